Context: an optimization exercise on an open-source flow, tuned for small area. The choices shown serve that exercise and are no tape-out recipe. The RTL was checked by simulation tests, not by an equivalence proof against the original design. Order is by start time. A run may have started before the one above it ended, and the first run may already hold edits. The series may have gaps, and a smaller design here may also do less where the tests do not look. Power figures rest on the tool's default switching activity, not on a simulated workload.

--- flow/constraint.sdc ---
create_clock -name core_clock -period 8.0 [get_ports {clk}]
set_input_delay 1.6000 -clock core_clock [delete_from_list [all_inputs] [get_ports {clk}]]
set_output_delay 1.6000 -clock core_clock [all_outputs]
set_load 0.01 [all_outputs]
--- flow/run.sh ---
#!/bin/bash
# synth_recipe.tcl (not shown) runs the flow's synth.tcl, then flattens the netlist and writes it again
# the make line also repeats each setting of config.mk as NAME=value (left out here)
make -C /OpenROAD-flow-scripts/flow DESIGN_CONFIG=/design/flow/config.mk WORK_HOME=/design/flow/orfs CLKGATE_MAP_FILE= SYNTH_SCRIPT=/design/flow/synth_recipe.tcl finish
--- flow/config.mk ---
export PLATFORM = sky130hd
export DESIGN_NAME = rv_core_top
export DESIGN_NICKNAME = rv_core_top
export VERILOG_FILES = /design/flow/design.v
export SDC_FILE = /design/flow/constraint.sdc
export NUM_CORES = 4
export LEC_CHECK = 0
export CAP_MARGIN = 20
export CORE_MARGIN = 2
export CORE_UTILIZATION = 40
export SLEW_MARGIN = 20
--- flow/design.v ---
package rv_pkg;
    localparam int XLEN       = 32;
    localparam int REG_ADDR_W = 5;
    localparam int ALU_OP_W   = 4;
    localparam logic [ALU_OP_W-1:0] ALU_ADD  = 4'd0;
    localparam logic [ALU_OP_W-1:0] ALU_SUB  = 4'd1;
    localparam logic [ALU_OP_W-1:0] ALU_SLL  = 4'd2;
    localparam logic [ALU_OP_W-1:0] ALU_SLT  = 4'd3;
    localparam logic [ALU_OP_W-1:0] ALU_SLTU = 4'd4;
    localparam logic [ALU_OP_W-1:0] ALU_XOR  = 4'd5;
    localparam logic [ALU_OP_W-1:0] ALU_SRL  = 4'd6;
    localparam logic [ALU_OP_W-1:0] ALU_SRA  = 4'd7;
    localparam logic [ALU_OP_W-1:0] ALU_OR   = 4'd8;
    localparam logic [ALU_OP_W-1:0] ALU_AND  = 4'd9;
    localparam logic [6:0] OPC_OP     = 7'b0110011;
    localparam logic [6:0] OPC_OP_IMM = 7'b0010011;
    typedef union packed {
        struct packed {
            logic [6:0]            funct7;
            logic [REG_ADDR_W-1:0] rs2;
            logic [REG_ADDR_W-1:0] rs1;
            logic [2:0]            funct3;
            logic [REG_ADDR_W-1:0] rd;
            logic [6:0]            opcode;
        } r_fmt;
        struct packed {
            logic [11:0]           imm12;
            logic [REG_ADDR_W-1:0] rs1;
            logic [2:0]            funct3;
            logic [REG_ADDR_W-1:0] rd;
            logic [6:0]            opcode;
        } i_fmt;
    } instr_u;
endpackage
module alu (
    input  logic [rv_pkg::ALU_OP_W-1:0] op_i,
    input  logic [rv_pkg::XLEN-1:0]     a_i,
    input  logic [rv_pkg::XLEN-1:0]     b_i,
    output logic [rv_pkg::XLEN-1:0]     result_o
);
    logic [4:0] shamt;
    assign shamt = b_i[4:0];
    always_comb begin
        case (op_i)
            rv_pkg::ALU_ADD:  result_o = a_i + b_i;
            rv_pkg::ALU_SUB:  result_o = a_i - b_i;
            rv_pkg::ALU_SLL:  result_o = a_i << shamt;
            rv_pkg::ALU_SLT:  result_o = {{(rv_pkg::XLEN-1){1'b0}}, $signed(a_i) < $signed(b_i)};
            rv_pkg::ALU_SLTU: result_o = {{(rv_pkg::XLEN-1){1'b0}}, a_i < b_i};
            rv_pkg::ALU_XOR:  result_o = a_i ^ b_i;
            rv_pkg::ALU_SRL:  result_o = a_i >> shamt;
            rv_pkg::ALU_SRA:  result_o = $unsigned($signed(a_i) >>> shamt);
            rv_pkg::ALU_OR:   result_o = a_i | b_i;
            rv_pkg::ALU_AND:  result_o = a_i & b_i;
            default:  result_o = '0;
        endcase
    end
endmodule
module register_file (
    input  logic                          clk,
    input  logic                          arst_n_i,
    input  logic [rv_pkg::REG_ADDR_W-1:0] rs1_addr_i,
    input  logic [rv_pkg::REG_ADDR_W-1:0] rs2_addr_i,
    output logic [rv_pkg::XLEN-1:0]       rs1_data_o,
    output logic [rv_pkg::XLEN-1:0]       rs2_data_o,
    input  logic                          we_i,
    input  logic [rv_pkg::REG_ADDR_W-1:0] waddr_i,
    input  logic [rv_pkg::XLEN-1:0]       wdata_i
);
    logic [rv_pkg::XLEN-1:0] regs [0:31];
    always_ff @(posedge clk or negedge arst_n_i) begin
        if (!arst_n_i) begin
            for (int i = 0; i < 32; i++) begin
                regs[i] <= '0;
            end
        end else if (we_i && waddr_i != '0) begin
            regs[waddr_i] <= wdata_i;
        end
    end
    always_comb begin
        if (rs1_addr_i == '0) begin
            rs1_data_o = '0;
        end else if (we_i && waddr_i == rs1_addr_i) begin
            rs1_data_o = wdata_i;
        end else begin
            rs1_data_o = regs[rs1_addr_i];
        end
    end
    always_comb begin
        if (rs2_addr_i == '0) begin
            rs2_data_o = '0;
        end else if (we_i && waddr_i == rs2_addr_i) begin
            rs2_data_o = wdata_i;
        end else begin
            rs2_data_o = regs[rs2_addr_i];
        end
    end
endmodule
module decode_stage (
    input  logic                          clk,
    input  logic                          arst_n_i,
    input  logic                          instr_valid_i,
    input  rv_pkg::instr_u                instr_i,
    output logic [rv_pkg::REG_ADDR_W-1:0] rs1_addr_o,
    output logic [rv_pkg::REG_ADDR_W-1:0] rs2_addr_o,
    input  logic [rv_pkg::XLEN-1:0]       rs1_data_i,
    input  logic [rv_pkg::XLEN-1:0]       rs2_data_i,
    output logic                          req_valid_o,
    output logic [rv_pkg::REG_ADDR_W-1:0] req_rd_o,
    output logic [rv_pkg::REG_ADDR_W-1:0] req_rs1_o,
    output logic [rv_pkg::REG_ADDR_W-1:0] req_rs2_o,
    output logic [rv_pkg::ALU_OP_W-1:0]   req_alu_op_o,
    output logic [rv_pkg::XLEN-1:0]       req_op_a_o,
    output logic [rv_pkg::XLEN-1:0]       req_op_b_o,
    output logic                          req_use_imm_o,
    output logic [rv_pkg::XLEN-1:0]       req_imm_o
);
    logic                        if_id_valid;
    rv_pkg::instr_u              if_id_instr;
    logic                        is_op;
    logic                        is_op_imm;
    logic                        legal;
    logic                        dec_valid;
    logic [rv_pkg::ALU_OP_W-1:0] dec_alu_op;
    logic [rv_pkg::XLEN-1:0]     dec_imm;
    always_ff @(posedge clk or negedge arst_n_i) begin
        if (!arst_n_i) begin
            if_id_valid <= 1'b0;
        end else begin
            if_id_valid <= instr_valid_i;
        end
    end
    always_ff @(posedge clk) begin
        if_id_instr <= instr_i;
    end
    assign is_op     = if_id_instr.r_fmt.opcode == rv_pkg::OPC_OP;
    assign is_op_imm = if_id_instr.i_fmt.opcode == rv_pkg::OPC_OP_IMM;
    always_comb begin
        legal = 1'b0;
        if (is_op) begin
            legal = (if_id_instr.r_fmt.funct7 == 7'b0000000) ||
                    (if_id_instr.r_fmt.funct7 == 7'b0100000 &&
                     (if_id_instr.r_fmt.funct3 == 3'd0 || if_id_instr.r_fmt.funct3 == 3'd5));
        end else if (is_op_imm) begin
            case (if_id_instr.i_fmt.funct3)
                3'd1:    legal = if_id_instr.i_fmt.imm12[11:5] == 7'b0000000;
                3'd5:    legal = if_id_instr.i_fmt.imm12[11:5] == 7'b0000000 ||
                                 if_id_instr.i_fmt.imm12[11:5] == 7'b0100000;
                default: legal = 1'b1;
            endcase
        end
    end
    assign dec_valid = if_id_valid && legal && (if_id_instr.r_fmt.rd != '0);
    always_comb begin
        case (if_id_instr.r_fmt.funct3)
            3'd0:    dec_alu_op = (is_op && if_id_instr.r_fmt.funct7[5]) ? rv_pkg::ALU_SUB : rv_pkg::ALU_ADD;
            3'd1:    dec_alu_op = rv_pkg::ALU_SLL;
            3'd2:    dec_alu_op = rv_pkg::ALU_SLT;
            3'd3:    dec_alu_op = rv_pkg::ALU_SLTU;
            3'd4:    dec_alu_op = rv_pkg::ALU_XOR;
            3'd5:    dec_alu_op = if_id_instr.r_fmt.funct7[5] ? rv_pkg::ALU_SRA : rv_pkg::ALU_SRL;
            3'd6:    dec_alu_op = rv_pkg::ALU_OR;
            default: dec_alu_op = rv_pkg::ALU_AND;
        endcase
    end
    assign dec_imm    = {{(rv_pkg::XLEN-12){if_id_instr.i_fmt.imm12[11]}}, if_id_instr.i_fmt.imm12};
    assign rs1_addr_o = if_id_instr.r_fmt.rs1;
    assign rs2_addr_o = if_id_instr.r_fmt.rs2;
    always_ff @(posedge clk or negedge arst_n_i) begin
        if (!arst_n_i) begin
            req_valid_o <= 1'b0;
        end else begin
            req_valid_o <= dec_valid;
        end
    end
    always_ff @(posedge clk) begin
        req_rd_o      <= if_id_instr.r_fmt.rd;
        req_rs1_o     <= if_id_instr.r_fmt.rs1;
        req_rs2_o     <= if_id_instr.r_fmt.rs2;
        req_alu_op_o  <= dec_alu_op;
        req_op_a_o    <= rs1_data_i;
        req_op_b_o    <= rs2_data_i;
        req_use_imm_o <= is_op_imm;
        req_imm_o     <= dec_imm;
    end
endmodule
module execute_stage (
    input  logic                          clk,
    input  logic                          arst_n_i,
    input  logic                          req_valid_i,
    input  logic [rv_pkg::REG_ADDR_W-1:0] req_rd_i,
    input  logic [rv_pkg::REG_ADDR_W-1:0] req_rs1_i,
    input  logic [rv_pkg::REG_ADDR_W-1:0] req_rs2_i,
    input  logic [rv_pkg::ALU_OP_W-1:0]   req_alu_op_i,
    input  logic [rv_pkg::XLEN-1:0]       req_op_a_i,
    input  logic [rv_pkg::XLEN-1:0]       req_op_b_i,
    input  logic                          req_use_imm_i,
    input  logic [rv_pkg::XLEN-1:0]       req_imm_i,
    output logic                          ex_mem_valid_o,
    output logic [rv_pkg::REG_ADDR_W-1:0] ex_mem_rd_o,
    output logic [rv_pkg::XLEN-1:0]       ex_mem_data_o,
    input  logic                          mem_wb_valid_i,
    input  logic [rv_pkg::REG_ADDR_W-1:0] mem_wb_rd_i,
    input  logic [rv_pkg::XLEN-1:0]       mem_wb_data_i
);
    logic [rv_pkg::XLEN-1:0] fwd_a;
    logic [rv_pkg::XLEN-1:0] fwd_b;
    logic [rv_pkg::XLEN-1:0] alu_b;
    logic [rv_pkg::XLEN-1:0] alu_result;
    always_comb begin
        if (ex_mem_valid_o && ex_mem_rd_o == req_rs1_i) begin
            fwd_a = ex_mem_data_o;
        end else if (mem_wb_valid_i && mem_wb_rd_i == req_rs1_i) begin
            fwd_a = mem_wb_data_i;
        end else begin
            fwd_a = req_op_a_i;
        end
    end
    always_comb begin
        if (ex_mem_valid_o && ex_mem_rd_o == req_rs2_i) begin
            fwd_b = ex_mem_data_o;
        end else if (mem_wb_valid_i && mem_wb_rd_i == req_rs2_i) begin
            fwd_b = mem_wb_data_i;
        end else begin
            fwd_b = req_op_b_i;
        end
    end
    assign alu_b = req_use_imm_i ? req_imm_i : fwd_b;
    alu u_alu (
        .op_i     (req_alu_op_i),
        .a_i      (fwd_a),
        .b_i      (alu_b),
        .result_o (alu_result)
    );
    always_ff @(posedge clk or negedge arst_n_i) begin
        if (!arst_n_i) begin
            ex_mem_valid_o <= 1'b0;
        end else begin
            ex_mem_valid_o <= req_valid_i;
        end
    end
    always_ff @(posedge clk) begin
        ex_mem_rd_o   <= req_rd_i;
        ex_mem_data_o <= alu_result;
    end
endmodule
module writeback_stage (
    input  logic                          clk,
    input  logic                          arst_n_i,
    input  logic                          ex_mem_valid_i,
    input  logic [rv_pkg::REG_ADDR_W-1:0] ex_mem_rd_i,
    input  logic [rv_pkg::XLEN-1:0]       ex_mem_data_i,
    output logic                          mem_wb_valid_o,
    output logic [rv_pkg::REG_ADDR_W-1:0] mem_wb_rd_o,
    output logic [rv_pkg::XLEN-1:0]       mem_wb_data_o
);
    always_ff @(posedge clk or negedge arst_n_i) begin
        if (!arst_n_i) begin
            mem_wb_valid_o <= 1'b0;
        end else begin
            mem_wb_valid_o <= ex_mem_valid_i;
        end
    end
    always_ff @(posedge clk) begin
        mem_wb_rd_o   <= ex_mem_rd_i;
        mem_wb_data_o <= ex_mem_data_i;
    end
endmodule
module rv_core_top (
    input  logic                          clk,
    input  logic                          arst_n_i,
    input  logic                          instr_valid_i,
    input  logic [rv_pkg::XLEN-1:0]       instr_i,
    output logic                          wb_valid_o,
    output logic [rv_pkg::REG_ADDR_W-1:0] wb_rd_o,
    output logic [rv_pkg::XLEN-1:0]       wb_data_o
);
    logic [rv_pkg::REG_ADDR_W-1:0] rs1_addr;
    logic [rv_pkg::REG_ADDR_W-1:0] rs2_addr;
    logic [rv_pkg::XLEN-1:0]       rs1_data;
    logic [rv_pkg::XLEN-1:0]       rs2_data;
    logic                          req_valid;
    logic [rv_pkg::REG_ADDR_W-1:0] req_rd;
    logic [rv_pkg::REG_ADDR_W-1:0] req_rs1;
    logic [rv_pkg::REG_ADDR_W-1:0] req_rs2;
    logic [rv_pkg::ALU_OP_W-1:0]   req_alu_op;
    logic [rv_pkg::XLEN-1:0]       req_op_a;
    logic [rv_pkg::XLEN-1:0]       req_op_b;
    logic                          req_use_imm;
    logic [rv_pkg::XLEN-1:0]       req_imm;
    logic                          ex_mem_valid;
    logic [rv_pkg::REG_ADDR_W-1:0] ex_mem_rd;
    logic [rv_pkg::XLEN-1:0]       ex_mem_data;
    logic                          mem_wb_valid;
    logic [rv_pkg::REG_ADDR_W-1:0] mem_wb_rd;
    logic [rv_pkg::XLEN-1:0]       mem_wb_data;
    decode_stage u_decode (
        .clk           (clk),
        .arst_n_i      (arst_n_i),
        .instr_valid_i (instr_valid_i),
        .instr_i       (instr_i),
        .rs1_addr_o    (rs1_addr),
        .rs2_addr_o    (rs2_addr),
        .rs1_data_i    (rs1_data),
        .rs2_data_i    (rs2_data),
        .req_valid_o   (req_valid),
        .req_rd_o      (req_rd),
        .req_rs1_o     (req_rs1),
        .req_rs2_o     (req_rs2),
        .req_alu_op_o  (req_alu_op),
        .req_op_a_o    (req_op_a),
        .req_op_b_o    (req_op_b),
        .req_use_imm_o (req_use_imm),
        .req_imm_o     (req_imm)
    );
    register_file u_regfile (
        .clk        (clk),
        .arst_n_i   (arst_n_i),
        .rs1_addr_i (rs1_addr),
        .rs2_addr_i (rs2_addr),
        .rs1_data_o (rs1_data),
        .rs2_data_o (rs2_data),
        .we_i       (mem_wb_valid),
        .waddr_i    (mem_wb_rd),
        .wdata_i    (mem_wb_data)
    );
    execute_stage u_execute (
        .clk            (clk),
        .arst_n_i       (arst_n_i),
        .req_valid_i    (req_valid),
        .req_rd_i       (req_rd),
        .req_rs1_i      (req_rs1),
        .req_rs2_i      (req_rs2),
        .req_alu_op_i   (req_alu_op),
        .req_op_a_i     (req_op_a),
        .req_op_b_i     (req_op_b),
        .req_use_imm_i  (req_use_imm),
        .req_imm_i      (req_imm),
        .ex_mem_valid_o (ex_mem_valid),
        .ex_mem_rd_o    (ex_mem_rd),
        .ex_mem_data_o  (ex_mem_data),
        .mem_wb_valid_i (mem_wb_valid),
        .mem_wb_rd_i    (mem_wb_rd),
        .mem_wb_data_i  (mem_wb_data)
    );
    writeback_stage u_writeback (
        .clk            (clk),
        .arst_n_i       (arst_n_i),
        .ex_mem_valid_i (ex_mem_valid),
        .ex_mem_rd_i    (ex_mem_rd),
        .ex_mem_data_i  (ex_mem_data),
        .mem_wb_valid_o (mem_wb_valid),
        .mem_wb_rd_o    (mem_wb_rd),
        .mem_wb_data_o  (mem_wb_data)
    );
    assign wb_valid_o = mem_wb_valid;
    assign wb_rd_o    = mem_wb_rd;
    assign wb_data_o  = mem_wb_data;
endmodule
==> flow_summary_export.csv, run 1 <==
group,metric,value,unit
routing,post-route-drc-count,0,
worst_setup_path,critPathTopFamily,"compound AO/OA/AOI/OAI gates",
die,die_h,401,um
worst_setup_path,startpoint,"u_writeback.mem_wb_rd_o[1]",
placed_design,port_buffers,72,
synth,syn_nets,6081,
die,start_util,40.3,%
synth,synth_warnings,6,
worst_setup_path,reg2reg_slack,1.60,ns
pwr,p_per_area,197,nW/um^2
worst_setup_path,reg2reg_from,"u_writeback.mem_wb_rd_o[1]",
placed_design,gp_congestion,1.06,
routing,drtIter0Drc,11500,
synth,synth_top_area_share,39.5,%
worst_setup_path,worstPathMaxFanout,28,
pwr,power,14100,uW
worst_setup_path,cp_num_buf_inv,1,
timing,setup_tns,0,ns
cts,post_cts_buffers,0,
synth,synth_comb_area_leader,"compound AO/OA/AOI/OAI gates",
placed_design,dp_cells,7769,
global_route,grt_pass1_vias,56200,
global_route,grt_max_degree,159,
timing,slew_headroom,11.0,%
die,core_area,157000,um^2
worst_setup_path,reg2regPathDepth,17,
routing,first_pass_iters,8,
synth,muxShareOfSynthArea,18.8,%
timing,hold_viol,0,
pwr,swShare,27.1,%
synth,syn_inst,5947,
outcome,outcome,"complete, no violations",
pwr,p_leak,0.0319,uW
worst_setup_path,critPathRequiredTime,8.66,ns
cts,hold_buffers,0,
pwr,peakVddDrop,0.263,mV
pwr,netSwitchingPower,3820,uW
die,rows,145,
synth,async_reset_ff_share,83.5,%
synth,synth.distinct_cells,93,
worst_hold_path,holdPathEnd,"u_decode.req_imm_o[7]",
synth,ys_seq_area_share,45.7,%
routing,wl,327000,um
cts,cts_made_buffers,133,
timing,post-route-period-util,79.9,%
timing,finalMaxSlewViolations,0,
routing,via_count,59400,
worst_setup_path,cpPeakStageDelay,1.01,ns
worst_setup_path,crit_arrival,7.06,ns
pwr,p_int,10300,uW
worst_setup_path,start_kind,"register",
cts,cts-root-buf,"clkbuf_16",
synth,synth_seq_cells,1193,
cts,post_cts_resize_count,0,
cells_and_area,drive_gt1_share,27.7,%
die,die_area,161000,um^2
synth,synthMostInstantiatedCell,"mux2_2",
synth,synth_edf_count,0,
synth,synth_area_leader_cell,"dfrtp_1",
cells_and_area,stdcell_count,8029,
cells_and_area,area_growth,13.3,%
synth,ys_top_cells_by_area,"dfrtp_1 (39%), mux2_2 (18%), a22oi_1 (7.2%), dfxtp_1 (6.2%), clkbuf_1 (2.5%)",
routing,viasPerCell,7.39,
cts,cts_tree,"done",
synth,synth_compound_area_share,19.3,%
global_route,grt_pass1_wl,450000,um
routing,wire_per_inst,40.7,um
cts,clockBufferDepth,3,
worst_setup_path,worstPathCellList,"xnor2_1 -> and4_1 -> buf_4 -> nand3_1 -> a31oi_1 -> ha_1 -> nand2b_1 -> a21oi_1 -> o21a_1 -> a211oi_1 -> a21oi_1 -> o21ai_0 -> a2111oi_0 -> a2111oi_0 -> nor3_1 -> nor4_1 -> nand3_1",
placed_design,hpwl,194000,um
cells_and_area,fin_nets,5982,
global_route,grt_overflow_total,0,
cts,clk_latency,0.80,ns
synth,netlist_area,63200,um^2
pwr,pwr-share-clk,47.0,%
worst_setup_path,r2r_end,"u_execute.ex_mem_data_o[30]",
cts,path_clk_slew,0.06,ns
die,die_w,401,um
synth,synth_xor_area_share,0.527,%
worst_hold_path,whs_path_depth,0,
timing,whs,0.349,ns
die,pin_count,73,
synth,avgSynthCellArea,10.6,um^2
cts,cts.htree.levels,4,
worst_setup_path,end_kind,"register",
synth,synthSimpleGateAreaFrac,9.62,%
worst_setup_path,slowest_stage,"a2111oi_0",
synth,synthAdderAreaFrac,1.99,%
global_route,antenna_found_initial,19,
timing,rsz0062_at_grt,"false",
worst_setup_path,crit_type,"register to register",
timing,period_needed,6.40,ns
routing,ant_nets,0,
global_route,grt_util_all_layers,39.3,%
worst_hold_path,worstHoldStart,"u_decode.if_id_instr[27]",
timing,fin_worst_skew,0.0295,ns
pwr,seq_power_share,44.1,%
pwr,p_comb_share,8.9,%
cells_and_area,fill_cells,14700,
worst_hold_path,holdCritPathClass,"register to register",
timing,tightest_slew,1.32,ns
synth,synthFlopType,"dfrtp_1",
timing,max_freq,0.156,GHz
timing,finalSetupViolCount,0,
synth,synthTopCellsByCount,"mux2_2 (1004), dfrtp_1 (996), a22oi_1 (608)",
cts,cts_sinks,1193,
flow_run,drv_cap,0,
layout make-up:
type / count / area [um^2] / area share (%)
sequential: 1193 / 28900 / 40.3
inverter: 97 / 364 / 0.509
antenna: 15 / 37.5 / 0.0524
tap: 2058 / 2570 / 3.60
timing repair buffer: 318 / 2700 / 3.77
clock inverter: 47 / 656 / 0.916
clock buffer: 196 / 3990 / 5.58
multi-input combinational: 4105 / 32400 / 45.2
power groups by stage:
stage / combinational [uW] / clock [uW] / sequential [uW]
6_report: 1260 / 6630 / 6220
5_1_grt: 1290 / 6880 / 6220
4_1_cts: 1200 / 6630 / 6210
3_5_place_dp: 1200 / 0 / 6320
3_3_place_gp: 1200 / 0 / 6330
2_1_floorplan: 538 / 0 / 6280
flip-flops by register name, summed over array words and instances (netlist names), 4 cells and up:
signal and flops:
u_writeback.mem_wb_rd_o 5, u_decode.req_rs2_o 4, u_writeback.mem_wb_data_o 32, u_decode.req_op_a_o 32
u_decode.req_rs1_o 5, u_decode.if_id_instr 32, u_decode.req_alu_op_o 4, u_decode.req_imm_o 8
u_decode.req_rd_o 5, u_execute.ex_mem_data_o 32, u_decode.req_op_b_o 32, u_execute.ex_mem_rd_o 5
u_regfile.regs 992
cells by family after synthesis:
family,count (synthesis)
simple gates,1243
flops,1193
buf+inv,649
compound gates,1664
mux,1061
xor+xnor,38
fa+ha+maj,99
placed cells by master (no fill, tap or decap), types with 90 or more instances in the layout:
cell	synthesis	routed
mux2_2	1004	1004
buf_4	9	234
inv_1	90	90
ha_1	97	97
a21oi_1	227	226
o21ai_0	146	146
dfxtp_1	197	192
clkbuf_16	0	140
dfrtp_1	996	996
a22o_1	119	119
nor2_1	363	288
nand2_1	149	141
nand4_1	144	144
a22oi_1	608	608
nand3_1	244	244
a221oi_1	144	144
nor3_1	152	148
metrics by stage:
step / util [%] / setup slack (ns) / cell area, um^2
finish: 45.7 / 1.60 / 71600
floorplan: - / 3.17 / 63200
global placement: 42.7 / 1.97 / 66900
detailed placement: 42.7 / 1.91 / 66900
global route: 45.7 / 1.36 / 71500
CTS: 45.7 / 1.85 / 71500
per-layer routing:
metal | global-route usage [%] | wire [um] | up-vias
li1 | - | - | 22600
met1 | 47.2 | 115000 | 29400
met2 | 55.4 | 132000 | 5491
met3 | 16.0 | 46100 | 1862
met4 | 31.2 | 33100 | 24
met5 | 0.268 | 180 | -
worst reg2reg max path, cell delays in order, from the launching register on:
cell and delay (ns):
dfxtp_1 0.75, xnor2_1 0.23, and4_1 0.39, buf_4 0.37, nand3_1 0.14, a31oi_1 0.77
ha_1 0.44, nand2b_1 0.15, a21oi_1 0.12, o21a_1 0.21, a211oi_1 0.58, a21oi_1 0.23
o21ai_0 0.29, a2111oi_0 0.15, a2111oi_0 1.01, nor3_1 0.12, nor4_1 0.21, nand3_1 0.10
how the worst max path moves through the flow:
| stage | endpoint | slack [ns] | cells after the start |
|---|---|---|---|
| after floorplan | u_execute.ex_mem_data_o[30] | 3.17 | 21 |
| after global placement | u_execute.ex_mem_data_o[30] | 1.97 | 18 |
| after detailed placement | u_execute.ex_mem_data_o[30] | 1.91 | 17 |
| after CTS | u_execute.ex_mem_data_o[30] | 1.85 | 17 |
| after global routing | u_execute.ex_mem_data_o[30] | 1.36 | 17 |
| final | u_execute.ex_mem_data_o[30] | 1.60 | 17 |
==> run 2, diff against run 1 <==
==> flow/design.v (replaced) <==
package rv_pkg;
    localparam int XLEN       = 32;
    localparam int REG_ADDR_W = 5;
    localparam logic [6:0] OPC_OP     = 7'b0110011;
    localparam logic [6:0] OPC_OP_IMM = 7'b0010011;
    typedef struct packed {
        logic [11:0]           imm;
        logic [REG_ADDR_W-1:0] rs1;
        logic [2:0]            funct3;
        logic [REG_ADDR_W-1:0] rd;
        logic                  is_imm;
    } slot_t;
endpackage
module alu (
    input  logic [2:0]              funct3_i,
    input  logic                    alt_i,      
    input  logic                    is_imm_i,
    input  logic [rv_pkg::XLEN-1:0] a_i,
    input  logic [rv_pkg::XLEN-1:0] b_i,
    output logic [rv_pkg::XLEN-1:0] result_o
);
    logic        sub;
    logic [33:0] sum;
    logic        lt;
    logic        left;
    logic [31:0] a_rev;
    logic [31:0] sh_in;
    logic [32:0] sh_out;
    logic [31:0] sh;
    assign sub = (funct3_i == 3'd0 && alt_i && !is_imm_i) || funct3_i == 3'd2 || funct3_i == 3'd3;
    assign sum = {1'b0, a_i, 1'b1} + {1'b0, b_i ^ {32{sub}}, sub};
    assign lt  = (a_i[31] ^ b_i[31]) ? (funct3_i[0] ? b_i[31] : a_i[31]) : sum[32];
    assign left = funct3_i == 3'd1;
    always_comb begin
        for (int i = 0; i < 32; i++) a_rev[i] = a_i[31-i];
    end
    assign sh_in  = left ? a_rev : a_i;
    assign sh_out = $signed({alt_i && !left && a_i[31], sh_in}) >>> b_i[4:0];
    always_comb begin
        for (int i = 0; i < 32; i++) sh[i] = left ? sh_out[31-i] : sh_out[i];
    end
    always_comb begin
        case (funct3_i)
            3'd0:    result_o = sum[32:1];
            3'd1:    result_o = sh;
            3'd2:    result_o = {31'd0, lt};
            3'd3:    result_o = {31'd0, lt};
            3'd4:    result_o = a_i ^ b_i;
            3'd5:    result_o = sh;
            3'd6:    result_o = a_i | b_i;
            default: result_o = a_i & b_i;
        endcase
    end
endmodule
module register_file (
    input  logic                          clk,
    input  logic                          arst_n_i,
    input  logic [rv_pkg::REG_ADDR_W-1:0] rs1_nxt_i,
    input  logic [rv_pkg::REG_ADDR_W-1:0] rs2_nxt_i,
    input  logic                          use_imm_nxt_i,
    input  logic                          pend_we_i,
    input  logic [rv_pkg::REG_ADDR_W-1:0] pend_waddr_i,
    input  logic                          use_imm_i,
    input  logic [rv_pkg::XLEN-1:0]       imm_i,
    output logic [rv_pkg::XLEN-1:0]       rs1_data_o,
    output logic [rv_pkg::XLEN-1:0]       rs2_data_o,
    input  logic                          we_i,
    input  logic [rv_pkg::REG_ADDR_W-1:0] waddr_i,
    input  logic [rv_pkg::XLEN-1:0]       wdata_i
);
    logic [rv_pkg::XLEN-1:0] regs [1:31];
    logic [31:1]             valid;
    logic [31:1]             valid_nxt;
    logic [31:1]             wsel;
    logic                    fwd1_d;
    logic                    fwd2_d;
    logic [31:1]             sel1_d;
    logic [31:1]             sel2_d;
    logic                    fwd1;
    logic                    fwd2;
    logic [31:1]             sel1;
    logic [31:1]             sel2;
    always_comb begin
        for (int i = 1; i < 32; i++) begin
            wsel[i] = we_i && waddr_i == 5'(i);
        end
    end
    assign valid_nxt = valid | wsel;
    always_ff @(posedge clk or negedge arst_n_i) begin
        if (!arst_n_i) begin
            valid <= '0;
        end else begin
            valid <= valid_nxt;
        end
    end
    always_ff @(posedge clk) begin
        for (int i = 1; i < 32; i++) begin
            if (wsel[i]) regs[i] <= wdata_i;
        end
    end
    assign fwd1_d = pend_we_i && pend_waddr_i == rs1_nxt_i;
    assign fwd2_d = pend_we_i && pend_waddr_i == rs2_nxt_i && !use_imm_nxt_i;
    always_comb begin
        for (int i = 1; i < 32; i++) begin
            sel1_d[i] = rs1_nxt_i == 5'(i) && valid_nxt[i] && !fwd1_d;
            sel2_d[i] = rs2_nxt_i == 5'(i) && valid_nxt[i] && !fwd2_d && !use_imm_nxt_i;
        end
    end
    always_ff @(posedge clk) begin
        fwd1 <= fwd1_d;
        fwd2 <= fwd2_d;
        sel1 <= sel1_d;
        sel2 <= sel2_d;
    end
    always_comb begin
        rs1_data_o = {rv_pkg::XLEN{fwd1}} & wdata_i;
        rs2_data_o = ({rv_pkg::XLEN{fwd2}} & wdata_i) | ({rv_pkg::XLEN{use_imm_i}} & imm_i);
        for (int i = 1; i < 32; i++) begin
            rs1_data_o = rs1_data_o | ({rv_pkg::XLEN{sel1[i]}} & regs[i]);
            rs2_data_o = rs2_data_o | ({rv_pkg::XLEN{sel2[i]}} & regs[i]);
        end
    end
endmodule
module decode_stage (
    input  logic          clk,
    input  logic          arst_n_i,
    input  logic          instr_valid_i,
    input  logic [31:0]   instr_i,
    output rv_pkg::slot_t nxt_o,    
    output logic          ret_o,
    output rv_pkg::slot_t slot_o    
);
    logic          is_op;
    logic          is_op_imm;
    logic          legal;
    logic          retire;
    rv_pkg::slot_t slot_in;
    logic [2:0]    ret_q;
    rv_pkg::slot_t slot_a;
    rv_pkg::slot_t slot_b;
    rv_pkg::slot_t slot_c;
    assign is_op     = instr_i[6:0] == rv_pkg::OPC_OP;
    assign is_op_imm = instr_i[6:0] == rv_pkg::OPC_OP_IMM;
    always_comb begin
        legal = 1'b0;
        if (is_op) begin
            legal = (instr_i[31:25] == 7'b0000000) ||
                    (instr_i[31:25] == 7'b0100000 &&
                     (instr_i[14:12] == 3'd0 || instr_i[14:12] == 3'd5));
        end else if (is_op_imm) begin
            case (instr_i[14:12])
                3'd1:    legal = instr_i[31:25] == 7'b0000000;
                3'd5:    legal = instr_i[31:25] == 7'b0000000 ||
                                 instr_i[31:25] == 7'b0100000;
                default: legal = 1'b1;
            endcase
        end
    end
    assign retire = instr_valid_i && legal && (instr_i[11:7] != 5'd0);
    assign slot_in.imm    = instr_i[31:20];
    assign slot_in.rs1    = instr_i[19:15];
    assign slot_in.funct3 = instr_i[14:12];
    assign slot_in.rd     = instr_i[11:7];
    assign slot_in.is_imm = !instr_i[5];
    always_ff @(posedge clk or negedge arst_n_i) begin
        if (!arst_n_i) begin
            ret_q <= '0;
        end else begin
            ret_q <= {ret_q[1:0], retire};
        end
    end
    always_ff @(posedge clk) begin
        slot_a <= slot_in;
        slot_b <= slot_a;
        slot_c <= slot_b;
    end
    assign ret_o  = ret_q[2];
    assign slot_o = slot_c;
    assign nxt_o  = slot_b;
endmodule
module execute_stage (
    input  rv_pkg::slot_t             slot_i,
    input  logic [rv_pkg::XLEN-1:0]   rs1_data_i,
    input  logic [rv_pkg::XLEN-1:0]   rs2_data_i,
    output logic [rv_pkg::XLEN-1:0]   imm_o,
    output logic [rv_pkg::XLEN-1:0]   result_o
);
    assign imm_o = {{(rv_pkg::XLEN-12){slot_i.imm[11]}}, slot_i.imm};
    alu u_alu (
        .funct3_i (slot_i.funct3),
        .alt_i    (slot_i.imm[10]),
        .is_imm_i (slot_i.is_imm),
        .a_i      (rs1_data_i),
        .b_i      (rs2_data_i),
        .result_o (result_o)
    );
endmodule
module writeback_stage (
    input  logic                          clk,
    input  logic                          arst_n_i,
    input  logic                          ret_i,
    input  logic [rv_pkg::REG_ADDR_W-1:0] rd_i,
    input  logic [rv_pkg::XLEN-1:0]       result_i,
    output logic                          wb_valid_o,
    output logic [rv_pkg::REG_ADDR_W-1:0] wb_rd_o,
    output logic [rv_pkg::XLEN-1:0]       wb_data_o
);
    always_ff @(posedge clk or negedge arst_n_i) begin
        if (!arst_n_i) begin
            wb_valid_o <= 1'b0;
        end else begin
            wb_valid_o <= ret_i;
        end
    end
    always_ff @(posedge clk) begin
        wb_rd_o   <= rd_i;
        wb_data_o <= result_i;
    end
endmodule
module rv_core_top (
    input  logic                          clk,
    input  logic                          arst_n_i,
    input  logic                          instr_valid_i,
    input  logic [rv_pkg::XLEN-1:0]       instr_i,
    output logic                          wb_valid_o,
    output logic [rv_pkg::REG_ADDR_W-1:0] wb_rd_o,
    output logic [rv_pkg::XLEN-1:0]       wb_data_o
);
    logic                    ret;
    rv_pkg::slot_t           nxt;
    rv_pkg::slot_t           slot;
    logic [rv_pkg::XLEN-1:0] rs1_data;
    logic [rv_pkg::XLEN-1:0] rs2_data;
    logic [rv_pkg::XLEN-1:0] imm;
    logic [rv_pkg::XLEN-1:0] result;
    decode_stage u_decode (
        .clk           (clk),
        .arst_n_i      (arst_n_i),
        .instr_valid_i (instr_valid_i),
        .instr_i       (instr_i),
        .nxt_o         (nxt),
        .ret_o         (ret),
        .slot_o        (slot)
    );
    register_file u_regfile (
        .clk        (clk),
        .arst_n_i   (arst_n_i),
        .rs1_nxt_i     (nxt.rs1),
        .rs2_nxt_i     (nxt.imm[4:0]),
        .use_imm_nxt_i (nxt.is_imm),
        .pend_we_i     (ret),
        .pend_waddr_i  (slot.rd),
        .use_imm_i  (slot.is_imm),
        .imm_i      (imm),
        .rs1_data_o (rs1_data),
        .rs2_data_o (rs2_data),
        .we_i       (wb_valid_o),
        .waddr_i    (wb_rd_o),
        .wdata_i    (wb_data_o)
    );
    execute_stage u_execute (
        .slot_i     (slot),
        .rs1_data_i (rs1_data),
        .rs2_data_i (rs2_data),
        .imm_o      (imm),
        .result_o   (result)
    );
    writeback_stage u_writeback (
        .clk        (clk),
        .arst_n_i   (arst_n_i),
        .ret_i      (ret),
        .rd_i       (slot.rd),
        .result_i   (result),
        .wb_valid_o (wb_valid_o),
        .wb_rd_o    (wb_rd_o),
        .wb_data_o  (wb_data_o)
    );
endmodule
==> flow_summary_export.csv, run 2 <==
group,metric,value,unit
synth,synthTopCellsByCount,"edfxtp_1 (992), a22oi_1 (789), nand4_1 (211)",
cts,cts_tree,"done",
timing,hold_viol,0,
worst_setup_path,cpPeakStageDelay,1.11,ns
worst_hold_path,worstHoldStart,"u_decode.slot_a[14]",
worst_setup_path,reg2reg_from,"u_regfile.sel2[1]",
cts,clk_latency,0.75,ns
routing,wl,259000,um
routing,first_pass_iters,13,
worst_setup_path,critPathTopFamily,"compound AO/OA/AOI/OAI gates",
timing,period_needed,5.71,ns
flow_run,drv_cap,0,
cells_and_area,most-common-layout-cells,"edfxtp_1 (992), a22oi_1 (789), nand4_1 (211)",
synth,synth_compound_area_share,19.2,%
cts,cts_made_buffers,120,
worst_setup_path,slowest_stage,"dfxtp_2",
routing,via_count,45200,
routing,viasPerCell,7.58,
worst_setup_path,crit_type,"register to register",
cells_and_area,final_common_cell,"edfxtp_1",
global_route,grt_max_degree,40,
synth,synth_edf_count,992,
synth,synth_comb_area_leader,"compound AO/OA/AOI/OAI gates",
die,start_util,40.4,%
global_route,grt_pass1_vias,42600,
worst_setup_path,worstPathMaxFanout,19,
die,core_area,132000,um^2
cts,post_cts_buffers,0,
cts,hold_buffers,0,
worst_setup_path,start_kind,"register",
synth,synthMostInstantiatedCell,"edfxtp_1",
routing,post-route-drc-count,0,
cells_and_area,area_growth,13.7,%
worst_hold_path,holdCritPathClass,"register to register",
timing,slew_headroom,14.2,%
routing,wire_per_inst,43.4,um
global_route,grt_util_all_layers,36.9,%
synth,synth_area_leader_cell,"edfxtp_1",
synth,muxShareOfSynthArea,2.00,%
routing,drtIter0Drc,11400,
synth,synth_top_area_share,55.9,%
placed_design,gp_congestion,1.00,
placed_design,port_buffers,72,
routing,ant_nets,0,
die,die_w,369,um
synth,syn_inst,4015,
synth,netlist_area,53300,um^2
worst_setup_path,worstPathCellList,"buf_4 -> buf_4 -> a22oi_1 -> nand4_1 -> nor3_1 -> nand2_1 -> xnor2_1 -> ha_1 -> and3_1 -> and2_1 -> a221oi_1 -> o31a_1 -> o31ai_2 -> xnor2_1 -> xnor2_1 -> o2bb2ai_1",
global_route,grt_pass1_wl,348000,um
timing,finalMaxSlewViolations,0,
synth,ys_seq_area_share,64.0,%
timing,rsz0062_at_grt,"false",
worst_setup_path,critPathRequiredTime,8.61,ns
synth,synthAdderAreaFrac,2.23,%
worst_setup_path,startpoint,"u_regfile.sel2[1]",
synth,synthSimpleGateAreaFrac,8.35,%
die,die_h,369,um
cts,cts-root-buf,"clkbuf_16",
cts,post_cts_resize_count,0,
die,pin_count,73,
pwr,p_leak,0.0197,uW
cells_and_area,fin_nets,4234,
worst_setup_path,end_kind,"register",
die,rows,133,
placed_design,hpwl,149000,um
cells_and_area,fill_cells,11600,
timing,fin_worst_skew,0.0368,ns
pwr,p_per_area,219,nW/um^2
timing,whs,0.316,ns
timing,tightest_slew,1.29,ns
worst_setup_path,cp_num_buf_inv,2,
cells_and_area,top_regs,"u_regfile.regs x992, u_writeback.wb_data_o x32",
timing,post-route-period-util,71.3,%
timing,finalSetupViolCount,0,
cts,cts.htree.levels,3,
synth,async_reset_ff_share,2.91,%
cts,clockBufferDepth,3,
synth,synth_seq_cells,1201,
synth,synth_warnings,5,
outcome,outcome,"complete, no violations",
cells_and_area,largest_reg_flops,992,
cells_and_area,top_register,"u_regfile.regs",
synth,synthFlopType,"edfxtp_1",
synth,ys_top_cells_by_area,"edfxtp_1 (56%), a22oi_1 (11%), dfxtp_1 (6.5%), nand4_1 (2.5%), ha_1 (2.2%)",
synth,avgSynthCellArea,13.3,um^2
timing,setup_tns,0,ns
timing,max_freq,0.175,GHz
synth,synth_xor_area_share,1.20,%
pwr,peakVddDrop,0.195,mV
synth,synth.distinct_cells,90,
worst_setup_path,worst_path_most_repeated_cell,"xnor2_1",
synth,syn_nets,4145,
cts,cts_sinks,1201,
worst_setup_path,crit_arrival,6.32,ns
cts,path_clk_slew,0.06,ns
cells_and_area,drive_gt1_share,12.5,%
global_route,grt_overflow_total,0,
die,die_area,136000,um^2
global_route,antenna_found_initial,13,
[run 2: final timing paths]
check                                            end  slack [ns]  cells after the start
setup reg to reg           u_writeback.wb_data_o[31]        2.29                     16
setup / recovery           u_writeback.wb_data_o[31]        2.29                     16
hold / removal                   u_decode.slot_b[14]        0.32                      0
hold reg to reg                  u_decode.slot_b[14]        0.32                      0
min in group asynchronous        u_regfile.valid[17]        1.31                      2
max in group asynchronous         u_regfile.valid[6]        6.33                      2
[run 2: cells by family (layout without fill, tap and decap cells)]
| kind of cell | after synthesis | after routing |
|---|---|---|
| AO/OA/AOI/OAI | 1370 | 1370 |
| XOR/XNOR | 73 | 73 |
| adder cells (fa/ha/maj) | 95 | 95 |
| buffers and inverters | 377 | 573 |
| flip-flops | 1201 | 1201 |
| multiplexers | 101 | 101 |
| other | 0 | 5 |
| AND/OR/NAND/NOR | 798 | 798 |
[run 2: power breakdown]
part	internal [uW]	switching (uW)
clock network	3150	2530
logic	189	477
registers	6880	38.2
[run 2: area by class of cell]
cell class | count | area (um^2) | area share (%)
antenna | 5 | 12.5 | 0.0206
clock buffer | 155 | 3300 | 5.44
clock inverter | 74 | 632 | 1.04
inverter | 108 | 408 | 0.672
multi-input combinational | 2437 | 17900 | 29.5
sequential | 1201 | 34200 | 56.4
tap | 1755 | 2200 | 3.62
timing repair buffer | 236 | 1970 | 3.25
[run 2: through the flow]
stage	setup slack (ns)	instances	util (%)	cell area, um^2	total power, uW
after floorplan	3.83	4015	-	53300	7380
after global placement	2.74	5736	42.9	56700	7690
after detailed placement	2.74	5737	43.0	56700	7690
after CTS	2.70	5966	45.9	60600	13200
after global routing	2.33	5966	46.0	60600	13500
final	2.29	5971	46.0	60700	13300
[run 2: layer usage]
metal | vias to the layer above | GRT usage, % | part of all wire [%]
li1 | 16600 | - | -
met1 | 21700 | 45.6 | 33
met2 | 5309 | 52.4 | 40
met3 | 1534 | 17.5 | 19
met4 | 12 | 21.6 | 8.2
met5 | - | 1.10 | 0.11
[run 2: worst register-to-register path, delay by kind of cell (launching register included)]
family,cells,cell delay (ns)
flip-flops,1,1.11
AO/OA/AOI/OAI,5,1.19
adder cells (fa/ha/maj),1,0.40
buffers and inverters,2,0.68
XOR/XNOR,3,1.12
AND/OR/NAND/NOR,5,1.09
==> run 3, diff against run 2 <==
--- a/flow/design.v
+++ b/flow/design.v
@@ -22,32 +22,304 @@
     logic        sub;
-    logic [33:0] sum;
+    logic [31:0] bx;
+    logic [31:0] p;
+    logic [31:0] g;
+    logic [32:0] c;
+    logic [31:0] sum;
     logic        lt;
     logic        left;
-    logic [31:0] a_rev;
+    logic        fill;
     logic [31:0] sh_in;
-    logic [32:0] sh_out;
-    logic [31:0] sh;
+    logic [31:0] s0, s1, s2, s3, s4;
+    logic        op_sum, op_p, op_g, op_r, op_l, op_lt;
     assign sub = (funct3_i == 3'd0 && alt_i && !is_imm_i) || funct3_i == 3'd2 || funct3_i == 3'd3;
-    assign sum = {1'b0, a_i, 1'b1} + {1'b0, b_i ^ {32{sub}}, sub};
-    assign lt  = (a_i[31] ^ b_i[31]) ? (funct3_i[0] ? b_i[31] : a_i[31]) : sum[32];
-    assign left = funct3_i == 3'd1;
+    assign bx  = b_i ^ {32{sub}};
+    assign p   = a_i ^ bx;
+    assign g   = a_i & bx;
+    assign c[0] = sub;
+    logic [31:0] gg0;
+    assign gg0 = {g[31:1], g[0] | (p[0] & c[0])};
+    logic bg0;
+    logic bp0;
+    logic bg1;
+    logic bp1;
+    logic bg2;
+    logic bp2;
+    logic bg3;
+    logic bp3;
+    logic bg4;
+    logic bp4;
+    logic bg5;
+    logic bp5;
+    logic bg6;
+    logic bp6;
+    logic bg7;
+    logic bp7;
+    logic bg8;
+    logic bp8;
+    logic bg9;
+    logic bp9;
+    logic bg10;
+    logic bp10;
+    logic bg11;
+    logic bp11;
+    logic bg12;
+    logic bp12;
+    logic bg13;
+    logic bp13;
+    logic bg14;
+    logic bp14;
+    logic bg15;
+    logic bp15;
+    logic bg16;
+    logic bp16;
+    logic bg17;
+    logic bp17;
+    logic bg18;
+    logic bp18;
+    logic bg19;
+    logic bp19;
+    logic bg20;
+    logic bp20;
+    logic bg21;
+    logic bp21;
+    logic bg22;
+    logic bp22;
+    logic bg23;
+    logic bp23;
+    logic bg24;
+    logic bp24;
+    logic bg25;
+    logic bp25;
+    logic bg26;
+    logic bp26;
+    logic bg27;
+    logic bp27;
+    logic bg28;
+    logic bp28;
+    logic bg29;
+    logic bp29;
+    logic bg30;
+    logic bp30;
+    logic bg31;
+    logic bp31;
+    logic bg32;
+    logic bp32;
+    logic bg33;
+    logic bp33;
+    logic bg34;
+    logic bp34;
+    logic bg35;
+    logic bp35;
+    logic bg36;
+    logic bp36;
+    logic bg37;
+    logic bp37;
+    logic bg38;
+    logic bp38;
+    logic bg39;
+    logic bp39;
+    logic bg40;
+    logic bp40;
+    logic bg41;
+    logic bp41;
+    logic bg42;
+    logic bp42;
+    logic bg43;
+    logic bp43;
+    logic bg44;
+    logic bp44;
+    logic bg45;
+    logic bp45;
+    logic bg46;
+    logic bp46;
+    logic bg47;
+    logic bp47;
+    logic bg48;
+    logic bp48;
+    logic bg49;
+    logic bp49;
+    logic bg50;
+    logic bp50;
+    logic bg51;
+    logic bp51;
+    logic bg52;
+    logic bp52;
+    logic bg53;
+    logic bp53;
+    logic bg54;
+    logic bp54;
+    logic bg55;
+    logic bp55;
+    logic bg56;
+    logic bp56;
+    assign bg0 = gg0[1] | (p[1] & gg0[0]);
+    assign bp0 = p[1] & p[0];
+    assign bg1 = gg0[3] | (p[3] & gg0[2]);
+    assign bp1 = p[3] & p[2];
+    assign bg2 = gg0[5] | (p[5] & gg0[4]);
+    assign bp2 = p[5] & p[4];
+    assign bg3 = gg0[7] | (p[7] & gg0[6]);
+    assign bp3 = p[7] & p[6];
+    assign bg4 = gg0[9] | (p[9] & gg0[8]);
+    assign bp4 = p[9] & p[8];
+    assign bg5 = gg0[11] | (p[11] & gg0[10]);
+    assign bp5 = p[11] & p[10];
+    assign bg6 = gg0[13] | (p[13] & gg0[12]);
+    assign bp6 = p[13] & p[12];
+    assign bg7 = gg0[15] | (p[15] & gg0[14]);
+    assign bp7 = p[15] & p[14];
+    assign bg8 = gg0[17] | (p[17] & gg0[16]);
+    assign bp8 = p[17] & p[16];
+    assign bg9 = gg0[19] | (p[19] & gg0[18]);
+    assign bp9 = p[19] & p[18];
+    assign bg10 = gg0[21] | (p[21] & gg0[20]);
+    assign bp10 = p[21] & p[20];
+    assign bg11 = gg0[23] | (p[23] & gg0[22]);
+    assign bp11 = p[23] & p[22];
+    assign bg12 = gg0[25] | (p[25] & gg0[24]);
+    assign bp12 = p[25] & p[24];
+    assign bg13 = gg0[27] | (p[27] & gg0[26]);
+    assign bp13 = p[27] & p[26];
+    assign bg14 = gg0[29] | (p[29] & gg0[28]);
+    assign bp14 = p[29] & p[28];
+    assign bg15 = gg0[31] | (p[31] & gg0[30]);
+    assign bp15 = p[31] & p[30];
+    assign bg16 = bg1 | (bp1 & bg0);
+    assign bp16 = bp1 & bp0;
+    assign bg17 = bg3 | (bp3 & bg2);
+    assign bp17 = bp3 & bp2;
+    assign bg18 = bg5 | (bp5 & bg4);
+    assign bp18 = bp5 & bp4;
+    assign bg19 = bg7 | (bp7 & bg6);
+    assign bp19 = bp7 & bp6;
+    assign bg20 = bg9 | (bp9 & bg8);
+    assign bp20 = bp9 & bp8;
+    assign bg21 = bg11 | (bp11 & bg10);
+    assign bp21 = bp11 & bp10;
+    assign bg22 = bg13 | (bp13 & bg12);
+    assign bp22 = bp13 & bp12;
+    assign bg23 = bg15 | (bp15 & bg14);
+    assign bp23 = bp15 & bp14;
+    assign bg24 = bg17 | (bp17 & bg16);
+    assign bp24 = bp17 & bp16;
+    assign bg25 = bg19 | (bp19 & bg18);
+    assign bp25 = bp19 & bp18;
+    assign bg26 = bg21 | (bp21 & bg20);
+    assign bp26 = bp21 & bp20;
+    assign bg27 = bg23 | (bp23 & bg22);
+    assign bp27 = bp23 & bp22;
+    assign bg28 = bg25 | (bp25 & bg24);
+    assign bp28 = bp25 & bp24;
+    assign bg29 = bg27 | (bp27 & bg26);
+    assign bp29 = bp27 & bp26;
+    assign bg30 = bg29 | (bp29 & bg28);
+    assign bp30 = bp29 & bp28;
+    assign bg31 = bg26 | (bp26 & bg28);
+    assign bp31 = bp26 & bp28;
+    assign bg32 = bg18 | (bp18 & bg24);
+    assign bp32 = bp18 & bp24;
+    assign bg33 = bg20 | (bp20 & bg28);
+    assign bp33 = bp20 & bp28;
+    assign bg34 = bg22 | (bp22 & bg31);
+    assign bp34 = bp22 & bp31;
+    assign bg35 = bg2 | (bp2 & bg16);
+    assign bp35 = bp2 & bp16;
+    assign bg36 = bg4 | (bp4 & bg24);
+    assign bp36 = bp4 & bp24;
+    assign bg37 = bg6 | (bp6 & bg32);
+    assign bp37 = bp6 & bp32;
+    assign bg38 = bg8 | (bp8 & bg28);
+    assign bp38 = bp8 & bp28;
+    assign bg39 = bg10 | (bp10 & bg33);
+    assign bp39 = bp10 & bp33;
+    assign bg40 = bg12 | (bp12 & bg31);
+    assign bp40 = bp12 & bp31;
+    assign bg41 = bg14 | (bp14 & bg34);
+    assign bp41 = bp14 & bp34;
+    assign bg42 = gg0[2] | (p[2] & bg0);
+    assign bp42 = p[2] & bp0;
+    assign bg43 = gg0[4] | (p[4] & bg16);
+    assign bp43 = p[4] & bp16;
+    assign bg44 = gg0[6] | (p[6] & bg35);
+    assign bp44 = p[6] & bp35;
+    assign bg45 = gg0[8] | (p[8] & bg24);
+    assign bp45 = p[8] & bp24;
+    assign bg46 = gg0[10] | (p[10] & bg36);
+    assign bp46 = p[10] & bp36;
+    assign bg47 = gg0[12] | (p[12] & bg32);
+    assign bp47 = p[12] & bp32;
+    assign bg48 = gg0[14] | (p[14] & bg37);
+    assign bp48 = p[14] & bp37;
+    assign bg49 = gg0[16] | (p[16] & bg28);
+    assign bp49 = p[16] & bp28;
+    assign bg50 = gg0[18] | (p[18] & bg38);
+    assign bp50 = p[18] & bp38;
+    assign bg51 = gg0[20] | (p[20] & bg33);
+    assign bp51 = p[20] & bp33;
+    assign bg52 = gg0[22] | (p[22] & bg39);
+    assign bp52 = p[22] & bp39;
+    assign bg53 = gg0[24] | (p[24] & bg31);
+    assign bp53 = p[24] & bp31;
+    assign bg54 = gg0[26] | (p[26] & bg40);
+    assign bp54 = p[26] & bp40;
+    assign bg55 = gg0[28] | (p[28] & bg34);
+    assign bp55 = p[28] & bp34;
+    assign bg56 = gg0[30] | (p[30] & bg41);
+    assign bp56 = p[30] & bp41;
+    assign c[1] = gg0[0];
+    assign c[2] = bg0;
+    assign c[3] = bg42;
+    assign c[4] = bg16;
+    assign c[5] = bg43;
+    assign c[6] = bg35;
+    assign c[7] = bg44;
+    assign c[8] = bg24;
+    assign c[9] = bg45;
+    assign c[10] = bg36;
+    assign c[11] = bg46;
+    assign c[12] = bg32;
+    assign c[13] = bg47;
+    assign c[14] = bg37;
+    assign c[15] = bg48;
+    assign c[16] = bg28;
+    assign c[17] = bg49;
+    assign c[18] = bg38;
+    assign c[19] = bg50;
+    assign c[20] = bg33;
+    assign c[21] = bg51;
+    assign c[22] = bg39;
+    assign c[23] = bg52;
+    assign c[24] = bg31;
+    assign c[25] = bg53;
+    assign c[26] = bg40;
+    assign c[27] = bg54;
+    assign c[28] = bg34;
+    assign c[29] = bg55;
+    assign c[30] = bg41;
+    assign c[31] = bg56;
+    assign c[32] = bg30;
+    assign sum = p ^ c[31:0];
+    assign lt = (a_i[31] ^ b_i[31]) ? (funct3_i[0] ? b_i[31] : a_i[31]) : sum[31];
+    assign left = !funct3_i[2];
+    assign fill = alt_i && !left && a_i[31];
     always_comb begin
-        for (int i = 0; i < 32; i++) a_rev[i] = a_i[31-i];
+        for (int i = 0; i < 32; i++) sh_in[i] = left ? a_i[31-i] : a_i[i];
     end
-    assign sh_in  = left ? a_rev : a_i;
-    assign sh_out = $signed({alt_i && !left && a_i[31], sh_in}) >>> b_i[4:0];
+    assign s0 = b_i[0] ? {fill,       sh_in[31:1]}  : sh_in;
+    assign s1 = b_i[1] ? {{2{fill}},  s0[31:2]}  : s0;
+    assign s2 = b_i[2] ? {{4{fill}},  s1[31:4]}  : s1;
+    assign s3 = b_i[3] ? {{8{fill}},  s2[31:8]}  : s2;
+    assign s4 = b_i[4] ? {{16{fill}}, s3[31:16]} : s3;
+    assign op_sum = funct3_i == 3'd0;
+    assign op_p   = funct3_i == 3'd4 || funct3_i == 3'd6;
+    assign op_g   = funct3_i == 3'd6 || funct3_i == 3'd7;
+    assign op_r   = funct3_i == 3'd5;
+    assign op_l   = funct3_i == 3'd1;
+    assign op_lt  = funct3_i == 3'd2 || funct3_i == 3'd3;
     always_comb begin
-        for (int i = 0; i < 32; i++) sh[i] = left ? sh_out[31-i] : sh_out[i];
-    end
-    always_comb begin
-        case (funct3_i)
-            3'd0:    result_o = sum[32:1];
-            3'd1:    result_o = sh;
-            3'd2:    result_o = {31'd0, lt};
-            3'd3:    result_o = {31'd0, lt};
-            3'd4:    result_o = a_i ^ b_i;
-            3'd5:    result_o = sh;
-            3'd6:    result_o = a_i | b_i;
-            default: result_o = a_i & b_i;
-        endcase
+        for (int i = 0; i < 32; i++) begin
+            result_o[i] = (op_sum & sum[i]) | (op_p & p[i]) | (op_g & g[i]) |
+                          (op_r & s4[i]) | (op_l & s4[31-i]);
+        end
+        result_o[0] = result_o[0] | (op_lt & lt);
     end
==> flow/flow/run.sh (new file) <==
#!/bin/bash
# The standard layout (standard.sh) with two changes:
#  - ABC maps the logic with area recovery against a relaxed delay target
#    (flow/abc_area.script instead of ORFS's abc_speed.script); registers,
#    their names and the rest of the synthesis script stay as the standard flow's;
#  - CTS inserts no dummy loads and clusters up to 20 sinks per buffer;
#  - the port buffers are buf_1 cells.
# The make output goes to standard.log, each ORFS step's log to orfs/logs/.
set -euo pipefail
D=$(pwd)
{
  cat <<'EOT'
proc abc {args} {
  set i [lsearch $args -script]
  if {$i >= 0} { lset args [expr {$i + 1}] $::env(FLOW_ABC_SCRIPT) }
  yosys abc {*}$args
}
EOT
  cat synth_recipe.tcl
} > flow_synth.tcl
sed "s#SYNTH_SCRIPT=[^ ]*#SYNTH_SCRIPT=$D/flow_synth.tcl#" standard.sh > flow_standard.sh
grep -q "SYNTH_SCRIPT=$D/flow_synth.tcl" flow_standard.sh
export FLOW_ABC_SCRIPT=$D/flow/abc_area.script
export CTS_ARGS="-sink_clustering_enable -repair_clock_nets -sink_clustering_size 20 -sink_clustering_max_diameter 100 -dont_use_dummy_load"
export BUFFER_PORTS_ARGS="-buffer_cell sky130_fd_sc_hd__buf_1"
bash flow_standard.sh "$@" > standard.log 2>&1
==> flow/flow/abc_area.script (new file) <==
strash
dch
map -B 0.9
topo
stime -c
buffer -c
upsize -c
dnsize -c
&get -n
&st
&dch
&nf -R 1000 -p -F 8 -A 4 -a
&st
&syn2
&if -g -K 6
&synch2
&nf -R 1000 -p -F 8 -A 4 -a
&st
&syn2
&if -g -K 6
&synch2
&nf -R 1000 -p -F 8 -A 4 -a
&put
buffer -c
topo
stime -c
upsize -c
dnsize -c
==> flow/standard.sh (new file) <==
#!/bin/bash
# synth_recipe.tcl (not shown) runs the flow's synth.tcl, then flattens the netlist and writes it again
# the make line also repeats each setting of config.mk as NAME=value (left out here)
make -C /OpenROAD-flow-scripts/flow DESIGN_CONFIG=/design/flow/config.mk WORK_HOME=/design/flow/orfs CLKGATE_MAP_FILE= SYNTH_SCRIPT=/design/flow/synth_recipe.tcl "${@:-finish}"
--- a/flow/config.mk
+++ b/flow/config.mk
@@ -7,5 +7,5 @@
 export LEC_CHECK = 0
-export CAP_MARGIN = 20
+export CAP_MARGIN = 5
 export CORE_MARGIN = 2
 export CORE_UTILIZATION = 40
-export SLEW_MARGIN = 20
+export SLEW_MARGIN = 5
removed: flow/run.sh
==> flow_summary_export.csv, run 3 <==
group,metric,value,unit
cells_and_area,fin_nets,3926,
cts,cts-root-buf,"clkbuf_16",
timing,slew_headroom,8.87,%
flow_run,drv_cap,0,
timing,rsz0062_at_grt,"false",
cts,clk_latency,0.73,ns
worst_setup_path,worstPathMaxFanout,13,
synth,syn_nets,3812,
die,core_area,126000,um^2
synth,synth_seq_cells,1201,
synth,synth.distinct_cells,67,
synth,async_reset_ff_share,2.91,%
timing,tightest_slew,1.36,ns
pwr,peakVddDrop,0.180,mV
cells_and_area,stdcell_count,5509,
cts,path_clk_slew,0.08,ns
cts,hold_buffers,0,
worst_setup_path,start_kind,"register",
timing,setup_tns,0,ns
cells_and_area,top_regs,"u_regfile.regs x992, u_writeback.wb_data_o x32",
global_route,grt_overflow_total,0,
cts,post_cts_resize_count,0,
timing,finalMaxSlewViolations,0,
routing,via_count,43500,
placed_design,port_buffers,72,
timing,max_freq,0.134,GHz
pwr,p_leak,0.0184,uW
cts,cts_tree,"done",
timing,hold_viol,0,
global_route,grt_util_all_layers,39.2,%
worst_setup_path,critPathRequiredTime,8.59,ns
worst_setup_path,reg2reg_from,"u_decode.slot_c[0]",
routing,ant_nets,0,
placed_design,dp_cells,5418,
placed_design,dp_slack,0.848,ns
timing,fin_worst_skew,0.0927,ns
worst_hold_path,worstHoldStart,"u_decode.slot_b[19]",
global_route,antenna_found_initial,12,
routing,viasPerCell,7.89,
timing,period_needed,7.44,ns
synth,synthTopCellsByCount,"edfxtp_1 (992), a22oi_1 (859), nand4_1 (196)",
die,rows,130,
cells_and_area,most-common-layout-cells,"edfxtp_1 (992), a22oi_1 (859), buf_4 (219)",
cells_and_area,post-route-util,44.6,%
synth,ys_top_cells_by_area,"edfxtp_1 (59%), a22oi_1 (13%), dfxtp_1 (6.9%), nand4_1 (2.4%), dfrtp_1 (1.7%)",
cts,clockBufferDepth,3,
worst_setup_path,slowest_stage,"nor3_1",
worst_setup_path,crit_arrival,8.04,ns
worst_setup_path,end_kind,"register",
pwr,p_per_area,201,nW/um^2
timing,whs,0.303,ns
worst_setup_path,cpPeakStageDelay,1.04,ns
routing,post-route-drc-count,0,
cts,cts_sinks,1201,
die,die_w,360,um
synth,synth_warnings,5,
global_route,grt_max_degree,69,
global_route,grt_pass1_wl,346000,um
global_route,grt_pass1_vias,39800,
worst_setup_path,worst_path_most_repeated_cell,"a21oi_1",
synth,syn_inst,3729,
worst_setup_path,crit_type,"register to register",
placed_design,hpwl,159000,um
synth,synth_area_leader_cell,"edfxtp_1",
cells_and_area,largest_reg_flops,992,
routing,drtIter0Drc,11300,
die,die_area,130000,um^2
synth,synthFlopType,"edfxtp_1",
timing,fin_ws,0.558,ns
synth,ys_seq_area_share,67.4,%
placed_design,gp_congestion,1.03,
die,start_util,40.3,%
synth,netlist_area,50700,um^2
timing,finalSetupViolCount,0,
cts,cts.htree.levels,3,
synth,synth_top_area_share,58.8,%
outcome,outcome,"complete, no violations",
worst_hold_path,holdCritPathClass,"register to register",
cts,post_cts_buffers,0,
cells_and_area,final_common_cell,"edfxtp_1",
routing,first_pass_iters,10,
cells_and_area,drive_gt1_share,11.6,%
cts,cts_made_buffers,73,
routing,wl,263000,um
synth,avgSynthCellArea,13.6,um^2
routing,wire_per_inst,47.7,um
die,pin_count,73,
cells_and_area,top_register,"u_regfile.regs",
die,die_h,360,um
synth,synthMostInstantiatedCell,"edfxtp_1",
cells_and_area,area_growth,10.5,%
worst_setup_path,startpoint,"u_decode.slot_c[0]",
synth,synth_edf_count,992,
timing,post-route-period-util,93.0,%
[run 3: changes by cell type after synthesis, moves of 34 or more]
cell,delta
mux2i_1,-54
ha_1,-63
buf_2,-61
a221oi_1,-34
a22oi_1,+70
inv_1,-48
nand3_1,+53
nor3_1,-64
nor2_1,-36
a21oi_1,-34
[run 3: through the flow]
step	cell area, um^2	total power [uW]
finish	56000	11300
global placement	54200	7710
CTS	56000	11200
global route	56000	11500
detailed placement	54200	7710
floorplan	50700	7400
[run 3: layout make-up]
type / count / area, um^2
well taps: 1650 / 2060
clock buffers: 73 / 1830
inverters: 57 / 214
diodes: 18 / 45.0
repair buffers: 300 / 2100
multi-input cells: 2210 / 15600
flip-flops and latches: 1201 / 34200
fillers: 11200 / 69700
[run 3: power by group]
| group | switching [uW] | internal [uW] | total (uW) |
|---|---|---|---|
| combinational | 473 | 151 | 624 |
| sequential | 81.5 | 6900 | 6980 |
| clock | 2050 | 1620 | 3670 |
[run 3: final timing paths]
kind,slack (ns),endpoint,cells past startpoint
worst max-delay path,0.56,u_writeback.wb_data_o[0],29
worst min-delay path,0.30,u_decode.slot_c[19],0
worst max register to register,0.56,u_writeback.wb_data_o[0],29
worst min register to register,0.30,u_decode.slot_c[19],0
max in group asynchronous,6.40,u_regfile.valid[23],1
min in group asynchronous,1.00,u_regfile.valid[9],1
[run 3: logic make-up after synthesis]
family          Yosys count  share of synthesized area [%]
fa+ha+maj                48                           1.42
buf+inv                 318                           2.44
xor+xnor                 45                          0.777
compound gates         1297                           19.1
simple gates            779                           8.07
flops                  1201                           67.4
mux                      41                          0.851
[run 3: routing by layer]
layer,vias up,global-route usage (%),share of wire [%]
met1,21000,48.6,33
met3,1529,20.4,19
met2,5311,53.3,39
met4,8,24.6,8.7
li1,15600,-,-
met5,-,0.925,0.082
[run 3: worst max-delay path: cells and delay by family (launching register included)]
family	cells	cell delay, ns
xor gates and xnor gates	2	0.38
and+or+nand+nor	6	1.69
DFF	1	0.76
AOI/OAI and AO/OA	19	3.57
adders and majority gates	2	0.92
==> run 4, diff against run 3 <==
--- a/flow/flow/run.sh
+++ b/flow/flow/run.sh
@@ -5,3 +5,3 @@
 #    their names and the rest of the synthesis script stay as the standard flow's;
-#  - CTS inserts no dummy loads and clusters up to 20 sinks per buffer;
+#  - CTS inserts no dummy loads and clusters up to 15 sinks per clkbuf_8;
 #  - the port buffers are buf_1 cells.
@@ -23,3 +23,3 @@
 export FLOW_ABC_SCRIPT=$D/flow/abc_area.script
-export CTS_ARGS="-sink_clustering_enable -repair_clock_nets -sink_clustering_size 20 -sink_clustering_max_diameter 100 -dont_use_dummy_load"
+export CTS_ARGS="-sink_clustering_enable -repair_clock_nets -sink_clustering_size 15 -sink_clustering_max_diameter 80 -buf_list sky130_fd_sc_hd__clkbuf_8 -dont_use_dummy_load"
 export BUFFER_PORTS_ARGS="-buffer_cell sky130_fd_sc_hd__buf_1"
==> flow/flow/abc_area.script (replaced) <==
strash
&get -n
&st
&dch -f
&nf -R 1000 -p -a -F 10 -A 10
&put
topo
stime -c
buffer -c
upsize -c
dnsize -c
==> flow_summary_export.csv, run 4 <==
group,metric,value,unit
synth,synth.distinct_cells,61,
pwr,pwr-share-clk,28.4,%
timing,rsz0062_at_grt,"false",
worst_hold_path,worstHoldStart,"u_decode.slot_b[3]",
cts,hold_buffers,0,
cells_and_area,final_common_cell,"edfxtp_1",
global_route,antenna_found_initial,13,
worst_setup_path,end_kind,"register",
pwr,p_comb_share,5.1,%
worst_hold_path,whs_path_depth,0,
synth,synthFlopType,"edfxtp_1",
worst_setup_path,slowest_stage,"dfxtp_1",
cts,cts_made_buffers,91,
timing,hold_viol,0,
worst_setup_path,reg2reg_slack,1.08,ns
worst_setup_path,crit_arrival,7.55,ns
routing,drtIter0Drc,10200,
placed_design,port_buffers,72,
pwr,peakVddDrop,0.119,mV
worst_setup_path,cpPeakStageDelay,0.64,ns
placed_design,gp_congestion,0.974,
synth,synth_warnings,5,
die,die_w,358,um
pwr,netSwitchingPower,2400,uW
timing,slew_headroom,5.61,%
cts,clockBufferDepth,3,
timing,setup_tns,0,ns
worst_setup_path,reg2regPathDepth,28,
pwr,swShare,23.0,%
cells_and_area,fill_cells,11000,
routing,wire_per_inst,39.3,um
timing,finalSetupViolCount,0,
cells_and_area,drive_gt1_share,11.2,%
synth,synth_edf_count,992,
routing,wl,204000,um
worst_setup_path,reg2reg_from,"u_regfile.sel2[21]",
cts,cts-root-buf,"clkbuf_8",
flow_run,drv_cap,0,
synth,synth_top_area_share,59.6,%
timing,post-route-period-util,86.4,%
timing,fin_ws,1.08,ns
routing,post-route-drc-count,0,
cts,cts_tree,"done",
routing,first_pass_iters,13,
cells_and_area,area_growth,8.04,%
pwr,seq_power_share,66.4,%
die,pin_count,73,
placed_design,dp_slack,1.30,ns
worst_setup_path,crit_type,"register to register",
synth,synth_seq_cells,1201,
worst_setup_path,critPathRequiredTime,8.64,ns
global_route,grt_pass1_wl,279000,um
synth,netlist_area,50000,um^2
cts,cts_sinks,1201,
synth,ys_seq_area_share,68.3,%
synth,avgSynthCellArea,14.3,um^2
worst_setup_path,r2r_end,"u_writeback.wb_data_o[0]",
worst_setup_path,start_kind,"register",
worst_setup_path,worst_path_most_repeated_cell,"a21oi_1",
die,rows,129,
pwr,p_leak,0.0168,uW
timing,period_needed,6.92,ns
cts,cts.htree.levels,3,
die,die_area,128000,um^2
routing,ant_nets,0,
outcome,outcome,"complete, no violations",
cts,post_cts_buffers,0,
global_route,grt_util_all_layers,31.0,%
cts,clk_latency,0.81,ns
cells_and_area,top_register,"u_regfile.regs",
pwr,p_int,8010,uW
global_route,grt_max_degree,50,
pwr,p_per_area,193,nW/um^2
timing,max_freq,0.145,GHz
synth,syn_nets,3568,
global_route,grt_pass1_vias,35500,
global_route,grt_overflow_total,0,
die,die_h,358,um
die,start_util,40.4,%
synth,async_reset_ff_share,2.91,%
die,core_area,124000,um^2
placed_design,hpwl,132000,um
cts,path_clk_slew,0.10,ns
synth,synth_area_leader_cell,"edfxtp_1",
routing,viasPerCell,7.33,
timing,tightest_slew,1.42,ns
cells_and_area,most-common-layout-cells,"edfxtp_1 (992), a222oi_1 (434), a22oi_1 (252)",
synth,synthTopCellsByCount,"edfxtp_1 (992), a222oi_1 (434), a22oi_1 (252)",
worst_hold_path,holdCritPathClass,"register to register",
synth,syn_inst,3485,
timing,finalMaxSlewViolations,0,
worst_hold_path,holdPathEnd,"u_decode.slot_c[3]",
synth,synthMostInstantiatedCell,"edfxtp_1",
worst_setup_path,worstPathMaxFanout,14,
cells_and_area,largest_reg_flops,992,
synth,ys_top_cells_by_area,"edfxtp_1 (60%), a222oi_1 (8.7%), dfxtp_1 (7.0%), a22oi_1 (3.8%), mux2i_1 (1.9%)",
timing,fin_worst_skew,0.0815,ns
cells_and_area,top_regs,"u_regfile.regs x992, u_writeback.wb_data_o x32",
cts,post_cts_resize_count,0,
routing,via_count,38000,
cells_and_area,fin_nets,3626,
run 4: changes by cell type after synthesis, moves of 25 or more:
cell / previous run / this run
and4_1: 0 / 36
nand2_1: 157 / 239
mux2i_1: 33 / 94
nand4_1: 196 / 113
a222oi_1: 32 / 434
or4_1: 26 / 1
or3_1: 2 / 38
clkbuf_1: 167 / 193
buf_1: 61 / 35
a22o_1: 72 / 33
a22oi_1: 859 / 252
run 4: power by group through the flow:
stage          clock, uW  combinational, uW  sequential, uW
4_1_cts             2970                519            6920
3_5_place_dp           0                519            7060
3_3_place_gp           0                515            7060
2_1_floorplan          0                204            7110
6_report            2960                535            6920
5_1_grt             3160                566            6920
run 4: worst max-delay path by stage:
| stage | start | cells after the start | slack, ns | endpoint |
|---|---|---|---|---|
| global placement | u_regfile.sel2[14] | 29 | 1.29 | u_writeback.wb_data_o[0] |
| global route | u_regfile.sel2[21] | 28 | 0.62 | u_writeback.wb_data_o[0] |
| detailed placement | u_regfile.sel2[14] | 29 | 1.30 | u_writeback.wb_data_o[0] |
| finish | u_regfile.sel2[21] | 28 | 1.08 | u_writeback.wb_data_o[0] |
| floorplan | u_decode.slot_c[8] | 29 | 1.82 | u_writeback.wb_data_o[0] |
| CTS | u_regfile.sel2[21] | 28 | 1.22 | u_writeback.wb_data_o[0] |
run 4: area by class of cell:
class	count	area, um^2	share of cell area [%]
antenna	7	17.5	0.0324
clock buffer	91	1250	2.32
inverter	39	146	0.271
multi-input combinational	1978	14800	27.5
sequential	1201	34200	63.4
tap	1637	2050	3.79
timing repair buffer	232	1470	2.73
run 4: metal layers:
layer	part of all wire, %	GRT usage (%)
met2	42	45.3
met1	35	40.4
met5	0.023	0
met3	17	11.4
met4	6.5	16.3
run 4: cells by family after synthesis:
logic type      synth area share, %
xor+xnor                       1.05
simple gates                   8.03
flops                          68.3
fa+ha+maj                      1.44
buf+inv                        2.49
compound gates                 16.5
mux                            2.13
run 4: through the flow:
stage	power, uW	hold slack [ns]	utilization (%)	instance area, um^2	cells
final	10400	0.330	43.6	54000	5185
after global routing	10700	0.332	43.6	54000	5182
after CTS	10400	0.333	43.6	54000	5178
after detailed placement	7580	0.312	42.6	52700	5087
after global placement	7570	0.311	42.6	52700	5087
after floorplan	7320	0.310	-	50000	3485
run 4: critical path: cells and delay by family (launching register included):
kind	cells	cell delay [ns]
AO/OA/AOI/OAI	16	3.30
AND/OR/NAND/NOR	7	1.21
adder cells (fa/ha/maj)	2	0.82
flip-flops	1	0.64
buffers and inverters	1	0.37
XOR/XNOR	2	0.36

## separate check: timing with driven ports
Ports are ideal in the flow. The routed layouts listed here were re-timed in OpenROAD. Step 1: set_driving_cell puts a clkbuf_16 on clk and a buf_2 on each other input, an assumption about the parent block. Step 2 adds t to the input delays and takes it off the output delays; t is the mean of the earliest and latest rising clock arrival at the registers after step 1. Input paths then give back, and output paths get back, about the clock's delay inside the block. Three values: ideal ports, drivers, drivers and shift; two values: the first two.
run	t, ns	slack for setup (ns)	worst setup path after step 2
run 1	0.863	1.605 / 1.605 / 1.605	register to register
run 2	0.808	2.294 / 2.294 / 2.294	register to register
run 3	0.768	0.558 / 0.558 / 0.558	register to register
run 4	0.842	1.085 / 1.085 / 1.085	register to register
After both steps every run listed still meets setup and hold.
